What follows belongs to an exercise in optimizing a design on an open flow for small area and a short achievable clock period; a production flow would make more cautious choices. At most, simulation tests tie the RTL to the original design; equivalence was not proved. Order is by start time. A run may have started before the one above it ended, and the first run may already hold edits. Not every run is shown, and edits may drop behaviour that the tests do not exercise. Function not checked in runs 2, 3 and 6 to 8: the RTL went through the layout flow alone. Power is estimated from default activity; no workload was simulated.

==> design/flow/design.v <==
package csr_pkg;
  localparam logic [11:0] CSR_MSTATUS       = 12'h300;
  localparam logic [11:0] CSR_MISA          = 12'h301;
  localparam logic [11:0] CSR_MIE           = 12'h304;
  localparam logic [11:0] CSR_MTVEC         = 12'h305;
  localparam logic [11:0] CSR_MCOUNTINHIBIT = 12'h320;
  localparam logic [11:0] CSR_MSCRATCH      = 12'h340;
  localparam logic [11:0] CSR_MEPC          = 12'h341;
  localparam logic [11:0] CSR_MCAUSE        = 12'h342;
  localparam logic [11:0] CSR_MTVAL         = 12'h343;
  localparam logic [11:0] CSR_MIP           = 12'h344;
  localparam logic [11:0] CSR_MCYCLE        = 12'hB00;
  localparam logic [11:0] CSR_MINSTRET      = 12'hB02;
  localparam logic [11:0] CSR_MHPMCOUNTER3  = 12'hB03;
  localparam logic [11:0] CSR_MCYCLEH       = 12'hB80;
  localparam logic [11:0] CSR_MINSTRETH     = 12'hB82;
  localparam logic [11:0] CSR_MHPMCOUNTER3H = 12'hB83;
  localparam logic [11:0] CSR_MVENDORID     = 12'hF11;
  localparam logic [11:0] CSR_MARCHID       = 12'hF12;
  localparam logic [11:0] CSR_MIMPID        = 12'hF13;
  localparam logic [11:0] CSR_MHARTID       = 12'hF14;
  localparam logic [1:0] PRIV_U = 2'b00;
  localparam logic [1:0] PRIV_S = 2'b01;
  localparam logic [1:0] PRIV_M = 2'b11;
  localparam int MSTATUS_MIE    = 3;
  localparam int MSTATUS_MPIE   = 7;
  localparam int MSTATUS_MPP_LO = 11;
  localparam int MSTATUS_MPP_HI = 12;
  localparam logic [31:0] MSTATUS_MASK = 32'h0000_1888;
  localparam logic [31:0] MIE_MASK     = 32'h0000_0888;
  localparam logic [31:0] MEPC_MASK    = 32'hFFFF_FFFC;
  localparam logic [31:0] MCAUSE_MASK  = 32'h8000_001F;
  localparam logic [31:0] MISA_VAL     = 32'h0000_0000;
  localparam logic [4:0] CAUSE_ECALL_U = 5'd8;
  localparam logic [4:0] CAUSE_ECALL_S = 5'd9;
  localparam logic [4:0] CAUSE_ECALL_M = 5'd11;
  localparam logic [4:0] IRQ_MSI = 5'd3;
  localparam logic [4:0] IRQ_MTI = 5'd7;
  localparam logic [4:0] IRQ_MEI = 5'd11;
  typedef enum logic [1:0] {
    EV_NONE,
    EV_EXC,
    EV_IRQ,
    EV_MRET
  } event_e;
  function automatic logic [31:0] mstatus_legalize(input logic [31:0] wdata);
    logic [31:0] v;
    v = wdata & MSTATUS_MASK;
    if (wdata[MSTATUS_MPP_HI:MSTATUS_MPP_LO] != PRIV_M)
      v[MSTATUS_MPP_HI:MSTATUS_MPP_LO] = PRIV_U;
    mstatus_legalize = v;
  endfunction
  function automatic logic [4:0] ecall_cause(input logic [1:0] priv);
    case (priv)
      PRIV_U:  ecall_cause = CAUSE_ECALL_U;
      PRIV_S:  ecall_cause = CAUSE_ECALL_S;
      default: ecall_cause = CAUSE_ECALL_M;
    endcase
  endfunction
  function automatic logic [4:0] irq_code(input logic [31:0] pend);
    if (pend[IRQ_MEI])      irq_code = IRQ_MEI;
    else if (pend[IRQ_MSI]) irq_code = IRQ_MSI;
    else                    irq_code = IRQ_MTI;
  endfunction
endpackage
module csr_counter64 (
  input  logic        clk,
  input  logic        rst,
  input  logic        inc,
  input  logic        inhibit,
  input  logic        wen_lo,
  input  logic        wen_hi,
  input  logic [31:0] wdata,
  output logic [63:0] value
);
  logic [63:0] cnt_q, cnt_d;
  always_comb begin
    cnt_d = cnt_q;
    if (wen_lo || wen_hi) begin
      if (wen_lo) cnt_d[31:0]  = wdata;
      if (wen_hi) cnt_d[63:32] = wdata;
    end else if (inc && !inhibit) begin
      cnt_d = cnt_q + 64'd1;
    end
  end
  always_ff @(posedge clk) begin
    if (rst) cnt_q <= '0;
    else     cnt_q <= cnt_d;
  end
  assign value = cnt_q;
endmodule
module csr_trap_unit
#(
  parameter int unsigned NUM_HPM     = 4,
  parameter bit          VECTORED_EN = 1'b1,
  parameter logic [31:0] MTVEC_RST   = 32'h0000_0000
) (
  input  logic               clk,
  input  logic               rst,
  input  logic               csr_wen,
  input  logic [11:0]        csr_waddr,
  input  logic [31:0]        csr_wdata,
  input  logic               csr_ren,
  input  logic [11:0]        csr_raddr,
  output logic [31:0]        csr_rdata,
  output logic [31:0]        csr_status,
  input  logic               exc_valid,
  input  logic [4:0]         exc_cause,
  input  logic [31:0]        exc_pc,
  input  logic [31:0]        exc_tval,
  input  logic               ecall,
  input  logic               mret,
  input  logic               irq_ext,
  input  logic               irq_soft,
  input  logic               irq_timer,
  input  logic               int_ok,
  input  logic [31:0]        int_pc,
  input  logic               instret,
  input  logic [NUM_HPM-1:0] hpm_event,
  output logic               trap_taken,
  output logic [31:0]        trap_target,
  output logic               irq_pending
);
  localparam int unsigned HPM_N = (NUM_HPM > 0) ? NUM_HPM : 1;
  localparam logic [31:0] MTVEC_MASK = VECTORED_EN ? 32'hFFFF_FFFD : 32'hFFFF_FFFC;
  localparam logic [31:0] INH_MASK   = 32'h5 | (((32'h1 << NUM_HPM) - 32'h1) << 3);
  logic [31:0] mstatus_q, mstatus_d, mstatus_w;
  logic [31:0] mie_q, mie_d;
  logic [31:0] mtvec_q, mtvec_d, mtvec_w;
  logic [31:0] mscratch_q, mscratch_d;
  logic [31:0] mepc_q, mepc_d, mepc_w;
  logic [31:0] mcause_q, mcause_d;
  logic [31:0] mtval_q, mtval_d;
  logic [31:0] minh_q, minh_d;
  logic [1:0]  priv_q, priv_d;
  logic        trap_taken_q, trap_taken_d;
  logic [31:0] trap_target_q, trap_target_d;
  logic [31:0] mip_val, pend;
  logic [63:0] cycle_val, instret_val;
  logic [63:0] hpm_val [HPM_N];
  logic [4:0]  trap_code;
  logic [31:0] tvec_base;
  csr_pkg::event_e      ev;
  assign mip_val     = {20'b0, irq_ext, 3'b0, irq_timer, 3'b0, irq_soft, 3'b0};
  assign pend        = mip_val & mie_q;
  assign irq_pending = |pend;
  assign csr_status  = mstatus_q;
  assign trap_taken  = trap_taken_q;
  assign trap_target = trap_target_q;
  csr_counter64 u_cycle (
    .clk     (clk),
    .rst     (rst),
    .inc     (1'b1),
    .inhibit (minh_q[0]),
    .wen_lo  (csr_wen && csr_waddr == csr_pkg::CSR_MCYCLE),
    .wen_hi  (csr_wen && csr_waddr == csr_pkg::CSR_MCYCLEH),
    .wdata   (csr_wdata),
    .value   (cycle_val)
  );
  csr_counter64 u_instret (
    .clk     (clk),
    .rst     (rst),
    .inc     (instret),
    .inhibit (minh_q[2]),
    .wen_lo  (csr_wen && csr_waddr == csr_pkg::CSR_MINSTRET),
    .wen_hi  (csr_wen && csr_waddr == csr_pkg::CSR_MINSTRETH),
    .wdata   (csr_wdata),
    .value   (instret_val)
  );
  for (genvar g = 0; g < NUM_HPM; g++) begin : g_hpm
    csr_counter64 u_hpm (
      .clk     (clk),
      .rst     (rst),
      .inc     (hpm_event[g]),
      .inhibit (minh_q[3+g]),
      .wen_lo  (csr_wen && csr_waddr == csr_pkg::CSR_MHPMCOUNTER3 + 12'(g)),
      .wen_hi  (csr_wen && csr_waddr == csr_pkg::CSR_MHPMCOUNTER3H + 12'(g)),
      .wdata   (csr_wdata),
      .value   (hpm_val[g])
    );
  end
  if (NUM_HPM == 0) begin : g_no_hpm
    assign hpm_val[0] = '0;
  end
  always_comb begin
    ev        = csr_pkg::EV_NONE;
    trap_code = 5'd0;
    if (exc_valid || ecall) begin
      ev        = csr_pkg::EV_EXC;
      trap_code = exc_valid ? exc_cause : csr_pkg::ecall_cause(priv_q);
    end else if (mstatus_q[csr_pkg::MSTATUS_MIE] && irq_pending && int_ok) begin
      ev        = csr_pkg::EV_IRQ;
      trap_code = csr_pkg::irq_code(pend);
    end else if (mret) begin
      ev        = csr_pkg::EV_MRET;
    end
  end
  always_comb begin
    mstatus_w  = mstatus_q;
    mie_d      = mie_q;
    mtvec_w    = mtvec_q;
    mscratch_d = mscratch_q;
    mepc_w     = mepc_q;
    mcause_d   = mcause_q;
    mtval_d    = mtval_q;
    minh_d     = minh_q;
    if (csr_wen) begin
      case (csr_waddr)
        csr_pkg::CSR_MSTATUS:       mstatus_w  = csr_pkg::mstatus_legalize(csr_wdata);
        csr_pkg::CSR_MIE:           mie_d      = csr_wdata & csr_pkg::MIE_MASK;
        csr_pkg::CSR_MTVEC:         mtvec_w    = csr_wdata & MTVEC_MASK;
        csr_pkg::CSR_MSCRATCH:      mscratch_d = csr_wdata;
        csr_pkg::CSR_MEPC:          mepc_w     = csr_wdata & csr_pkg::MEPC_MASK;
        csr_pkg::CSR_MCAUSE:        mcause_d   = csr_wdata & csr_pkg::MCAUSE_MASK;
        csr_pkg::CSR_MTVAL:         mtval_d    = csr_wdata;
        csr_pkg::CSR_MCOUNTINHIBIT: minh_d     = csr_wdata & INH_MASK;
        default: ;
      endcase
    end
    mstatus_d     = mstatus_w;
    mtvec_d       = mtvec_w;
    mepc_d        = mepc_w;
    priv_d        = priv_q;
    trap_taken_d  = 1'b0;
    trap_target_d = 32'h0;
    tvec_base     = {mtvec_w[31:2], 2'b00};
    case (ev)
      csr_pkg::EV_EXC, csr_pkg::EV_IRQ: begin
        mstatus_d[csr_pkg::MSTATUS_MPIE]                  = mstatus_q[csr_pkg::MSTATUS_MIE];
        mstatus_d[csr_pkg::MSTATUS_MPP_HI:csr_pkg::MSTATUS_MPP_LO] = priv_q;
        mstatus_d[csr_pkg::MSTATUS_MIE]                   = 1'b0;
        priv_d        = csr_pkg::PRIV_M;
        mepc_d        = ((ev == csr_pkg::EV_IRQ) ? int_pc : exc_pc) & csr_pkg::MEPC_MASK;
        mcause_d      = {(ev == csr_pkg::EV_IRQ), 26'b0, trap_code};
        mtval_d       = (ev == csr_pkg::EV_IRQ) ? 32'h0 : exc_tval;
        trap_taken_d  = 1'b1;
        trap_target_d = tvec_base;
        if (ev == csr_pkg::EV_IRQ && mtvec_w[0])
          trap_target_d = tvec_base + {25'b0, trap_code, 2'b00};
      end
      csr_pkg::EV_MRET: begin
        priv_d                                   = mstatus_w[csr_pkg::MSTATUS_MPP_HI:csr_pkg::MSTATUS_MPP_LO];
        mstatus_d[csr_pkg::MSTATUS_MIE]                   = mstatus_w[csr_pkg::MSTATUS_MPIE];
        mstatus_d[csr_pkg::MSTATUS_MPIE]                  = 1'b1;
        mstatus_d[csr_pkg::MSTATUS_MPP_HI:csr_pkg::MSTATUS_MPP_LO] = csr_pkg::PRIV_U;
        trap_taken_d  = 1'b1;
        trap_target_d = mepc_w;
      end
      default: ;
    endcase
  end
  always_ff @(posedge clk) begin
    if (rst) begin
      mstatus_q     <= '0;
      mie_q         <= '0;
      mtvec_q       <= MTVEC_RST & MTVEC_MASK;
      mscratch_q    <= '0;
      mepc_q        <= '0;
      mcause_q      <= '0;
      mtval_q       <= '0;
      minh_q        <= '0;
      priv_q        <= csr_pkg::PRIV_M;
      trap_taken_q  <= 1'b0;
      trap_target_q <= '0;
    end else begin
      mstatus_q     <= mstatus_d;
      mie_q         <= mie_d;
      mtvec_q       <= mtvec_d;
      mscratch_q    <= mscratch_d;
      mepc_q        <= mepc_d;
      mcause_q      <= mcause_d;
      mtval_q       <= mtval_d;
      minh_q        <= minh_d;
      priv_q        <= priv_d;
      trap_taken_q  <= trap_taken_d;
      trap_target_q <= trap_target_d;
    end
  end
  always_comb begin
    csr_rdata = '0;
    if (csr_ren) begin
      case (csr_raddr)
        csr_pkg::CSR_MSTATUS:       csr_rdata = mstatus_q;
        csr_pkg::CSR_MISA:          csr_rdata = csr_pkg::MISA_VAL;
        csr_pkg::CSR_MIE:           csr_rdata = mie_q;
        csr_pkg::CSR_MTVEC:         csr_rdata = mtvec_q;
        csr_pkg::CSR_MCOUNTINHIBIT: csr_rdata = minh_q;
        csr_pkg::CSR_MSCRATCH:      csr_rdata = mscratch_q;
        csr_pkg::CSR_MEPC:          csr_rdata = mepc_q;
        csr_pkg::CSR_MCAUSE:        csr_rdata = mcause_q;
        csr_pkg::CSR_MTVAL:         csr_rdata = mtval_q;
        csr_pkg::CSR_MIP:           csr_rdata = mip_val;
        csr_pkg::CSR_MCYCLE:        csr_rdata = cycle_val[31:0];
        csr_pkg::CSR_MCYCLEH:       csr_rdata = cycle_val[63:32];
        csr_pkg::CSR_MINSTRET:      csr_rdata = instret_val[31:0];
        csr_pkg::CSR_MINSTRETH:     csr_rdata = instret_val[63:32];
        csr_pkg::CSR_MVENDORID, csr_pkg::CSR_MARCHID, csr_pkg::CSR_MIMPID, csr_pkg::CSR_MHARTID: csr_rdata = '0;
        default: begin
          for (int i = 0; i < NUM_HPM; i++) begin
            if (csr_raddr == csr_pkg::CSR_MHPMCOUNTER3 + 12'(i))  csr_rdata = hpm_val[i][31:0];
            if (csr_raddr == csr_pkg::CSR_MHPMCOUNTER3H + 12'(i)) csr_rdata = hpm_val[i][63:32];
          end
        end
      endcase
    end
  end
endmodule
==> design/flow/run.sh <==
#!/bin/bash
# synth_recipe.tcl (not shown) runs the flow's synth.tcl, then flattens the netlist and writes it again
# the make line also repeats each setting of config.mk as NAME=value (left out here)
make -C /OpenROAD-flow-scripts/flow DESIGN_CONFIG=/design/flow/config.mk WORK_HOME=/design/flow/orfs CLKGATE_MAP_FILE= SYNTH_SCRIPT=/design/flow/synth_recipe.tcl finish
==> design/flow/config.mk <==
export PLATFORM = sky130hd
export DESIGN_NAME = csr_trap_unit
export DESIGN_NICKNAME = csr_trap_unit
export VERILOG_FILES = /design/flow/design.v
export SDC_FILE = /design/flow/constraint.sdc
export NUM_CORES = 4
export LEC_CHECK = 0
export CAP_MARGIN = 20
export CORE_MARGIN = 2
export CORE_UTILIZATION = 40
export SETUP_SLACK_MARGIN = 0.3
export SLEW_MARGIN = 20
==> design/flow/constraint.sdc <==
create_clock -name core_clock -period 7.0 [get_ports {clk}]
set_input_delay 1.4000 -clock core_clock [delete_from_list [all_inputs] [get_ports {clk}]]
set_output_delay 1.4000 -clock core_clock [all_outputs]
set_load 0.01 [all_outputs]
==> results of run 1 <==
stage by stage:
step,worst slack [ns],cells
floorplan,1.57,5274
global placement,-0.210,6437
detailed placement,-0.0122,6437
CTS,0.309,6564
global route,0.292,6566
finish,0.254,6574
timing repair:
action | in CTS | in global routing
endpoints found under the setup margin | 2 | 8
endpoints found under the hold margin | 0 | 0
cloned | 0 | 0
pin swaps | 0 | 1
resized for setup | 5 | 4
worst paths after layout:
path                                  from                  endpoint
setup reg to reg                 mie_q[11]         trap_target_q[31]
setup / recovery             csr_raddr[10]             csr_rdata[30]
hold reg to reg   g_hpm[1].u_hpm.cnt_q[60]  g_hpm[1].u_hpm.cnt_q[60]
hold / removal    g_hpm[1].u_hpm.cnt_q[60]  g_hpm[1].u_hpm.cnt_q[60]
flip-flops by register name (all words and copies together) (netlist names):
name,cells
mtvec_q,31
mie_q,3
g_hpm.u_hpm.cnt_q,256
mepc_q,32
minh_q,2
trap_taken_q,1
u_instret.cnt_q,64
mtval_q,32
g_hpm.u_hpm.inhibit,4
trap_target_q,32
u_cycle.cnt_q,64
mcause_q,6
csr_status,4
priv_q,2
mscratch_q,32
synth_stat cells, types with 94 or more instances:
master,number
a21oi_1,443
dfxtp_1,565
nor3_1,158
nand4_1,159
nand3_1,238
nor2_1,512
a31oi_1,94
and3_1,96
o21ai_0,329
clkbuf_1,438
mux2i_1,110
a211oi_1,133
nand2_1,565
cell type report:
| cell class | instances | area [um2] | area share (%) |
|---|---|---|---|
| flip-flops and latches | 565 | 11300 | 25.6 |
| inverters | 67 | 251 | 0.570 |
| clock buffers | 108 | 2170 | 4.91 |
| repair buffers | 422 | 3910 | 8.85 |
| diodes | 9 | 22.5 | 0.0510 |
| multi-input cells | 4119 | 24600 | 55.8 |
| well taps | 1265 | 1580 | 3.58 |
| clock inverters | 19 | 267 | 0.604 |
cells in the final DEF, fill, tap and decap left out, drive strengths merged, types with 20 or more instances in the layout:
cell,n
a211oi,133
a21o,42
a21oi,443
a221oi,80
a22o,43
a22oi,84
a311oi,36
a31oi,94
a41o,23
a41oi,20
and2,54
and3,96
and4,40
buf,189
clkbuf,109
clkdlybuf4s50,231
conb,28
dfxtp,565
inv,68
mux2,23
mux2i,111
nand2,565
nand2b,21
nand3,238
nand4,159
nor2,512
nor3,158
nor4,97
o211ai,29
o21a,21
o21ai,334
o22ai,72
o31ai,87
o32ai,20
o41ai,45
or3,43
or4,54
worst max-delay path, delay by kind of cell:
family / cells / cell delay, ns
buffers and inverters: 5 / 1.74
and+or+nand+nor: 3 / 0.55
AOI/OAI and AO/OA: 3 / 1.61
per-layer routing:
layer	vias up	wire, um	track usage, %	part of all wire [%]
met3	434	30000	11.6	15
met2	3306	74700	50.7	38
met4	8	11400	20.0	5.8
met1	21600	78700	54.2	40
li1	20100	-	-	-
met5	-	60	0	0.031
report_power, final:
part	leakage [uW]	switching, uW	internal [uW]
logic	0.00917	479	198
clock network	0.00120	1600	2360
registers	0.00457	48.8	3250
total	0.0149	2130	5810
logic make-up (layout without fill, tap and decap cells):
| logic type | Yosys count | after routing |
|---|---|---|
| buf+inv | 590 | 616 |
| mux | 134 | 134 |
| flops | 565 | 565 |
| other cells | 1 | 37 |
| compound gates | 1826 | 1826 |
| simple gates | 2114 | 2114 |
| fa+ha+maj | 12 | 12 |
| xor+xnor | 5 | 5 |
==> results.toml, run 1 <==
[critical_path]
crit_path_end_kind = "output pin"
arrival_ns = 5.35
critPathMaxFanout = 32
reg2reg_depth = 13
path_cells = "clkdlybuf4s50_1 -> nand4b_1 -> buf_4 -> nor3_2 -> buf_12 -> a222oi_1 -> nand3_1 -> a221oi_1 -> a221oi_1 -> buf_4 -> clkdlybuf4s50_1"
start_kind = "input pin"
critPathRequiredTime_ns = 5.60
rrSetupSlack_ns = 2.84
crit_path_max_incr_delay_ns = 0.77
crit_type = "input pin to output pin"
crit_path_top_delay_cell = "a221oi_1"

[yosys]
synth.top_cell.area_share_pct = 29.8
synth.ff_latch_count = 565
yosys.area_share.simple_pct = 27.4
postSynthAreaPerCell_um2 = 7.24
yosysTopAreaCell = "dfxtp_1"
async_flop_share_pct = 0
synth-compound-area-share_pct = 32.5
synthAdderAreaFrac_pct = 0.415
ys_types = 91
synthMuxAreaShare_pct = 3.64
synth_xor_area_share_pct = 0.115
syn_inst = 5247
synth_area_mm2 = 0.0380
yosys-top-cells-area = "dfxtp_1 (30%), a21oi_1 (5.8%), nand2_1 (5.6%), nor2_1 (5.1%), o21ai_0 (4.3%)"
yosysSeqAreaShare_pct = 29.8
ys_warn_count = 3
ys.flop_type = "dfxtp_1"
synth_comb_area_leader = "compound AO/OA/AOI/OAI gates"
synth_edf_count = 0

[clock_network]
clk_pin_slew_worst_paths_ns = 0.06
cts_buffers = 71
ctsHtreeMaxLevel = 3
insertion_delay_ns = 0.65
postCtsSetupRepairBufs = 0
cts_root_buf = "clkbuf_16"
clock-sinks = 565
clock_path_buffers = 3
ctsHoldBuffers = 0
cts_tree = "built"

[cells_and_area]
design_area_mm2 = 0.0441
postLayoutCoreUtil_pct = 46.7
nFillCells = 9491
syn_to_final_growth_pct = 16.3
fin_nets = 5431
drive_gt1_share_pct = 8.02

[grt]
grt_overflow_total = 0
grt_pass1_wl_mm = 280
grt_max_degree = 158
grt_pass1_vias = 39900
antenna_found_initial = 11
grt_use_total_pct = 38.0

[worst_hold_path]
worstHoldPathCells = 2
hp-class = "flop to flop"

[timing]
hold_viol_final = 0
fin_crit_ns = 6.75
max_slew_margin_pct = 17.5
timing.hold.ws_ns = 0.492
drv_slew = 0
setup_violations = 0
fin_skew_ns = 0.0304
rsz0062_at_grt = "true"
tns_ns = 0
finalCritPeriodShare_pct = 96.4
fmax_mhz = 148
worst_pin_slew_ns = 1.23

[floorplan]
die_h_um = 312
rows = 113
ios = 271
die_x_um = 312
coreArea_mm2 = 0.0946
initial_core_util_pct = 40.1
dieArea_mm2 = 0.0974

[placed_design]
globalplace.congestion = 1.06
hpwl_mm = 136
port_buffers = 238
place_area_mm2 = 0.0416

[detailed_routing]
drt-vias-per-instance = 6.91
routed-via-count = 45500
drtIter0Drc = 7874
wire_per_inst_um = 29.6
drtPass1Iterations = 9
drc = 0
routed_wl_mm = 195
ant_nets = 0

[power]
power_uw = 7940
ir_worst_vdd_mv = 0.149
power_leakage_uw = 0.0149
p_per_area_mw_per_mm2 = 180

[run_status]
status = "timing/DRC/antenna clean"

[flow_run]
drv_cap = 0
==> run 2: changes to the inputs <==
==> design/flow/design.v (replaced) <==
package csr_pkg;
  localparam logic [11:0] CSR_MSTATUS       = 12'h300;
  localparam logic [11:0] CSR_MISA          = 12'h301;
  localparam logic [11:0] CSR_MIE           = 12'h304;
  localparam logic [11:0] CSR_MTVEC         = 12'h305;
  localparam logic [11:0] CSR_MCOUNTINHIBIT = 12'h320;
  localparam logic [11:0] CSR_MSCRATCH      = 12'h340;
  localparam logic [11:0] CSR_MEPC          = 12'h341;
  localparam logic [11:0] CSR_MCAUSE        = 12'h342;
  localparam logic [11:0] CSR_MTVAL         = 12'h343;
  localparam logic [11:0] CSR_MIP           = 12'h344;
  localparam logic [11:0] CSR_MCYCLE        = 12'hB00;
  localparam logic [11:0] CSR_MINSTRET      = 12'hB02;
  localparam logic [11:0] CSR_MHPMCOUNTER3  = 12'hB03;
  localparam logic [11:0] CSR_MCYCLEH       = 12'hB80;
  localparam logic [11:0] CSR_MINSTRETH     = 12'hB82;
  localparam logic [11:0] CSR_MHPMCOUNTER3H = 12'hB83;
  localparam logic [11:0] CSR_MVENDORID     = 12'hF11;
  localparam logic [11:0] CSR_MARCHID       = 12'hF12;
  localparam logic [11:0] CSR_MIMPID        = 12'hF13;
  localparam logic [11:0] CSR_MHARTID       = 12'hF14;
  localparam logic [1:0] PRIV_U = 2'b00;
  localparam logic [1:0] PRIV_S = 2'b01;
  localparam logic [1:0] PRIV_M = 2'b11;
  localparam int MSTATUS_MIE    = 3;
  localparam int MSTATUS_MPIE   = 7;
  localparam int MSTATUS_MPP_LO = 11;
  localparam int MSTATUS_MPP_HI = 12;
  localparam logic [31:0] MSTATUS_MASK = 32'h0000_1888;
  localparam logic [31:0] MIE_MASK     = 32'h0000_0888;
  localparam logic [31:0] MEPC_MASK    = 32'hFFFF_FFFC;
  localparam logic [31:0] MCAUSE_MASK  = 32'h8000_001F;
  localparam logic [31:0] MISA_VAL     = 32'h0000_0000;
  localparam logic [4:0] CAUSE_ECALL_U = 5'd8;
  localparam logic [4:0] CAUSE_ECALL_S = 5'd9;
  localparam logic [4:0] CAUSE_ECALL_M = 5'd11;
  localparam logic [4:0] IRQ_MSI = 5'd3;
  localparam logic [4:0] IRQ_MTI = 5'd7;
  localparam logic [4:0] IRQ_MEI = 5'd11;
  typedef enum logic [1:0] {
    EV_NONE,
    EV_EXC,
    EV_IRQ,
    EV_MRET
  } event_e;
  function automatic logic [31:0] mstatus_legalize(input logic [31:0] wdata);
    logic [31:0] v;
    v = wdata & MSTATUS_MASK;
    if (wdata[MSTATUS_MPP_HI:MSTATUS_MPP_LO] != PRIV_M)
      v[MSTATUS_MPP_HI:MSTATUS_MPP_LO] = PRIV_U;
    mstatus_legalize = v;
  endfunction
  function automatic logic [4:0] ecall_cause(input logic [1:0] priv);
    case (priv)
      PRIV_U:  ecall_cause = CAUSE_ECALL_U;
      PRIV_S:  ecall_cause = CAUSE_ECALL_S;
      default: ecall_cause = CAUSE_ECALL_M;
    endcase
  endfunction
  function automatic logic [4:0] irq_code(input logic [31:0] pend);
    if (pend[IRQ_MEI])      irq_code = IRQ_MEI;
    else if (pend[IRQ_MSI]) irq_code = IRQ_MSI;
    else                    irq_code = IRQ_MTI;
  endfunction
endpackage
module csr_counter64 (
  input  logic        clk,
  input  logic        en,       
  input  logic        ld_lo,
  input  logic        ld_hi,
  input  logic [31:0] wd,
  output logic [63:0] value
);
  localparam int GW = 4;
  localparam int NG = 64 / GW;
  logic [63:0] cnt_q, cnt_d, sum;
  logic [NG:0] all1;    
  always_comb begin
    all1[0] = 1'b1;
    for (int j = 0; j < NG; j++) all1[j+1] = all1[j] & (&cnt_q[j*GW +: GW]);
  end
  always_comb begin
    logic t;
    for (int j = 0; j < NG; j++) begin
      t = en & all1[j];
      for (int b = 0; b < GW; b++) begin
        sum[j*GW+b] = cnt_q[j*GW+b] ^ t;
        t           = cnt_q[j*GW+b] & t;
      end
    end
  end
  always_comb begin
    cnt_d = sum;
    if (ld_lo) cnt_d[31:0]  = wd;
    if (ld_hi) cnt_d[63:32] = wd;
  end
  always_ff @(posedge clk) cnt_q <= cnt_d;
  assign value = cnt_q;
endmodule
module csr_trap_unit
#(
  parameter int unsigned NUM_HPM     = 4,
  parameter bit          VECTORED_EN = 1'b1,
  parameter logic [31:0] MTVEC_RST   = 32'h0000_0000
) (
  input  logic               clk,
  input  logic               rst,
  input  logic               csr_wen,
  input  logic [11:0]        csr_waddr,
  input  logic [31:0]        csr_wdata,
  input  logic               csr_ren,
  input  logic [11:0]        csr_raddr,
  output logic [31:0]        csr_rdata,
  output logic [31:0]        csr_status,
  input  logic               exc_valid,
  input  logic [4:0]         exc_cause,
  input  logic [31:0]        exc_pc,
  input  logic [31:0]        exc_tval,
  input  logic               ecall,
  input  logic               mret,
  input  logic               irq_ext,
  input  logic               irq_soft,
  input  logic               irq_timer,
  input  logic               int_ok,
  input  logic [31:0]        int_pc,
  input  logic               instret,
  input  logic [NUM_HPM-1:0] hpm_event,
  output logic               trap_taken,
  output logic [31:0]        trap_target,
  output logic               irq_pending
);
  localparam int unsigned NCNT = NUM_HPM + 2;
  logic        st_mie_q, st_mpie_q, st_mpp_q;    
  logic        priv_q;                           
  logic        ie_ext_q, ie_tim_q, ie_sw_q;      
  logic [31:2] tvec_q;                           
  logic        tmode_q;                          
  logic [31:0] mscratch_q;
  logic [31:2] mepc_q;
  logic        mcause_irq_q;
  logic [4:0]  mcause_code_q;
  logic [31:0] mtval_q;
  logic [NCNT-1:0] inh_q;                        
  logic        taken_q, was_mret_q;
  logic        w_mstatus, w_mie, w_mtvec, w_mscratch, w_mepc, w_mcause, w_mtval, w_minh;
  logic [NCNT-1:0] w_cnt_lo, w_cnt_hi;
  logic [31:0] wd;                               
  assign w_mstatus  = csr_wen && csr_waddr == csr_pkg::CSR_MSTATUS;
  assign w_mie      = csr_wen && csr_waddr == csr_pkg::CSR_MIE;
  assign w_mtvec    = csr_wen && csr_waddr == csr_pkg::CSR_MTVEC;
  assign w_mscratch = csr_wen && csr_waddr == csr_pkg::CSR_MSCRATCH;
  assign w_mepc     = csr_wen && csr_waddr == csr_pkg::CSR_MEPC;
  assign w_mcause   = csr_wen && csr_waddr == csr_pkg::CSR_MCAUSE;
  assign w_mtval    = csr_wen && csr_waddr == csr_pkg::CSR_MTVAL;
  assign w_minh     = csr_wen && csr_waddr == csr_pkg::CSR_MCOUNTINHIBIT;
  assign w_cnt_lo[0] = csr_wen && csr_waddr == csr_pkg::CSR_MCYCLE;
  assign w_cnt_hi[0] = csr_wen && csr_waddr == csr_pkg::CSR_MCYCLEH;
  assign w_cnt_lo[1] = csr_wen && csr_waddr == csr_pkg::CSR_MINSTRET;
  assign w_cnt_hi[1] = csr_wen && csr_waddr == csr_pkg::CSR_MINSTRETH;
  for (genvar g = 0; g < NUM_HPM; g++) begin : g_wdec
    assign w_cnt_lo[2+g] = csr_wen && csr_waddr == csr_pkg::CSR_MHPMCOUNTER3 + 12'(g);
    assign w_cnt_hi[2+g] = csr_wen && csr_waddr == csr_pkg::CSR_MHPMCOUNTER3H + 12'(g);
  end
  assign wd = rst ? 32'h0 : csr_wdata;
  logic [NCNT-1:0] cnt_inc;
  logic [63:0]     cnt_val [NCNT];
  assign cnt_inc = {hpm_event, instret, 1'b1};
  for (genvar g = 0; g < NCNT; g++) begin : g_cnt
    csr_counter64 u_cnt (
      .clk   (clk),
      .en    (cnt_inc[g] && !inh_q[g] && !w_cnt_lo[g] && !w_cnt_hi[g]),
      .ld_lo (w_cnt_lo[g] || rst),
      .ld_hi (w_cnt_hi[g] || rst),
      .wd    (wd),
      .value (cnt_val[g])
    );
  end
  logic       p_ext, p_sw, p_tim;
  logic       exc, irq_take, mret_take, trap;
  logic [4:0] exc_code, irq_code;
  assign p_ext = irq_ext   & ie_ext_q;
  assign p_sw  = irq_soft  & ie_sw_q;
  assign p_tim = irq_timer & ie_tim_q;
  assign irq_pending = p_ext | p_sw | p_tim;
  assign exc       = exc_valid | ecall;
  assign irq_take  = !exc && st_mie_q && int_ok && irq_pending;
  assign mret_take = !exc && !irq_take && mret;
  assign trap      = exc | irq_take;
  assign exc_code = exc_valid ? exc_cause :
                    (priv_q ? csr_pkg::CAUSE_ECALL_M : csr_pkg::CAUSE_ECALL_U);
  assign irq_code = p_ext ? csr_pkg::IRQ_MEI : p_sw ? csr_pkg::IRQ_MSI : csr_pkg::IRQ_MTI;
  logic w_st_mie, w_st_mpie, w_st_mpp;
  assign w_st_mie  = w_mstatus ? csr_wdata[3]  : st_mie_q;
  assign w_st_mpie = w_mstatus ? csr_wdata[7]  : st_mpie_q;
  assign w_st_mpp  = w_mstatus ? (csr_wdata[12] & csr_wdata[11]) : st_mpp_q;
  always_ff @(posedge clk) begin
    if (rst) begin
      st_mie_q      <= 1'b0;
      st_mpie_q     <= 1'b0;
      st_mpp_q      <= 1'b0;
      priv_q        <= 1'b1;
      ie_ext_q      <= 1'b0;
      ie_tim_q      <= 1'b0;
      ie_sw_q       <= 1'b0;
      tvec_q        <= MTVEC_RST[31:2];
      tmode_q       <= VECTORED_EN & MTVEC_RST[0];
      mscratch_q    <= '0;
      mepc_q        <= '0;
      mcause_irq_q  <= 1'b0;
      mcause_code_q <= '0;
      mtval_q       <= '0;
      inh_q         <= '0;
      taken_q       <= 1'b0;
      was_mret_q    <= 1'b0;
    end else begin
      if (trap) begin
        st_mie_q  <= 1'b0;
        st_mpie_q <= st_mie_q;
        st_mpp_q  <= priv_q;
        priv_q    <= 1'b1;
      end else if (mret_take) begin
        st_mie_q  <= w_st_mpie;
        st_mpie_q <= 1'b1;
        st_mpp_q  <= 1'b0;
        priv_q    <= w_st_mpp;
      end else begin
        st_mie_q  <= w_st_mie;
        st_mpie_q <= w_st_mpie;
        st_mpp_q  <= w_st_mpp;
      end
      if (w_mie) begin
        ie_ext_q <= csr_wdata[11];
        ie_tim_q <= csr_wdata[7];
        ie_sw_q  <= csr_wdata[3];
      end
      if (w_mtvec) begin
        tvec_q  <= csr_wdata[31:2];
        tmode_q <= VECTORED_EN & csr_wdata[0];
      end
      if (w_mscratch) mscratch_q <= csr_wdata;
      if (trap) begin
        mepc_q        <= irq_take ? int_pc[31:2] : exc_pc[31:2];
        mcause_irq_q  <= irq_take;
        mcause_code_q <= irq_take ? irq_code : exc_code;
        mtval_q       <= irq_take ? 32'h0 : exc_tval;
      end else begin
        if (w_mepc)   mepc_q <= csr_wdata[31:2];
        if (w_mcause) begin
          mcause_irq_q  <= csr_wdata[31];
          mcause_code_q <= csr_wdata[4:0];
        end
        if (w_mtval)  mtval_q <= csr_wdata;
      end
      if (w_minh) inh_q <= {csr_wdata[NCNT:2], csr_wdata[0]};
      taken_q    <= trap | mret_take;
      was_mret_q <= mret_take;
    end
  end
  assign csr_status = {19'b0, st_mpp_q, st_mpp_q, 3'b0, st_mpie_q, 3'b0, st_mie_q, 3'b0};
  assign trap_taken = taken_q;
  logic        vec_off;
  logic [6:2]  lo_sum;
  logic        lo_cy;
  logic [31:7] hi_p;
  logic [31:2] tgt_trap;
  assign vec_off = tmode_q & mcause_irq_q;
  assign {lo_cy, lo_sum} = {1'b0, tvec_q[6:2]} + {1'b0, vec_off ? mcause_code_q : 5'd0};
  always_comb begin
    for (int i = 7; i < 32; i++) begin
      logic a;
      a = 1'b1;
      for (int k = 7; k < i; k++) a = a & tvec_q[k];
      hi_p[i] = a & lo_cy;
    end
  end
  assign tgt_trap = {tvec_q[31:7] ^ hi_p[31:7], lo_sum};
  assign trap_target = {taken_q ? (was_mret_q ? mepc_q : tgt_trap) : 30'h0, 2'b00};
  logic [31:0] rd;
  always_comb begin
    rd = '0;
    if (csr_raddr == csr_pkg::CSR_MSTATUS)       rd = rd | csr_status;
    if (csr_raddr == csr_pkg::CSR_MIE)           rd = rd | {20'b0, ie_ext_q, 3'b0, ie_tim_q, 3'b0, ie_sw_q, 3'b0};
    if (csr_raddr == csr_pkg::CSR_MTVEC)         rd = rd | {tvec_q, 1'b0, tmode_q};
    if (csr_raddr == csr_pkg::CSR_MCOUNTINHIBIT) rd = rd | 32'({inh_q[NCNT-1:1], 1'b0, inh_q[0]});
    if (csr_raddr == csr_pkg::CSR_MSCRATCH)      rd = rd | mscratch_q;
    if (csr_raddr == csr_pkg::CSR_MEPC)          rd = rd | {mepc_q, 2'b00};
    if (csr_raddr == csr_pkg::CSR_MCAUSE)        rd = rd | {mcause_irq_q, 26'b0, mcause_code_q};
    if (csr_raddr == csr_pkg::CSR_MTVAL)         rd = rd | mtval_q;
    if (csr_raddr == csr_pkg::CSR_MIP)           rd = rd | {20'b0, irq_ext, 3'b0, irq_timer, 3'b0, irq_soft, 3'b0};
    if (csr_raddr == csr_pkg::CSR_MCYCLE)        rd = rd | cnt_val[0][31:0];
    if (csr_raddr == csr_pkg::CSR_MCYCLEH)       rd = rd | cnt_val[0][63:32];
    if (csr_raddr == csr_pkg::CSR_MINSTRET)      rd = rd | cnt_val[1][31:0];
    if (csr_raddr == csr_pkg::CSR_MINSTRETH)     rd = rd | cnt_val[1][63:32];
    for (int i = 0; i < NUM_HPM; i++) begin
      if (csr_raddr == csr_pkg::CSR_MHPMCOUNTER3 + 12'(i))  rd = rd | cnt_val[2+i][31:0];
      if (csr_raddr == csr_pkg::CSR_MHPMCOUNTER3H + 12'(i)) rd = rd | cnt_val[2+i][63:32];
    end
  end
  assign csr_rdata = csr_ren ? rd : 32'h0;
endmodule
--- a/design/flow/config.mk
+++ b/design/flow/config.mk
@@ -7,6 +7,7 @@
 export LEC_CHECK = 0
+export ABC_AREA = 1
 export CAP_MARGIN = 20
 export CORE_MARGIN = 2
-export CORE_UTILIZATION = 40
-export SETUP_SLACK_MARGIN = 0.3
+export CORE_UTILIZATION = 50
+export SETUP_SLACK_MARGIN = 2.5
 export SLEW_MARGIN = 20
==> results.toml, run 2 <==
[clock_network]
ctsHtreeMaxLevel = 2
cts_tree = "built"
ctsHoldBuffers = 0
clock-sinks = 530
clock_path_buffers = 3
cts_root_buf = "clkbuf_16"
insertion_delay_ns = 0.63
clk_pin_slew_worst_paths_ns = 0.06
cts_buffers = 58

[timing]
hold_viol_final = 0
setup_violations = 0
finalCritPeriodShare_pct = 69.7
drv_slew = 0
fmax_mhz = 205
worst_pin_slew_ns = 1.24
tns_ns = 0
fin_skew_ns = 0.0152
fin_crit_ns = 4.88
max_slew_margin_pct = 16.4
rsz0062_at_grt = "true"

[floorplan]
coreArea_mm2 = 0.0574
initial_core_util_pct = 50.3
ios = 271
die_x_um = 244
dieArea_mm2 = 0.0597
rows = 88
die_h_um = 244

[grt]
grt_max_degree = 75
grt_pass1_vias = 27300
grt_overflow_total = 0
grt_pass1_wl_mm = 180
antenna_found_initial = 2
grt_use_total_pct = 40.6

[detailed_routing]
routed-via-count = 29900
drtIter0Drc = 3758
ant_nets = 0
drc = 0
wire_per_inst_um = 25.8
drtPass1Iterations = 6
routed_wl_mm = 126
drt-vias-per-instance = 6.09

[placed_design]
place_inst = 4589
place_area_mm2 = 0.0319
globalplace.congestion = 1.00
port_buffers = 236
hpwl_mm = 88.7

[yosys]
ys_warn_count = 3
netlist_top_cells_count = "nand2_1 (710), o21ai_0 (589), dfxtp_1 (530)"
synth.top_cell.area_share_pct = 36.8
yosys-top-cells-area = "dfxtp_1 (37%), ha_1 (13%), o21ai_0 (10%), nand2_1 (9.2%), inv_1 (4.7%)"
synth_edf_count = 0
ys.flop_type = "dfxtp_1"
syn_inst = 3731
async_flop_share_pct = 0
postSynthAreaPerCell_um2 = 7.74
synth.ff_latch_count = 530
yosysTopAreaCell = "dfxtp_1"
yosysMostFrequentCell = "nand2_1"
ys_types = 51
synth_area_mm2 = 0.0289
yosysSeqAreaShare_pct = 36.8

[critical_path]
rrSetupSlack_ns = 3.15
critPathRequiredTime_ns = 5.60
arrival_ns = 3.48
start_kind = "input pin"
cp.buffers_inverters = 6
crit_path_end_kind = "output pin"
path_cells = "buf_8 -> nor2_4 -> nand3_4 -> nor2_4 -> buf_8 -> nand2_8 -> buf_12 -> buf_12 -> o211ai_1 -> a2111oi_2 -> buf_4 -> a31oi_4 -> buf_6"
cp_top_family = "buffers and inverters"
crit_type = "input pin to output pin"
crit_path_top_delay_cell = "o211ai_1"
critPathMaxFanout = 4
crit_path_max_incr_delay_ns = 0.32

[cells_and_area]
postLayoutCoreUtil_pct = 66.8
design_area_mm2 = 0.0383
layoutNonFillerInstCount = 4907
layout_commonest_cell = "nand2_1"
largest_reg_flops = 384
mostFrequentLayoutCells = "nand2_1 (676), o21ai_0 (538), dfxtp_1 (519)"
drive_gt1_share_pct = 19.5
top_register = "g_cnt.u_cnt.cnt_q"
reg.largest.list = "g_cnt.u_cnt.cnt_q: 384 flops, mscratch_q: 32 flops, mtval_q: 32 flops"
syn_to_final_growth_pct = 32.8
nFillCells = 4768
fin_nets = 4571

[flow_run]
drv_cap = 0

[run_status]
status = "timing/DRC/antenna clean"

[worst_hold_path]
hp-class = "flop to flop"

[power]
power_uw = 7350
ir_worst_vdd_mv = 0.203
p_per_area_mw_per_mm2 = 192
power_leakage_uw = 0.0174
==> run 2: cell count changes after synthesis, sizes merged, moves of 96 or more <==
cell / change
o21ai: +257
nor3: -122
clkbuf: -243
mux2i: -111
nand3: -150
xor2: +107
inv: +306
nor2: -280
a21oi: -376
a211oi: -96
nand2: +150
ha: +283
==> run 2: worst register-to-register path: cells and delay by family, from the launching register on <==
kind                       cells  cell delay, ns
and+or+nand+nor               10            2.46
xor gates and xnor gates       1            0.14
AOI/OAI and AO/OA              1            0.13
DFF                            1            0.35
adders and majority gates      3            0.53
buffers and inverters          1            0.17
==> run 2: power breakdown <==
group	internal, uW	switching, uW	total [uW]
Sequential	3240	247	3480
Clock	1800	1300	3100
Combinational	285	483	768
Total	5320	2030	7350
==> run 2: worst paths after layout <==
check	startpoint	endpoint	depth (start not counted)
min reg2reg	ie_tim_q	ie_tim_q	2
max reg2reg	g_cnt[5].u_cnt.cnt_q[7]	g_cnt[5].u_cnt.cnt_q[63]	16
max	csr_raddr[4]	csr_rdata[14]	13
min	ie_tim_q	ie_tim_q	2
==> run 2: cells by family (layout without fill, tap and decap cells) <==
family	after synthesis	after routing	synth area share (%)
xor gates and xnor gates	109	109	3.31
adders and majority gates	295	295	12.8
buffers and inverters	625	1006	8.64
other	1	31	0.0130
AOI/OAI and AO/OA	982	982	20.4
and+or+nand+nor	1189	1189	18.1
DFF	530	530	36.8
==> run 2: cell type report <==
class / instances / area, um2 / area share (%)
diodes: 1 / 2.50 / 0.00653
inverters: 378 / 1520 / 3.96
repair buffers: 530 / 5250 / 13.7
clock buffers: 93 / 1750 / 4.57
multi-input cells: 2605 / 18100 / 47.2
flip-flops and latches: 530 / 10600 / 27.8
clock inverters: 5 / 111 / 0.291
well taps: 765 / 957 / 2.50
==> run 2: metrics by stage <==
stage / hold WS [ns] / setup slack, ns
after floorplan: 0.430 / 2.57
after global placement: 0.470 / 0.599
after detailed placement: 0.474 / 0.582
after CTS: 0.491 / 2.18
after global routing: 0.529 / 2.11
final: 0.494 / 2.12
==> run 2: timing repair <==
item,4_1_cts,5_1_grt
resized for setup,637,198
gates cloned,10,3
pin swaps,99,74
setup buffers,123,83
setup endpoints to repair,97,99
==> run 2: layer usage <==
layer | global-route usage (%) | vias to the layer above | part of all wire [%]
li1 | - | 13500 | -
met1 | 56.7 | 14100 | 42
met2 | 57.8 | 1903 | 40
met3 | 12.2 | 315 | 13
met4 | 16.6 | 4 | 4.7
met5 | 0 | - | 0.021
==> run 3: changes to the inputs <==
--- a/design/flow/config.mk
+++ b/design/flow/config.mk
@@ -11,3 +11,3 @@
 export CORE_UTILIZATION = 50
-export SETUP_SLACK_MARGIN = 2.5
+export SETUP_SLACK_MARGIN = 0.3
 export SLEW_MARGIN = 20
==> results.toml, run 3 <==
[cells_and_area]
layoutNonFillerInstCount = 4688
top_register = "g_cnt.u_cnt.cnt_q"
drive_gt1_share_pct = 6.12
postLayoutCoreUtil_pct = 58.9
syn_to_final_growth_pct = 17.1
design_area_mm2 = 0.0338
mostFrequentLayoutCells = "nand2_1 (710), o21ai_0 (589), dfxtp_1 (530)"
layout_commonest_cell = "nand2_1"
fin_nets = 4352
reg.largest.list = "g_cnt.u_cnt.cnt_q: 384 flops, mscratch_q: 32 flops, mtval_q: 32 flops"
largest_reg_flops = 384

[critical_path]
rrSetupSlack_ns = 3.05
critPathRequiredTime_ns = 5.60
start_kind = "input pin"
arrival_ns = 5.19
critPathMaxFanout = 9
crit_type = "input pin to output pin"
crit_path_end_kind = "output pin"

[detailed_routing]
ant_nets = 0
drt-vias-per-instance = 6.03
routed_wl_mm = 117
drtPass1Iterations = 6
drc = 0
routed-via-count = 28300
drtIter0Drc = 3392
wire_per_inst_um = 24.9

[timing]
fin_skew_ns = 0.0151
fin_ws_ns = 0.414
fin_crit_ns = 6.59
setup_violations = 0
drv_slew = 0
fmax_mhz = 152
worst_pin_slew_ns = 1.17
tns_ns = 0
finalCritPeriodShare_pct = 94.1
max_slew_margin_pct = 19.9
hold_viol_final = 0
rsz0062_at_grt = "false"

[yosys]
postSynthAreaPerCell_um2 = 7.74
yosys-top-cells-area = "dfxtp_1 (37%), ha_1 (13%), o21ai_0 (10%), nand2_1 (9.2%), inv_1 (4.7%)"
yosysTopAreaCell = "dfxtp_1"
netlist_top_cells_count = "nand2_1 (710), o21ai_0 (589), dfxtp_1 (530)"
ys.flop_type = "dfxtp_1"
ys_warn_count = 3
syn_inst = 3731
synth.top_cell.area_share_pct = 36.8
ys_types = 51
synth_edf_count = 0
yosysMostFrequentCell = "nand2_1"
yosysSeqAreaShare_pct = 36.8
synth_area_mm2 = 0.0289
synth.ff_latch_count = 530
async_flop_share_pct = 0

[clock_network]
ctsHoldBuffers = 0
postCtsSetupRepairBufs = 0
clk_pin_slew_worst_paths_ns = 0.06
cts_resized = 0
insertion_delay_ns = 0.63
clock_path_buffers = 3
ctsHtreeMaxLevel = 2
cts_root_buf = "clkbuf_16"
clock-sinks = 530
cts_buffers = 58
cts_tree = "built"

[grt]
grt_use_total_pct = 38.2
grt_pass1_wl_mm = 170
met2_usage_pct = 55.0
grt_pass1_vias = 26000
grt_max_degree = 75
top_usage_layer = "met1"
grt_overflow_total = 0
grt_util_met3_pct = 11.1
grt_util_met1_pct = 55.6
antenna_found_initial = 1

[worst_hold_path]
hp-class = "flop to flop"

[floorplan]
die_x_um = 244
coreArea_mm2 = 0.0574
rows = 88
ios = 271
dieArea_mm2 = 0.0597
die_h_um = 244
initial_core_util_pct = 50.3

[power]
p_per_area_mw_per_mm2 = 216
ir_worst_vdd_mv = 0.203
power_leakage_uw = 0.0152

[placed_design]
port_buffers = 236
hpwl_mm = 88.7
globalplace.congestion = 1.00
place_area_mm2 = 0.0319
place_inst = 4589
place_ws_ns = 0.582

[flow_run]
drv_cap = 0

[run_status]
status = "timing/DRC/antenna clean"
[run 3: cell types whose count changed in the layout (fill, tap and decap cells not counted), sizes merged]
cell / before / now
dlygate4sd2: 12 / 0
buf: 334 / 76
inv: 362 / 367
dlymetal6s2s: 11 / 0
bufbuf: 2 / 0
clkdlybuf4s15: 7 / 0
clkbuf: 104 / 93
clkdlybuf4s50: 153 / 235
clkinvlp: 5 / 0
[run 3: routing by layer]
metal | part of all wire (%) | wire [um]
met4 | 2.6 | 3030
met5 | 0 | 0
met3 | 13 | 15200
met2 | 41 | 47500
met1 | 44 | 51200
[run 3: area by class of cell]
class / instances / area [um2]
well taps: 765 / 957
clock buffers: 93 / 1750
repair buffers: 311 / 2980
multi-input cells: 2605 / 16000
inverters: 378 / 1420
fillers: 5290 / 23600
flip-flops and latches: 530 / 10600
diodes: 1 / 2.50
clock inverters: 5 / 111
[run 3: worst max-delay path, stage by stage]
cell and delay [ns]:
clkdlybuf4s50_1 0.59, nand3_1 0.17, nor2_1 0.80, nand2_1 0.16
clkinv_1 0.38, buf_4 0.24, nand2_1 0.06, o21ai_0 0.37
a221oi_1 0.15, a41oi_1 0.27, clkdlybuf4s50_1 0.57
[run 3: final timing paths]
kind	end	depth (start not counted)	from
max	csr_rdata[25]	11	csr_raddr[11]
max reg2reg	g_cnt[4].u_cnt.cnt_q[63]	17	g_cnt[4].u_cnt.cnt_q[3]
min reg2reg	mscratch_q[17]	2	mscratch_q[17]
min	mscratch_q[17]	2	mscratch_q[17]
[run 3: cells by family after synthesis]
group	count (synthesis)	share of synthesized area (%)
AO/OA/AOI/OAI	982	20.4
flip-flops	530	36.8
adder cells (fa/ha/maj)	295	12.8
buffers and inverters	625	8.64
other	1	0.0130
XOR/XNOR	109	3.31
AND/OR/NAND/NOR	1189	18.1
[run 3: metrics by stage]
step	power [uW]	hold slack, ns
after floorplan	3860	0.430
after global placement	4190	0.470
after detailed placement	4220	0.474
after CTS	7280	0.483
after global routing	7530	0.521
final	7290	0.485
[run 3: report_power, final]
| part | internal, uW | total [uW] | switching [uW] |
|---|---|---|---|
| registers | 3240 | 3470 | 226 |
| clock network | 1800 | 3100 | 1300 |
| logic | 274 | 725 | 451 |
| total | 5320 | 7290 | 1970 |
==> run 4: changes to the inputs <==
--- a/design/flow/design.v
+++ b/design/flow/design.v
@@ -277,24 +277,37 @@
   assign trap_target = {taken_q ? (was_mret_q ? mepc_q : tgt_trap) : 30'h0, 2'b00};
-  logic [31:0] rd;
+  logic [7:0]  rsel3;                  
+  logic        pg_cnt_lo, pg_cnt_hi;   
+  logic        pg_csr;                 
+  logic [31:0] cnt_lo_rd, cnt_hi_rd, csr_rd;
   always_comb begin
-    rd = '0;
-    if (csr_raddr == csr_pkg::CSR_MSTATUS)       rd = rd | csr_status;
-    if (csr_raddr == csr_pkg::CSR_MIE)           rd = rd | {20'b0, ie_ext_q, 3'b0, ie_tim_q, 3'b0, ie_sw_q, 3'b0};
-    if (csr_raddr == csr_pkg::CSR_MTVEC)         rd = rd | {tvec_q, 1'b0, tmode_q};
-    if (csr_raddr == csr_pkg::CSR_MCOUNTINHIBIT) rd = rd | 32'({inh_q[NCNT-1:1], 1'b0, inh_q[0]});
-    if (csr_raddr == csr_pkg::CSR_MSCRATCH)      rd = rd | mscratch_q;
-    if (csr_raddr == csr_pkg::CSR_MEPC)          rd = rd | {mepc_q, 2'b00};
-    if (csr_raddr == csr_pkg::CSR_MCAUSE)        rd = rd | {mcause_irq_q, 26'b0, mcause_code_q};
-    if (csr_raddr == csr_pkg::CSR_MTVAL)         rd = rd | mtval_q;
-    if (csr_raddr == csr_pkg::CSR_MIP)           rd = rd | {20'b0, irq_ext, 3'b0, irq_timer, 3'b0, irq_soft, 3'b0};
-    if (csr_raddr == csr_pkg::CSR_MCYCLE)        rd = rd | cnt_val[0][31:0];
-    if (csr_raddr == csr_pkg::CSR_MCYCLEH)       rd = rd | cnt_val[0][63:32];
-    if (csr_raddr == csr_pkg::CSR_MINSTRET)      rd = rd | cnt_val[1][31:0];
-    if (csr_raddr == csr_pkg::CSR_MINSTRETH)     rd = rd | cnt_val[1][63:32];
+    for (int k = 0; k < 8; k++) rsel3[k] = (csr_raddr[2:0] == 3'(k));
+  end
+  assign pg_cnt_lo = csr_ren && csr_raddr[11:3] == 9'b1011_0000_0;
+  assign pg_cnt_hi = csr_ren && csr_raddr[11:3] == 9'b1011_1000_0;
+  assign pg_csr    = csr_ren && csr_raddr[11:8] == 4'h3;
+  always_comb begin
+    cnt_lo_rd = ({32{rsel3[0]}} & cnt_val[0][31:0])  | ({32{rsel3[2]}} & cnt_val[1][31:0]);
+    cnt_hi_rd = ({32{rsel3[0]}} & cnt_val[0][63:32]) | ({32{rsel3[2]}} & cnt_val[1][63:32]);
     for (int i = 0; i < NUM_HPM; i++) begin
-      if (csr_raddr == csr_pkg::CSR_MHPMCOUNTER3 + 12'(i))  rd = rd | cnt_val[2+i][31:0];
-      if (csr_raddr == csr_pkg::CSR_MHPMCOUNTER3H + 12'(i)) rd = rd | cnt_val[2+i][63:32];
+      cnt_lo_rd = cnt_lo_rd | ({32{rsel3[3+i]}} & cnt_val[2+i][31:0]);
+      cnt_hi_rd = cnt_hi_rd | ({32{rsel3[3+i]}} & cnt_val[2+i][63:32]);
     end
   end
-  assign csr_rdata = csr_ren ? rd : 32'h0;
+  always_comb begin
+    csr_rd = '0;
+    case (csr_raddr[7:0])
+      8'h00: csr_rd = csr_status;
+      8'h04: csr_rd = {20'b0, ie_ext_q, 3'b0, ie_tim_q, 3'b0, ie_sw_q, 3'b0};
+      8'h05: csr_rd = {tvec_q, 1'b0, tmode_q};
+      8'h20: csr_rd = 32'({inh_q[NCNT-1:1], 1'b0, inh_q[0]});
+      8'h40: csr_rd = mscratch_q;
+      8'h41: csr_rd = {mepc_q, 2'b00};
+      8'h42: csr_rd = {mcause_irq_q, 26'b0, mcause_code_q};
+      8'h43: csr_rd = mtval_q;
+      8'h44: csr_rd = {20'b0, irq_ext, 3'b0, irq_timer, 3'b0, irq_soft, 3'b0};
+      default: ;
+    endcase
+  end
+  assign csr_rdata = ({32{pg_cnt_lo}} & cnt_lo_rd) | ({32{pg_cnt_hi}} & cnt_hi_rd) |
+                     ({32{pg_csr}} & csr_rd);
 endmodule
==> design/flow/flow/run.sh (new file) <==
#!/bin/bash
# Own layout flow: the standard ORFS flow (standard synthesis), with the
# ports buffered by a small plain buffer instead of ORFS's default delay cell.
set -euo pipefail
bash standard.sh "BUFFER_PORTS_ARGS=-buffer_cell sky130_fd_sc_hd__buf_1" finish > make_finish.log 2>&1
==> design/flow/standard.sh (new file) <==
#!/bin/bash
# synth_recipe.tcl (not shown) runs the flow's synth.tcl, then flattens the netlist and writes it again
# the make line also repeats each setting of config.mk as NAME=value (left out here)
make -C /OpenROAD-flow-scripts/flow DESIGN_CONFIG=/design/flow/config.mk WORK_HOME=/design/flow/orfs CLKGATE_MAP_FILE= SYNTH_SCRIPT=/design/flow/synth_recipe.tcl "${@:-finish}"
--- a/design/flow/config.mk
+++ b/design/flow/config.mk
@@ -10,4 +10,5 @@
 export CORE_MARGIN = 2
-export CORE_UTILIZATION = 50
-export SETUP_SLACK_MARGIN = 0.3
+export CORE_UTILIZATION = 60
+export CTS_BUF_LIST = sky130_fd_sc_hd__clkbuf_8
+export SETUP_SLACK_MARGIN = 2.5
 export SLEW_MARGIN = 20
removed: design/flow/run.sh
==> results.toml, run 4 <==
[clock_network]
ctsHtreeMaxLevel = 3
cts_buffers = 93
insertion_delay_ns = 0.72
cts_tree = "built"
clock-sinks = 530
clk_pin_slew_worst_paths_ns = 0.06
cts_root_buf = "clkbuf_8"
clock_path_buffers = 3

[worst_hold_path]
hp-class = "flop to flop"
hold_path_end = "tvec_q[29]"
worstHoldPathCells = 2
hold_start = "tvec_q[29]"

[yosys]
synth_comb_area_leader = "compound AO/OA/AOI/OAI gates"
synthMuxAreaShare_pct = 0
synth_xor_area_share_pct = 3.26
ys_types = 53
yosysSeqAreaShare_pct = 35.9
synth_edf_count = 0
yosysMostFrequentCell = "nand2_1"
yosys-top-cells-area = "dfxtp_1 (36%), ha_1 (12%), o21ai_0 (11%), nand2_1 (10%), inv_1 (5.8%)"
synth.ff_latch_count = 530
synthAdderAreaFrac_pct = 12.5
synth_area_mm2 = 0.0296
ys_warn_count = 3
synth-compound-area-share_pct = 19.6
synth.top_cell.area_share_pct = 35.9
yosysTopAreaCell = "dfxtp_1"
async_flop_share_pct = 0
syn_inst = 3934
yosys.area_share.simple_pct = 18.8
netlist_top_cells_count = "nand2_1 (815), o21ai_0 (634), dfxtp_1 (530)"
ys.flop_type = "dfxtp_1"
postSynthAreaPerCell_um2 = 7.51

[cells_and_area]
postLayoutCoreUtil_pct = 71.6
fin_nets = 4617
top_register = "g_cnt.u_cnt.cnt_q"
largest_reg_flops = 384
layout_commonest_cell = "nand2_1"
design_area_mm2 = 0.0349
mostFrequentLayoutCells = "nand2_1 (776), o21ai_0 (595), dfxtp_1 (528)"
reg.largest.list = "g_cnt.u_cnt.cnt_q: 384 flops, mscratch_q: 32 flops, mtval_q: 32 flops"
antenna_cells = 0
drive_gt1_share_pct = 14.1
nFillCells = 4038
syn_to_final_growth_pct = 18.1

[detailed_routing]
drtPass1Iterations = 6
wire_per_inst_um = 20.9
ant_nets = 0
met2WireLength_mm = 45.3
wl_met3_mm = 9.74
wl_met1_mm = 42.9
routed-via-count = 28900
drc = 0
drtIter0Drc = 3136
dr.max_layer_used = "met4"
routed_wl_mm = 102
drt-vias-per-instance = 5.90

[timing]
drv_slew = 0
max_slew_margin_pct = 26.5
fin_crit_ns = 4.85
finalCritPeriodShare_pct = 69.2
fmax_mhz = 206
fin_ws_ns = 2.15
fin_skew_ns = 0.0259
timing.hold.ws_ns = 0.507
setup_violations = 0
worst_pin_slew_ns = 1.10
hold_viol_final = 0
tns_ns = 0
rsz0062_at_grt = "true"

[critical_path]
arrival_ns = 3.45
crit_path_max_incr_delay_ns = 0.24
critPathMaxFanout = 10
critPathRequiredTime_ns = 5.60
rrSetupSlack_ns = 2.96
crit_type = "input pin to output pin"
cp.buffers_inverters = 5
start_kind = "input pin"
path_cells = "buf_8 -> nor2_4 -> inv_4 -> nor3_4 -> nand2_4 -> nor2_4 -> buf_4 -> inv_2 -> o211ai_1 -> nand2_1 -> o211ai_1 -> buf_2"
crit_path_end_kind = "output pin"
reg2reg_depth = 13
worstSetupPathDepth = 12
cp_top_family = "simple AND/OR/NAND/NOR gates"
r2r-end = "g_cnt[2].u_cnt.cnt_q[54]"
reg2reg_from = "g_cnt[2].u_cnt.cnt_q[5]"
crit_path_top_delay_cell = "o211ai_1"

[placed_design]
place_area_mm2 = 0.0306
place_ws_ns = 1.29
port_buffers = 236
globalplace.congestion = 0.980
hpwl_mm = 71.1

[run_status]
status = "timing/DRC/antenna clean"

[floorplan]
die_x_um = 226
initial_core_util_pct = 60.6
coreArea_mm2 = 0.0487
rows = 81
die_h_um = 226
ios = 271
dieArea_mm2 = 0.0510

[power]
power_leakage_uw = 0.0164
p_per_area_mw_per_mm2 = 207
ir_worst_vdd_mv = 0.182

[grt]
grt_use_total_pct = 38.7
grt_pass1_vias = 26800
grt_pass1_wl_mm = 151
grt_max_degree = 68
grt_overflow_total = 0
antenna_found_initial = 1

[flow_run]
drv_cap = 0
-- run 4: cell count changes after synthesis, sizes merged, moves of 28 or more --
cell / delta
a211oi: -36
o22ai: +45
a21oi: +28
o21ai: +55
a221oi: -65
o31ai: +36
nand2: +108
inv: +104
-- run 4: what timing repair did --
item	4_1_cts	5_1_grt
pin swaps	55	60
gates cloned	5	1
endpoints found under the setup margin	44	55
resized for setup	284	158
setup buffers	45	25
hold buffers	0	0
-- run 4: worst min-delay path, delay by kind of cell (launching register included) --
family	cells	cell delay, ns
flip-flops	1	0.31
buffers and inverters	1	0.09
AO/OA/AOI/OAI	1	0.07
-- run 4: worst max-delay path by stage --
stage,from,end
after floorplan,csr_raddr[1],csr_rdata[13]
after detailed placement,csr_raddr[4],csr_rdata[15]
after CTS,csr_raddr[5],csr_rdata[10]
after global placement,csr_raddr[4],csr_rdata[15]
final,csr_raddr[4],csr_rdata[12]
after global routing,mcause_irq_q,trap_target[31]
-- run 4: power breakdown --
part,leakage [uW],switching (uW),internal (uW)
Combinational,0.0108,538,256
Sequential,0.00439,172,3240
Clock,0.00113,1370,1650
Total,0.0164,2080,5150
-- run 4: cell families (layout without fill, tap and decap cells) --
family,after synthesis,after routing
XOR/XNOR,110,110
AO/OA/AOI/OAI,1017,1017
buffers and inverters,736,996
flip-flops,530,530
AND/OR/NAND/NOR,1245,1247
adder cells (fa/ha/maj),295,295
other,1,30
-- run 4: area by class of cell --
cell class	instances	area [um2]	area share [%]
clock inverter	48	283	0.810
tap	664	831	2.38
timing repair buffer	345	2270	6.52
sequential	530	10600	30.4
timing repair inverter	2	23.8	0.0681
clock buffer	123	1690	4.85
multi-input combinational	2699	17300	49.7
inverter	478	1850	5.30
-- run 4: layer usage --
layer	vias to the layer above	GRT usage [%]
met5	-	0
met4	0	16.9
met3	253	6.60
met2	1550	61.3
met1	13400	51.8
li1	13600	-
-- run 4: through the flow --
step                      std cells  total power (uW)
after floorplan                3963              3940
after global placement         4642              4160
after detailed placement       4642              4190
after CTS                      4863              7190
after global routing           4889              7490
final                          4889              7230
==> run 5: changes to the inputs <==
--- a/design/flow/design.v
+++ b/design/flow/design.v
@@ -143,3 +143,4 @@
   logic [NCNT-1:0] inh_q;                        
-  logic        taken_q, was_mret_q;
+  logic        tk_trap_q, tk_mret_q;              
+  logic        tcy_q;                            
   logic        w_mstatus, w_mie, w_mtvec, w_mscratch, w_mepc, w_mcause, w_mtval, w_minh;
@@ -191,2 +192,9 @@
   assign irq_code = p_ext ? csr_pkg::IRQ_MEI : p_sw ? csr_pkg::IRQ_MSI : csr_pkg::IRQ_MTI;
+  logic       w_tmode, w_tcy;
+  logic [6:2] w_tlo;
+  logic [5:0] w_tsum;
+  assign w_tmode = w_mtvec ? (VECTORED_EN & csr_wdata[0]) : tmode_q;
+  assign w_tlo   = w_mtvec ? csr_wdata[6:2] : tvec_q[6:2];
+  assign w_tsum  = {1'b0, w_tlo} + {1'b0, irq_code};
+  assign w_tcy   = irq_take && w_tmode && w_tsum[5];
   logic w_st_mie, w_st_mpie, w_st_mpp;
@@ -212,4 +220,5 @@
       inh_q         <= '0;
-      taken_q       <= 1'b0;
-      was_mret_q    <= 1'b0;
+      tk_trap_q     <= 1'b0;
+      tk_mret_q     <= 1'b0;
+      tcy_q         <= 1'b0;
     end else begin
@@ -254,4 +263,5 @@
       if (w_minh) inh_q <= {csr_wdata[NCNT:2], csr_wdata[0]};
-      taken_q    <= trap | mret_take;
-      was_mret_q <= mret_take;
+      tk_trap_q  <= trap;
+      tk_mret_q  <= mret_take;
+      tcy_q      <= w_tcy;
     end
@@ -259,10 +269,8 @@
   assign csr_status = {19'b0, st_mpp_q, st_mpp_q, 3'b0, st_mpie_q, 3'b0, st_mie_q, 3'b0};
-  assign trap_taken = taken_q;
-  logic        vec_off;
-  logic [6:2]  lo_sum;
-  logic        lo_cy;
+  assign trap_taken = tk_trap_q | tk_mret_q;
+  logic       vec_off;
+  logic [6:2] lo_sum;
   logic [31:7] hi_p;
-  logic [31:2] tgt_trap;
   assign vec_off = tmode_q & mcause_irq_q;
-  assign {lo_cy, lo_sum} = {1'b0, tvec_q[6:2]} + {1'b0, vec_off ? mcause_code_q : 5'd0};
+  assign lo_sum  = tvec_q[6:2] + (vec_off ? mcause_code_q : 5'd0);
   always_comb begin
@@ -272,7 +280,7 @@
       for (int k = 7; k < i; k++) a = a & tvec_q[k];
-      hi_p[i] = a & lo_cy;
+      hi_p[i] = a & tcy_q;
     end
   end
-  assign tgt_trap = {tvec_q[31:7] ^ hi_p[31:7], lo_sum};
-  assign trap_target = {taken_q ? (was_mret_q ? mepc_q : tgt_trap) : 30'h0, 2'b00};
+  assign trap_target = {({30{tk_trap_q}} & {tvec_q[31:7] ^ hi_p[31:7], lo_sum}) |
+                        ({30{tk_mret_q}} & mepc_q), 2'b00};
   logic [7:0]  rsel3;                  
==> design/flow/flow/run.sh (replaced) <==
#!/bin/bash
# Own layout flow: the standard ORFS flow (standard synthesis), except
#  - ports buffered by a small plain buffer instead of ORFS's default delay cell,
#  - clock tree built without dummy balancing loads.
set -euo pipefail
bash standard.sh "BUFFER_PORTS_ARGS=-buffer_cell sky130_fd_sc_hd__buf_1" \
  "CTS_ARGS=-sink_clustering_enable -repair_clock_nets -dont_use_dummy_load -buf_list sky130_fd_sc_hd__clkbuf_8" \
  finish > make_finish.log 2>&1
--- a/design/flow/config.mk
+++ b/design/flow/config.mk
@@ -7,7 +7,6 @@
 export LEC_CHECK = 0
-export ABC_AREA = 1
+export ABC_AREA = 0
 export CAP_MARGIN = 20
 export CORE_MARGIN = 2
-export CORE_UTILIZATION = 60
-export CTS_BUF_LIST = sky130_fd_sc_hd__clkbuf_8
+export CORE_UTILIZATION = 70
 export SETUP_SLACK_MARGIN = 2.5
==> results.toml, run 5 <==
[detailed_routing]
drtIter0Drc = 5347
routed_wl_mm = 124
drt-vias-per-instance = 7.13
ant_nets = 0
drc = 0
routed-via-count = 32100
drtPass1Iterations = 9
wire_per_inst_um = 27.5

[floorplan]
die_x_um = 213
rows = 76
die_h_um = 213
dieArea_mm2 = 0.0455
initial_core_util_pct = 71.0
coreArea_mm2 = 0.0432
ios = 271

[critical_path]
critPathRequiredTime_ns = 5.60
reg2reg_from = "g_cnt[0].u_cnt.cnt_q[7]"
critPathMaxFanout = 11
crit_path_end_kind = "output pin"
arrival_ns = 3.47
startpoint = "csr_raddr[0]"
start_kind = "input pin"
crit_type = "input pin to output pin"

[yosys]
postSynthAreaPerCell_um2 = 8.15
ys_warn_count = 3
syn_inst = 3762
synth_edf_count = 0
async_flop_share_pct = 0
yosysSeqAreaShare_pct = 34.7
synth_area_mm2 = 0.0307
yosys-top-cells-area = "dfxtp_1 (35%), ha_1 (12%), nand2_1 (9.8%), a21oi_1 (6.2%), xnor2_1 (3.1%)"
yosysTopAreaCell = "dfxtp_1"
netlist_top_cells_count = "nand2_1 (802), dfxtp_1 (531), a21oi_1 (382)"
ys.flop_type = "dfxtp_1"
synth.top_cell.area_share_pct = 34.7
yosysMostFrequentCell = "nand2_1"
ys_types = 80
synth.ff_latch_count = 531

[grt]
grt_overflow_total = 0
grt_pass1_vias = 30000
grt_pass1_wl_mm = 177
antenna_found_initial = 6
grt_use_total_pct = 52.1
grt_max_degree = 105

[power]
ir_worst_vdd_mv = 0.158
power_uw = 5980
p_per_area_mw_per_mm2 = 172
power_leakage_uw = 0.0136

[cells_and_area]
syn_to_final_growth_pct = 13.6
nFillCells = 2848
largest_reg_flops = 384
drive_gt1_share_pct = 12.9
mostFrequentLayoutCells = "nand2_1 (801), dfxtp_1 (531), a21oi_1 (380)"
layout_commonest_cell = "nand2_1"
top_register = "g_cnt.u_cnt.cnt_q"
postLayoutCoreUtil_pct = 80.7
reg.largest.list = "g_cnt.u_cnt.cnt_q: 384 flops, mscratch_q: 32 flops, mtval_q: 32 flops"
fin_nets = 4380

[timing]
worst_pin_slew_ns = 1.32
fin_ws_ns = 2.13
fin_crit_ns = 4.87
finalCritPeriodShare_pct = 69.6
setup_violations = 0
tns_ns = 0
drv_slew = 0
fmax_mhz = 205
hold_viol_final = 0
rsz0062_at_grt = "true"
max_slew_margin_pct = 12.0
fin_skew_ns = 0.0560

[placed_design]
globalplace.congestion = 0.991
hpwl_mm = 77.8
port_buffers = 236
place_ws_ns = 1.47

[clock_network]
cts_root_buf = "clkbuf_8"
ctsHtreeMaxLevel = 3
cts_tree = "built"
clock-sinks = 531
clk_pin_slew_worst_paths_ns = 0.05
cts_buffers = 87
insertion_delay_ns = 0.72
clock_path_buffers = 3

[flow_run]
drv_cap = 0

[worst_hold_path]
hp-class = "flop to flop"
hold_start = "mscratch_q[29]"

[run_status]
status = "timing/DRC/antenna clean"
## run 5: changes by cell type after synthesis, moves of 61 or more
| cell | previous run | this run |
|---|---|---|
| o21ai_0 | 634 | 95 |
| inv_1 | 455 | 42 |
| a21oi_1 | 94 | 382 |
| a211oi_1 | 1 | 112 |
| xnor2_1 | 3 | 108 |
| xor2_1 | 107 | 16 |
| nor2_1 | 172 | 247 |
| o22ai_1 | 80 | 7 |
| a22oi_1 | 0 | 66 |
| buf_2 | 10 | 71 |
## run 5: logic make-up after synthesis
| group | count (synthesis) | synth area share (%) |
|---|---|---|
| muxes | 123 | 4.64 |
| xor gates and xnor gates | 124 | 3.54 |
| other | 1 | 0.0122 |
| DFF | 531 | 34.7 |
| buffers and inverters | 409 | 5.75 |
| and+or+nand+nor | 1371 | 19.8 |
| adders and majority gates | 296 | 12.1 |
| AOI/OAI and AO/OA | 907 | 19.5 |
## run 5: metrics by stage
step / area, um2 / cells / hold WS (ns)
3_3_place_gp: 31500 / 4326 / 0.441
4_1_cts: 34200 / 4459 / 0.454
5_1_grt: 34800 / 4498 / 0.482
3_5_place_dp: 31500 / 4326 / 0.447
2_1_floorplan: 30800 / 3791 / 0.433
6_report: 34800 / 4501 / 0.457
## run 5: final cells by class
cell class	instances	area (um2)	area share, %
multi-input cells	2853	19300	55.4
flip-flops and latches	531	10600	30.5
repair buffers	396	2780	7.98
clock buffers	87	1200	3.44
well taps	585	732	2.10
inverters	42	161	0.463
diodes	7	17.5	0.0503
## run 5: critical path, cell delays in order
cell and delay (ns):
clkbuf_8 0.20, nor2b_2 0.19, buf_4 0.21, a22o_1 0.26, a222oi_1 0.76, o221ai_2 0.22, buf_2 0.20
## run 5: what timing repair did
item,CTS,global route
setup buffers,32,30
endpoints found under the setup margin,33,40
gates cloned,14,2
hold buffers,0,0
gates resized for setup,181,54
pin swaps,31,29
## run 5: routing by layer
| layer | track usage (%) | wire length [um] |
|---|---|---|
| met2 | 74.1 | 50100 |
| met1 | 62.8 | 42400 |
| met5 | 0 | 31 |
| met3 | 20.0 | 19700 |
| met4 | 40.8 | 11400 |
## run 5: report_power, final
part | internal [uW] | switching (uW) | total (uW) | leakage [uW]
Clock | 1090 | 1190 | 2290 | 0.000626
Combinational | 175 | 405 | 580 | 0.00870
Sequential | 3070 | 47.3 | 3110 | 0.00430
Total | 4330 | 1640 | 5980 | 0.0136
## run 5: path summary, 6_finish.rpt
check        slack [ns]  depth (start not counted)                  endpoint
max reg2reg        3.28                         10  g_cnt[0].u_cnt.cnt_q[63]
min reg2reg        0.46                          2            mscratch_q[29]
min                0.46                          2            mscratch_q[29]
max                2.13                          7              csr_rdata[3]
==> run 6: changes to the inputs <==
--- a/design/flow/design.v
+++ b/design/flow/design.v
@@ -285,18 +285,28 @@
                         ({30{tk_mret_q}} & mepc_q), 2'b00};
-  logic [7:0]  rsel3;                  
-  logic        pg_cnt_lo, pg_cnt_hi;   
-  logic        pg_csr;                 
-  logic [31:0] cnt_lo_rd, cnt_hi_rd, csr_rd;
+  logic [15:0] d_hi, d_mid, d_lo;
+  logic        pg_csr, pg_cnt;
+  logic        s_mstatus, s_mie, s_mtvec, s_minh, s_mscratch, s_mepc, s_mcause, s_mtval, s_mip;
+  logic [7:0]  s_cnt_lo, s_cnt_hi;
   always_comb begin
-    for (int k = 0; k < 8; k++) rsel3[k] = (csr_raddr[2:0] == 3'(k));
+    for (int k = 0; k < 16; k++) begin
+      d_hi[k]  = (csr_raddr[11:8] == 4'(k));
+      d_mid[k] = (csr_raddr[7:4]  == 4'(k));
+      d_lo[k]  = (csr_raddr[3:0]  == 4'(k));
+    end
   end
-  assign pg_cnt_lo = csr_ren && csr_raddr[11:3] == 9'b1011_0000_0;
-  assign pg_cnt_hi = csr_ren && csr_raddr[11:3] == 9'b1011_1000_0;
-  assign pg_csr    = csr_ren && csr_raddr[11:8] == 4'h3;
+  assign pg_csr = csr_ren & d_hi[3];
+  assign pg_cnt = csr_ren & d_hi[11];
+  assign s_mstatus  = pg_csr & d_mid[0] & d_lo[0];
+  assign s_mie      = pg_csr & d_mid[0] & d_lo[4];
+  assign s_mtvec    = pg_csr & d_mid[0] & d_lo[5];
+  assign s_minh     = pg_csr & d_mid[2] & d_lo[0];
+  assign s_mscratch = pg_csr & d_mid[4] & d_lo[0];
+  assign s_mepc     = pg_csr & d_mid[4] & d_lo[1];
+  assign s_mcause   = pg_csr & d_mid[4] & d_lo[2];
+  assign s_mtval    = pg_csr & d_mid[4] & d_lo[3];
+  assign s_mip      = pg_csr & d_mid[4] & d_lo[4];
   always_comb begin
-    cnt_lo_rd = ({32{rsel3[0]}} & cnt_val[0][31:0])  | ({32{rsel3[2]}} & cnt_val[1][31:0]);
-    cnt_hi_rd = ({32{rsel3[0]}} & cnt_val[0][63:32]) | ({32{rsel3[2]}} & cnt_val[1][63:32]);
-    for (int i = 0; i < NUM_HPM; i++) begin
-      cnt_lo_rd = cnt_lo_rd | ({32{rsel3[3+i]}} & cnt_val[2+i][31:0]);
-      cnt_hi_rd = cnt_hi_rd | ({32{rsel3[3+i]}} & cnt_val[2+i][63:32]);
+    for (int k = 0; k < 8; k++) begin
+      s_cnt_lo[k] = pg_cnt & d_mid[0] & d_lo[k];
+      s_cnt_hi[k] = pg_cnt & d_mid[8] & d_lo[k];
     end
@@ -304,18 +314,17 @@
   always_comb begin
-    csr_rd = '0;
-    case (csr_raddr[7:0])
-      8'h00: csr_rd = csr_status;
-      8'h04: csr_rd = {20'b0, ie_ext_q, 3'b0, ie_tim_q, 3'b0, ie_sw_q, 3'b0};
-      8'h05: csr_rd = {tvec_q, 1'b0, tmode_q};
-      8'h20: csr_rd = 32'({inh_q[NCNT-1:1], 1'b0, inh_q[0]});
-      8'h40: csr_rd = mscratch_q;
-      8'h41: csr_rd = {mepc_q, 2'b00};
-      8'h42: csr_rd = {mcause_irq_q, 26'b0, mcause_code_q};
-      8'h43: csr_rd = mtval_q;
-      8'h44: csr_rd = {20'b0, irq_ext, 3'b0, irq_timer, 3'b0, irq_soft, 3'b0};
-      default: ;
-    endcase
+    csr_rdata = ({32{s_mstatus}}  & csr_status) |
+                ({32{s_mie}}      & {20'b0, ie_ext_q, 3'b0, ie_tim_q, 3'b0, ie_sw_q, 3'b0}) |
+                ({32{s_mtvec}}    & {tvec_q, 1'b0, tmode_q}) |
+                ({32{s_minh}}     & 32'({inh_q[NCNT-1:1], 1'b0, inh_q[0]})) |
+                ({32{s_mscratch}} & mscratch_q) |
+                ({32{s_mepc}}     & {mepc_q, 2'b00}) |
+                ({32{s_mcause}}   & {mcause_irq_q, 26'b0, mcause_code_q}) |
+                ({32{s_mtval}}    & mtval_q) |
+                ({32{s_mip}}      & {20'b0, irq_ext, 3'b0, irq_timer, 3'b0, irq_soft, 3'b0}) |
+                ({32{s_cnt_lo[0]}} & cnt_val[0][31:0]) | ({32{s_cnt_hi[0]}} & cnt_val[0][63:32]) |
+                ({32{s_cnt_lo[2]}} & cnt_val[1][31:0]) | ({32{s_cnt_hi[2]}} & cnt_val[1][63:32]);
+    for (int i = 0; i < NUM_HPM; i++)
+      csr_rdata = csr_rdata | ({32{s_cnt_lo[3+i]}} & cnt_val[2+i][31:0]) |
+                              ({32{s_cnt_hi[3+i]}} & cnt_val[2+i][63:32]);
   end
-  assign csr_rdata = ({32{pg_cnt_lo}} & cnt_lo_rd) | ({32{pg_cnt_hi}} & cnt_hi_rd) |
-                     ({32{pg_csr}} & csr_rd);
 endmodule
--- a/design/flow/config.mk
+++ b/design/flow/config.mk
@@ -10,3 +10,3 @@
 export CORE_MARGIN = 2
-export CORE_UTILIZATION = 70
+export CORE_UTILIZATION = 55
 export SETUP_SLACK_MARGIN = 2.5
==> results.toml, run 6 <==
[run_status]
status = "timing/DRC/antenna clean"

[critical_path]
crit_type = "input pin to output pin"
crit_path_top_delay_cell = "a222oi_1"
start_kind = "input pin"
crit_path_max_incr_delay_ns = 0.71
critPathRequiredTime_ns = 5.60
path_cells = "clkbuf_16 -> buf_12 -> nor4bb_4 -> buf_6 -> buf_4 -> a222oi_1 -> nor2_1 -> a21oi_2 -> o2111ai_2 -> buf_1"
reg2reg_depth = 10
arrival_ns = 3.55
critPathMaxFanout = 7
crit_path_end_kind = "output pin"

[floorplan]
die_h_um = 241
dieArea_mm2 = 0.0579
initial_core_util_pct = 55.8
coreArea_mm2 = 0.0552
rows = 86
ios = 271
die_x_um = 241

[yosys]
ys.flop_type = "dfxtp_1"
postSynthAreaPerCell_um2 = 8.04
yosys-top-cells-area = "dfxtp_1 (35%), ha_1 (12%), nand2_1 (9.6%), a21oi_1 (6.6%), clkbuf_1 (3.3%)"
async_flop_share_pct = 0
synth_area_mm2 = 0.0308
yosysSeqAreaShare_pct = 34.5
ys_warn_count = 3
syn_inst = 3829
yosysMostFrequentCell = "nand2_1"
synth.top_cell.area_share_pct = 34.5
synth.ff_latch_count = 531
yosysTopAreaCell = "dfxtp_1"
ys_types = 84
netlist_top_cells_count = "nand2_1 (789), dfxtp_1 (531), a21oi_1 (406)"
synth_edf_count = 0

[cells_and_area]
top_register = "g_cnt.u_cnt.cnt_q"
fin_nets = 4521
largest_reg_flops = 384
design_area_mm2 = 0.0359
syn_to_final_growth_pct = 16.5
reg.largest.list = "g_cnt.u_cnt.cnt_q: 384 flops, mscratch_q: 32 flops, mtval_q: 32 flops"
mostFrequentLayoutCells = "nand2_1 (785), dfxtp_1 (530), a21oi_1 (392)"
layout_commonest_cell = "nand2_1"
drive_gt1_share_pct = 14.2
postLayoutCoreUtil_pct = 65.0

[clock_network]
cts_root_buf = "clkbuf_8"
clock-sinks = 531
clock_path_buffers = 3
cts_tree = "built"
cts_buffers = 93
ctsHtreeMaxLevel = 3
insertion_delay_ns = 0.75
ctsHoldBuffers = 0
clk_pin_slew_worst_paths_ns = 0.05

[detailed_routing]
drtIter0Drc = 5302
routed_wl_mm = 149
wire_per_inst_um = 31.1
routed-via-count = 33400
drt-vias-per-instance = 6.94
ant_nets = 0
drtPass1Iterations = 9
drc = 0

[grt]
met2_usage_pct = 69.3
grt_pass1_wl_mm = 209
grt_max_degree = 205
top_usage_layer = "met2"
antenna_found_initial = 11
grt_util_met3_pct = 18.2
grt_use_total_pct = 50.2
grt_util_met1_pct = 66.8
grt_overflow_total = 0
grt_pass1_vias = 30000

[timing]
fin_crit_ns = 4.95
fin_skew_ns = 0.0758
drv_slew = 0
finalCritPeriodShare_pct = 70.7
tns_ns = 0
setup_violations = 0
fmax_mhz = 202
worst_pin_slew_ns = 1.31
rsz0062_at_grt = "true"
hold_viol_final = 0
max_slew_margin_pct = 11.9

[placed_design]
port_buffers = 236
hpwl_mm = 103
place_area_mm2 = 0.0322
globalplace.congestion = 1.06

[power]
ir_worst_vdd_mv = 0.167
p_per_area_mw_per_mm2 = 171
power_leakage_uw = 0.0139

[worst_hold_path]
worstHoldPathCells = 2
hp-class = "flop to flop"

[flow_run]
drv_cap = 0
## run 6: changes by cell type after synthesis, moves of 12 or more
cell,before,now
a211oi_1,112,124
clkbuf_1,246,269
nand2_1,802,789
a32oi_1,1,24
a21oi_1,382,406
a22oi_1,66,98
buf_1,13,25
mux2i_1,59,37
a221oi_1,74,55
o221ai_1,43,2
mux2_2,54,33
buf_2,71,42
nand3_1,29,47
nand4_1,98,111
## run 6: power by group
part / total (uW) / internal [uW] / leakage (uW) / switching, uW
Sequential: 3130 / 3070 / 0.00430 / 59.6
Combinational: 617 / 189 / 0.00892 / 428
Clock: 2410 / 1160 / 0.000669 / 1240
## run 6: final timing paths
check | slack, ns | to | start
worst min-delay path | 0.46 | mscratch_q[18] | mscratch_q[18]
worst max-delay path | 2.05 | csr_rdata[19] | csr_raddr[2]
worst max register to register | 3.03 | g_cnt[4].u_cnt.cnt_q[35] | g_cnt[4].u_cnt.cnt_q[6]
worst min register to register | 0.46 | mscratch_q[18] | mscratch_q[18]
## run 6: worst max-delay path, delay by kind of cell
family	cells	cell delay (ns)
AOI/OAI and AO/OA	3	1.10
buffers and inverters	5	0.77
and+or+nand+nor	2	0.25
## run 6: layout make-up
cell class	count	area, um2
antenna	7	17.5
clock buffer	93	1280
fill	4663	19300
inverter	35	135
multi-input combinational	2921	19400
sequential	531	10600
tap	748	936
timing repair buffer	470	3480
## run 6: kinds of logic (layout without fill, tap and decap cells)
| logic type | Yosys count | in the layout | share of synthesized area, % |
|---|---|---|---|
| and+or+nand+nor | 1425 | 1425 | 21.1 |
| AOI/OAI and AO/OA | 976 | 976 | 20.9 |
| DFF | 531 | 531 | 34.5 |
| buffers and inverters | 406 | 598 | 5.55 |
| adders and majority gates | 296 | 296 | 12.1 |
| xor gates and xnor gates | 124 | 124 | 3.53 |
| muxes | 70 | 70 | 2.41 |
| other | 1 | 37 | 0.0122 |
## run 6: per-stage QoR
| step | setup WS [ns] | std cells | hold slack [ns] | power (uW) |
|---|---|---|---|---|
| 4_1_cts | 2.12 | 4776 | 0.457 | 6070 |
| 3_3_place_gp | 1.23 | 4587 | 0.437 | 3660 |
| 2_1_floorplan | 2.52 | 3858 | 0.432 | 3430 |
| 5_1_grt | 2.10 | 4801 | 0.472 | 6260 |
| 3_5_place_dp | 1.21 | 4587 | 0.450 | 3670 |
| 6_report | 2.05 | 4805 | 0.459 | 6150 |
## run 6: routing by layer
metal	routed length [um]	up-vias
li1	-	14200
met4	11400	4
met1	55600	15600
met5	28	-
met3	24100	706
met2	58100	2831
## run 6: repair_timing
action | in CTS | in global routing
cloned | 9 | 1
pin swaps | 63 | 39
setup buffers | 87 | 21
gates resized for setup | 219 | 70
endpoints found under the setup margin | 32 | 40
==> run 7: changes to the inputs <==
--- a/design/flow/config.mk
+++ b/design/flow/config.mk
@@ -11,2 +11,3 @@
 export CORE_UTILIZATION = 55
+export PLACE_DENSITY = 0.8
 export SETUP_SLACK_MARGIN = 2.5
==> results.toml, run 7 <==
[run_status]
status = "timing/DRC/antenna clean"

[grt]
grt_pass1_wl_mm = 197
grt_max_degree = 222
grt_overflow_total = 0
antenna_found_initial = 11
grt_use_total_pct = 46.6
grt_pass1_vias = 30200

[power]
p_int_uw = 4350
p_per_area_mw_per_mm2 = 169
seq_power_share_pct = 51.6
power_uw = 6060
sw_frac_of_total_pct = 28.1
comb_power_share_pct = 10.1
ir_worst_vdd_mv = 0.118
p_switching_uw = 1700
clkPwrFrac_pct = 38.4
power_leakage_uw = 0.0140

[floorplan]
dieArea_mm2 = 0.0579
initial_core_util_pct = 55.8
rows = 86
die_h_um = 241
coreArea_mm2 = 0.0552
die_x_um = 241
ios = 271

[timing]
fin_skew_ns = 0.0653
max_slew_margin_pct = 11.9
timing.hold.ws_ns = 0.455
setup_violations = 0
fmax_mhz = 190
finalCritPeriodShare_pct = 75.2
hold_viol_final = 0
fin_crit_ns = 5.26
worst_pin_slew_ns = 1.32
drv_slew = 0
tns_ns = 0
rsz0062_at_grt = "true"

[critical_path]
reg2reg_depth = 10
startpoint = "csr_raddr[3]"
cp_top_family = "compound AO/OA/AOI/OAI gates"
reg2reg_from = "g_cnt[4].u_cnt.cnt_q[5]"
crit_path_max_incr_delay_ns = 0.88
path_cells = "buf_8 -> buf_12 -> nor4bb_4 -> buf_6 -> a222oi_1 -> nor2_1 -> a311oi_2 -> o2111ai_2 -> buf_2"
rrSetupSlack_ns = 3.45
critPathMaxFanout = 17
start_kind = "input pin"
arrival_ns = 3.86
cp.buffers_inverters = 4
crit_path_end_kind = "output pin"
r2r-end = "g_cnt[4].u_cnt.cnt_q[63]"
critPathRequiredTime_ns = 5.60
crit_path_top_delay_cell = "a222oi_1"
crit_type = "input pin to output pin"

[detailed_routing]
drtIter0Drc = 6468
drtPass1Iterations = 23
wire_per_inst_um = 29.5
ant_nets = 0
drt-vias-per-instance = 7.04
drc = 0
routed_wl_mm = 142
routed-via-count = 33800

[cells_and_area]
reg.largest.list = "g_cnt.u_cnt.cnt_q: 384 flops, mscratch_q: 32 flops, mtval_q: 32 flops"
syn_to_final_growth_pct = 16.7
nFillCells = 4498
largest_reg_flops = 384
mostFrequentLayoutCells = "nand2_1 (783), dfxtp_1 (530), a21oi_1 (396)"
top_register = "g_cnt.u_cnt.cnt_q"
layout_commonest_cell = "nand2_1"
seq_area_mm2 = 0.0106
multi_input_comb_area_mm2 = 0.0195
drive_gt1_share_pct = 14.4
fin_nets = 4523

[flow_run]
drv_cap = 0

[clock_network]
cts_tree = "built"
clk_pin_slew_worst_paths_ns = 0.06
ctsHoldBuffers = 0
cts_buffers = 88
insertion_delay_ns = 0.75
clock_path_buffers = 3
ctsHtreeMaxLevel = 3
cts_root_buf = "clkbuf_8"
clock-sinks = 531

[worst_hold_path]
hp-class = "flop to flop"
hold_start = "mscratch_q[7]"
hold_path_end = "mscratch_q[7]"
worstHoldPathCells = 2

[yosys]
ys_warn_count = 3
netlist_top_cells_count = "nand2_1 (789), dfxtp_1 (531), a21oi_1 (406)"
synth.top_cell.area_share_pct = 34.5
yosysTopAreaCell = "dfxtp_1"
yosys-top-cells-area = "dfxtp_1 (35%), ha_1 (12%), nand2_1 (9.6%), a21oi_1 (6.6%), clkbuf_1 (3.3%)"
ys_types = 84
yosysMostFrequentCell = "nand2_1"
syn_inst = 3829
ys.flop_type = "dfxtp_1"
synth_edf_count = 0
async_flop_share_pct = 0
postSynthAreaPerCell_um2 = 8.04
synth.ff_latch_count = 531
yosysSeqAreaShare_pct = 34.5
synth_area_mm2 = 0.0308

[placed_design]
hpwl_mm = 93.1
globalplace.congestion = 1.11
port_buffers = 236
==> run 7: cells by family (layout without fill, tap and decap cells) <==
family	Yosys count	in the layout	synth area share [%]
XOR/XNOR	124	124	3.53
flip-flops	531	531	34.5
AO/OA/AOI/OAI	976	976	20.9
adder cells (fa/ha/maj)	296	296	12.1
AND/OR/NAND/NOR	1425	1426	21.1
multiplexers	70	70	2.41
other	1	35	0.0122
buffers and inverters	406	599	5.55
==> run 7: repair_timing <==
item / CTS / global route
hold endpoints to repair: 0 / 0
cloned: 5 / 2
resized for setup: 230 / 99
pin swaps: 68 / 63
endpoints found under the setup margin: 32 / 42
setup buffers: 68 / 51
==> run 7: how the worst max path moves through the flow <==
| stage | end | slack, ns | depth (start not counted) |
|---|---|---|---|
| floorplan | csr_rdata[26] | 2.52 | 8 |
| global placement | csr_rdata[6] | 1.32 | 8 |
| detailed placement | csr_rdata[0] | 1.33 | 8 |
| CTS | csr_rdata[18] | 2.04 | 9 |
| global route | csr_rdata[10] | 1.80 | 11 |
| finish | csr_rdata[18] | 1.74 | 9 |
==> run 7: cell type report <==
type | instances | share of cell area [%]
diodes | 5 | 0.0348
flip-flops and latches | 531 | 29.6
multi-input cells | 2922 | 54.2
inverters | 35 | 0.373
well taps | 748 | 2.61
clock buffers | 88 | 3.37
repair buffers | 476 | 9.80
==> run 7: power by group through the flow <==
stage               Clock [uW]  Sequential [uW]  Combinational [uW]
floorplan                    0             3150                 281
global placement             0             3180                 468
detailed placement           0             3180                 473
CTS                       2280             3120                 529
global route              2430             3120                 607
finish                    2320             3120                 609
==> run 7: per-stage QoR <==
step	util, %	setup slack, ns	area (um2)	instances
3_5_place_dp	58.3	1.33	32200	4586
2_1_floorplan	-	2.52	30900	3858
6_report	65.1	1.74	35900	4805
5_1_grt	65.1	1.80	35900	4802
4_1_cts	63.5	2.04	35100	4747
3_3_place_gp	58.3	1.32	32200	4586
==> run 7: tightest hold or removal path, cell delays in order, from the launching register on <==
cell and delay (ns):
dfxtp_1 0.31, nand2_1 0.05, a21oi_1 0.05
==> run 7: metal layers <==
metal	up-vias	part of all wire, %	track usage [%]	routed length [um]
met4	18	10	35.0	14500
met2	3199	38	63.9	53200
met1	15300	33	54.7	46900
met3	1097	19	24.2	26900
met5	-	0.30	2.69	419
li1	14200	-	-	-
==> run 8: changes to the inputs <==
==> design/flow/flow/run.sh (replaced) <==
#!/bin/bash
# Own layout flow: the standard ORFS flow (standard synthesis), except
#  - ports buffered by a small plain buffer instead of ORFS's default delay cell,
#  - clock tree built without dummy balancing loads,
#  - slow high-stack gates (a222oi, nor4/or4, a2111oi, o41ai) added to the
#    platform's don't-use list, for synthesis and repair alike.
set -euo pipefail
DU="sky130_fd_sc_hd__probe_p_8 sky130_fd_sc_hd__probec_p_8 sky130_fd_sc_hd__lpflow_bleeder_1 sky130_fd_sc_hd__lpflow_clkbufkapwr_1 sky130_fd_sc_hd__lpflow_clkbufkapwr_16 sky130_fd_sc_hd__lpflow_clkbufkapwr_2 sky130_fd_sc_hd__lpflow_clkbufkapwr_4 sky130_fd_sc_hd__lpflow_clkbufkapwr_8 sky130_fd_sc_hd__lpflow_clkinvkapwr_1 sky130_fd_sc_hd__lpflow_clkinvkapwr_16 sky130_fd_sc_hd__lpflow_clkinvkapwr_2 sky130_fd_sc_hd__lpflow_clkinvkapwr_4 sky130_fd_sc_hd__lpflow_clkinvkapwr_8 sky130_fd_sc_hd__lpflow_decapkapwr_12 sky130_fd_sc_hd__lpflow_decapkapwr_3 sky130_fd_sc_hd__lpflow_decapkapwr_4 sky130_fd_sc_hd__lpflow_decapkapwr_6 sky130_fd_sc_hd__lpflow_decapkapwr_8 sky130_fd_sc_hd__lpflow_inputiso0n_1 sky130_fd_sc_hd__lpflow_inputiso0p_1 sky130_fd_sc_hd__lpflow_inputiso1n_1 sky130_fd_sc_hd__lpflow_inputiso1p_1 sky130_fd_sc_hd__lpflow_inputisolatch_1 sky130_fd_sc_hd__lpflow_isobufsrc_1 sky130_fd_sc_hd__lpflow_isobufsrc_16 sky130_fd_sc_hd__lpflow_isobufsrc_2 sky130_fd_sc_hd__lpflow_isobufsrc_4 sky130_fd_sc_hd__lpflow_isobufsrc_8 sky130_fd_sc_hd__lpflow_isobufsrckapwr_16 sky130_fd_sc_hd__lpflow_lsbuf_lh_hl_isowell_tap_1 sky130_fd_sc_hd__lpflow_lsbuf_lh_hl_isowell_tap_2 sky130_fd_sc_hd__lpflow_lsbuf_lh_hl_isowell_tap_4 sky130_fd_sc_hd__lpflow_lsbuf_lh_isowell_4 sky130_fd_sc_hd__lpflow_lsbuf_lh_isowell_tap_1 sky130_fd_sc_hd__lpflow_lsbuf_lh_isowell_tap_2 sky130_fd_sc_hd__lpflow_lsbuf_lh_isowell_tap_4  sky130_fd_sc_hd__a2111oi_0 sky130_fd_sc_hd__a2111oi_1 sky130_fd_sc_hd__a2111oi_2 sky130_fd_sc_hd__a2111oi_4 sky130_fd_sc_hd__a222oi_1 sky130_fd_sc_hd__nor4_1 sky130_fd_sc_hd__nor4_2 sky130_fd_sc_hd__nor4_4 sky130_fd_sc_hd__nor4b_1 sky130_fd_sc_hd__nor4b_2 sky130_fd_sc_hd__nor4b_4 sky130_fd_sc_hd__nor4bb_1 sky130_fd_sc_hd__nor4bb_2 sky130_fd_sc_hd__nor4bb_4 sky130_fd_sc_hd__o41ai_1 sky130_fd_sc_hd__o41ai_2 sky130_fd_sc_hd__o41ai_4 sky130_fd_sc_hd__or4_1 sky130_fd_sc_hd__or4_2 sky130_fd_sc_hd__or4_4 sky130_fd_sc_hd__or4b_1 sky130_fd_sc_hd__or4b_2 sky130_fd_sc_hd__or4b_4 sky130_fd_sc_hd__or4bb_1 sky130_fd_sc_hd__or4bb_2 sky130_fd_sc_hd__or4bb_4"
bash standard.sh "BUFFER_PORTS_ARGS=-buffer_cell sky130_fd_sc_hd__buf_1" \
  "CTS_ARGS=-sink_clustering_enable -repair_clock_nets -dont_use_dummy_load -buf_list sky130_fd_sc_hd__clkbuf_8" \
  "DONT_USE_CELLS=$DU" \
  finish > make_finish.log 2>&1
--- a/design/flow/config.mk
+++ b/design/flow/config.mk
@@ -11,3 +11,2 @@
 export CORE_UTILIZATION = 55
-export PLACE_DENSITY = 0.8
 export SETUP_SLACK_MARGIN = 2.5
==> results.toml, run 8 <==
[timing]
setup_violations = 0
max_slew_margin_pct = 6.03
tns_ns = 0
timing.hold.ws_ns = 0.455
worst_pin_slew_ns = 1.40
hold_viol_final = 0
finalCritPeriodShare_pct = 68.3
fin_crit_ns = 4.78
fin_ws_ns = 2.22
fmax_mhz = 209
drv_slew = 0
fin_skew_ns = 0.0640
rsz0062_at_grt = "true"

[yosys]
yosysMostFrequentCell = "nand2_1"
yosysSeqAreaShare_pct = 34.7
synth_area_mm2 = 0.0306
async_flop_share_pct = 0
ys.flop_type = "dfxtp_1"
postSynthAreaPerCell_um2 = 7.90
yosysTopAreaCell = "dfxtp_1"
syn_inst = 3880
synthMuxAreaShare_pct = 2.32
synth-compound-area-share_pct = 19.7
synth.top_cell.area_share_pct = 34.7
ys_types = 72
yosys.area_share.simple_pct = 22.5
synthAdderAreaFrac_pct = 12.1
ys_warn_count = 3
yosys-top-cells-area = "dfxtp_1 (35%), ha_1 (12%), nand2_1 (11%), a21oi_1 (6.6%), nor2_1 (3.7%)"
synth_xor_area_share_pct = 3.55
synth.ff_latch_count = 531
synth_edf_count = 0
netlist_top_cells_count = "nand2_1 (908), dfxtp_1 (531), a21oi_1 (401)"
synth_comb_area_leader = "simple AND/OR/NAND/NOR gates"

[detailed_routing]
drtPass1Iterations = 8
drt-vias-per-instance = 6.81
drtIter0Drc = 5140
routed_wl_mm = 147
wire_per_inst_um = 29.8
drc = 0
ant_nets = 0
routed-via-count = 33500

[critical_path]
crit_path_end_kind = "output pin"
startpoint = "csr_raddr[1]"
path_cells = "clkbuf_16 -> buf_12 -> nor2b_4 -> and2_4 -> buf_6 -> a22oi_2 -> o21ai_2 -> a211oi_2 -> nand4_1 -> buf_2"
cp.buffers_inverters = 4
cp_top_family = "compound AO/OA/AOI/OAI gates"
crit_type = "input pin to output pin"
crit_path_top_delay_cell = "a22oi_2"
worstSetupPathDepth = 10
critPathMaxFanout = 7
start_kind = "input pin"
reg2reg_depth = 11
critPathRequiredTime_ns = 5.60
arrival_ns = 3.38
rrSetupSlack_ns = 2.95
crit_end = "csr_rdata[12]"
crit_path_max_incr_delay_ns = 0.39
r2r-end = "g_cnt[4].u_cnt.cnt_q[63]"
reg2reg_from = "g_cnt[4].u_cnt.cnt_q[17]"

[cells_and_area]
design_area_mm2 = 0.0368
largest_reg_flops = 384
reg.largest.list = "g_cnt.u_cnt.cnt_q: 384 flops, mscratch_q: 32 flops, mtval_q: 32 flops"
top_register = "g_cnt.u_cnt.cnt_q"
drive_gt1_share_pct = 16.8
fin_nets = 4639
syn_to_final_growth_pct = 20.0
mostFrequentLayoutCells = "nand2_1 (896), dfxtp_1 (530), a21oi_1 (381)"
layout_commonest_cell = "nand2_1"

[floorplan]
die_x_um = 240
coreArea_mm2 = 0.0551
ios = 271
die_h_um = 240
initial_core_util_pct = 55.6
rows = 86
dieArea_mm2 = 0.0576

[clock_network]
cts_root_buf = "clkbuf_8"
clock_path_buffers = 3
cts_tree = "built"
ctsHtreeMaxLevel = 3
cts_buffers = 95
clock-sinks = 531
insertion_delay_ns = 0.75
ctsHoldBuffers = 0
clk_pin_slew_worst_paths_ns = 0.06

[grt]
grt_pass1_vias = 30400
grt_overflow_total = 0
grt_pass1_wl_mm = 205
grt_use_total_pct = 49.3
antenna_found_initial = 6
grt_max_degree = 221

[worst_hold_path]
worstHoldPathCells = 2
hp-class = "flop to flop"

[placed_design]
port_buffers = 236
place_area_mm2 = 0.0322
place_ws_ns = 1.49
hpwl_mm = 103
globalplace.congestion = 1.05

[flow_run]
drv_cap = 0

[power]
p_per_area_mw_per_mm2 = 167
ir_worst_vdd_mv = 0.154
power_uw = 6150
power_leakage_uw = 0.0144

[run_status]
status = "timing/DRC/antenna clean"
[run 8: through the flow]
| step | instances | utilization, % |
|---|---|---|
| after floorplan | 3909 | - |
| after global placement | 4691 | 58.4 |
| after CTS | 4887 | 65.4 |
| final | 4921 | 66.7 |
| after detailed placement | 4691 | 58.4 |
| after global routing | 4917 | 66.7 |
[run 8: layout make-up]
class                      count  area, um2
tap                          748        936
timing repair buffer         492       3720
inverter                      33        124
multi-input combinational   3017      20000
fill                        4687      18300
sequential                   531      10600
clock buffer                  95       1310
antenna                        5       12.5
[run 8: worst min-delay path, cell delays in order (launching register included)]
cell     delay [ns]
dfxtp_1        0.31
nand2_1        0.05
a21oi_1        0.05
[run 8: what timing repair did]
action | CTS | global route
resized for setup | 365 | 111
pin swaps | 88 | 90
gates cloned | 5 | 3
endpoints found under the setup margin | 32 | 35
setup buffers | 96 | 25
[run 8: how the worst min path moves through the flow]
stage,slack [ns],to,from
3_3_place_gp,0.44,mscratch_q[24],mscratch_q[24]
2_1_floorplan,0.43,mscratch_q[21],mscratch_q[21]
6_report,0.45,mscratch_q[9],mscratch_q[9]
3_5_place_dp,0.45,mscratch_q[4],mscratch_q[4]
4_1_cts,0.45,mscratch_q[4],mscratch_q[4]
5_1_grt,0.48,mscratch_q[25],mscratch_q[25]
[run 8: logic make-up after synthesis]
kind of cell | after synthesis
buffers and inverters | 363
AO/OA/AOI/OAI | 929
AND/OR/NAND/NOR | 1568
multiplexers | 68
other | 1
flip-flops | 531
XOR/XNOR | 124
adder cells (fa/ha/maj) | 296
[run 8: where the power goes]
part	switching, uW	internal, uW
clock network	1240	1190
registers	57.8	3070
logic	415	186
total	1710	4440
[run 8: metal layers]
layer | routed length [um] | global-route usage (%) | up-vias
met1 | 54600 | 64.5 | 15800
met3 | 22800 | 17.4 | 717
met5 | 75 | 0.952 | -
met2 | 58500 | 69.5 | 2762
met4 | 10700 | 29.0 | 6
li1 | - | - | 14300
==> run 9: changes to the inputs <==
==> design/flow/design.v: back to that of run 4 <==
==> design/flow/flow/run.sh (replaced) <==
#!/bin/bash
# Own layout flow: the standard ORFS flow (standard synthesis), with the
# ports buffered by a small plain buffer instead of ORFS's default delay cell.
set -euo pipefail
bash standard.sh "BUFFER_PORTS_ARGS=-buffer_cell sky130_fd_sc_hd__buf_1" finish > make_finish.log 2>&1
--- a/design/flow/config.mk
+++ b/design/flow/config.mk
@@ -10,3 +10,4 @@
 export CORE_MARGIN = 2
-export CORE_UTILIZATION = 55
+export CORE_UTILIZATION = 60
+export CTS_BUF_LIST = sky130_fd_sc_hd__clkbuf_8
 export SETUP_SLACK_MARGIN = 2.5
==> results.toml, run 9 <==
[run_status]
status = "timing/DRC/antenna clean"

[clock_network]
clock_path_buffers = 3
clk_pin_slew_worst_paths_ns = 0.06
insertion_delay_ns = 0.70
cts_tree = "built"
cts_root_buf = "clkbuf_8"
cts_buffers = 93
clock-sinks = 530
ctsHtreeMaxLevel = 3

[placed_design]
hpwl_mm = 80.0
place_inst = 4464
place_ws_ns = 1.33
globalplace.congestion = 0.999
port_buffers = 236

[grt]
grt_pass1_vias = 29500
grt_max_degree = 185
grt_overflow_total = 0
antenna_found_initial = 3
grt_pass1_wl_mm = 179
grt_use_total_pct = 44.3

[floorplan]
dieArea_mm2 = 0.0529
initial_core_util_pct = 60.9
die_x_um = 230
rows = 82
die_h_um = 230
coreArea_mm2 = 0.0503
ios = 271

[yosys]
ys.flop_type = "dfxtp_1"
synth.ff_latch_count = 530
netlist_top_cells_count = "nand2_1 (783), dfxtp_1 (530), a21oi_1 (405)"
ys_warn_count = 3
synth.top_cell.area_share_pct = 34.6
postSynthAreaPerCell_um2 = 8.04
syn_inst = 3812
async_flop_share_pct = 0
yosysSeqAreaShare_pct = 34.6
ys_types = 77
synth_edf_count = 0
yosys-top-cells-area = "dfxtp_1 (35%), ha_1 (12%), nand2_1 (9.6%), a21oi_1 (6.6%), a211oi_1 (3.5%)"
synth_area_mm2 = 0.0306
yosysTopAreaCell = "dfxtp_1"
yosysMostFrequentCell = "nand2_1"

[timing]
setup_violations = 0
timing.hold.ws_ns = 0.452
finalCritPeriodShare_pct = 66.7
fmax_mhz = 214
fin_crit_ns = 4.67
fin_skew_ns = 0.0324
hold_viol_final = 0
fin_ws_ns = 2.33
max_slew_margin_pct = 13.7
drv_slew = 0
worst_pin_slew_ns = 1.29
tns_ns = 0
rsz0062_at_grt = "true"

[cells_and_area]
top_register = "g_cnt.u_cnt.cnt_q"
drive_gt1_share_pct = 13.4
fin_nets = 4447
largest_reg_flops = 384
layout_commonest_cell = "nand2_1"
layoutNonFillerInstCount = 4717
mostFrequentLayoutCells = "nand2_1 (780), dfxtp_1 (528), a21oi_1 (398)"
syn_to_final_growth_pct = 16.6
reg.largest.list = "g_cnt.u_cnt.cnt_q: 384 flops, mscratch_q: 32 flops, mtval_q: 32 flops"

[worst_hold_path]
worstHoldPathCells = 2
hp-class = "flop to flop"

[power]
comb_power_share_pct = 8.9
sw_frac_of_total_pct = 27.2
seq_power_share_pct = 46.8
p_int_uw = 4810
power_uw = 6620
clkPwrFrac_pct = 44.3
p_switching_uw = 1800
p_per_area_mw_per_mm2 = 185
ir_worst_vdd_mv = 0.187
power_leakage_uw = 0.0140

[detailed_routing]
wire_per_inst_um = 25.9
routed_wl_mm = 122
drtPass1Iterations = 9
drc = 0
drtIter0Drc = 4629
ant_nets = 0
routed-via-count = 31300
drt-vias-per-instance = 6.64

[critical_path]
arrival_ns = 3.27
critPathMaxFanout = 16
reg2reg_depth = 10
rrSetupSlack_ns = 3.31
crit_path_end_kind = "output pin"
start_kind = "input pin"
critPathRequiredTime_ns = 5.60
crit_type = "input pin to output pin"

[flow_run]
drv_cap = 0
-- run 9: cell count changes in the layout (fill, tap and decap cells not counted), moves of 29 or more --
cell	delta
nand2_1	-116
a311oi_1	-60
a222oi_1	+44
nor3_1	+41
a221oi_1	+40
a211oi_1	+39
buf_4	-37
a22oi_2	-33
inv_1	+31
mux2i_1	+31
buf_6	-29
-- run 9: layer usage --
layer,track usage [%],vias to the layer above,wire [um]
met5,0,-,33
met4,24.2,4,7800
met3,10.7,468,16200
met2,66.1,2184,51300
met1,58.9,14700,46700
li1,-,14000,-
-- run 9: worst paths after layout --
check	start	endpoint
max	csr_raddr[10]	csr_rdata[6]
min	mscratch_q[15]	mscratch_q[15]
max reg2reg	g_cnt[2].u_cnt.cnt_q[12]	g_cnt[2].u_cnt.cnt_q[63]
min reg2reg	mscratch_q[15]	mscratch_q[15]
-- run 9: critical path, stage by stage --
cell	delay (ns)
buf_1	0.06
nand4b_1	0.33
nor3b_4	0.32
buf_6	0.25
nand2_8	0.20
nor3_2	0.31
a221o_1	0.19
buf_1	0.17
-- run 9: logic make-up after synthesis --
group / after synthesis / synth area share [%]
AND/OR/NAND/NOR: 1424 / 20.7
multiplexers: 103 / 3.72
other: 1 / 0.0122
flip-flops: 530 / 34.6
XOR/XNOR: 103 / 2.94
adder cells (fa/ha/maj): 295 / 12.1
buffers and inverters: 417 / 5.80
AO/OA/AOI/OAI: 939 / 20.1
-- run 9: stage by stage --
step / util, % / cell area (um2)
6_report: 71.1 / 35700
5_1_grt: 71.1 / 35700
3_5_place_dp: 63.0 / 31700
2_1_floorplan: - / 30700
4_1_cts: 69.6 / 35000
3_3_place_gp: 63.0 / 31700
-- run 9: layout make-up --
cell class	instances	area [um2]
antenna	1	2.50
clock buffer	117	1610
clock inverter	43	243
fill	4048	14500
inverter	37	141
multi-input combinational	2898	19300
sequential	530	10600
tap	672	841
timing repair buffer	419	2980
-- run 9: power groups by stage --
stage	sequential, uW	combinational [uW]	clock, uW
6_report	3100	588	2930
4_1_cts	3100	537	2920
2_1_floorplan	3140	294	0
5_1_grt	3100	605	3070
3_5_place_dp	3160	464	0
3_3_place_gp	3160	457	0
-- run 9: repair_timing --
item | in CTS | in global routing
setup buffers | 50 | 24
resized for setup | 167 | 100
pin swaps | 22 | 28
hold buffers | 0 | 0
endpoints found under the setup margin | 51 | 49
cloned | 13 | 4

[separate check: timing with driven ports]
How much do the figures lean on ideal ports? The routed layouts below were timed once more, with nothing changed but the port constraints. Step 1: set_driving_cell puts a clkbuf_16 on clk and a buf_2 on each other input, an assumption about the parent block. Step 2, shift: input delay + t, output delay - t, t = (earliest + latest rising clock arrival at the registers) / 2. This alone moves slack from input paths to output paths. Three values: ideal, step 1, step 2; two values: the first two.
| run | shift t [ns] | setup WS [ns] | hold slack, ns | cell pins on the clock port's net |
|---|---|---|---|---|
| run 1 | 0.704 | 0.254 / 0.226 / 0.226 | 0.492 / 0.492 / 0.492 | 1 |
| run 2 | 0.692 | 2.118 / 2.078 / 1.932 | 0.494 / 0.494 / 0.494 | 1 |
| run 3 | 0.687 | 0.414 / 0.389 / 0.389 | 0.485 / 0.485 / 0.485 | 1 |
| run 4 | 0.762 | 2.153 / 2.105 / 1.924 | 0.507 / 0.507 / 0.507 | 1 |
| run 5 | 0.755 | 2.128 / 1.949 / 1.875 | 0.457 / 0.457 / 0.457 | 1 |
| run 6 | 0.770 | 2.054 / 1.795 / 1.795 | 0.459 / 0.459 / 0.459 | 1 |
| run 7 | 0.777 | 1.737 / 1.688 / 1.688 | 0.455 / 0.455 / 0.455 | 1 |
| run 8 | 0.773 | 2.222 / 2.058 / 1.796 | 0.455 / 0.455 / 0.455 | 1 |
| run 9 | 0.751 | 2.331 / 2.131 / 2.123 | 0.452 / 0.452 / 0.452 | 1 |
After both steps every run listed still meets setup and hold. For run 8, which loses most, drivers alone change the setup slack by -0.164 ns; drivers and shift together by -0.426 ns.
